This is an optimization exercise on Yosys and OpenROAD, whose aim is small area, not a production implementation.
RTL that was checked went through simulation tests only; none was proved equivalent to the original.
The runs stand in the order in which they began. Some may have run side by side, so a run need not build on the results above it, and the first need not be the original design.
Some runs may be left out. An edit can pass the tests and still lose a function that they never use.
No functional check of the RTL was part of run 4.
No activity file was given, so power comes from the tool's default toggle rates. No driver is modelled on the clock port, so clocking that relies on it looks cheaper here than on a real chip.

==> flow/design.v <==
package memory_map_pkg;
  localparam int unsigned DATA_W     = 8;
  localparam int unsigned ADDR_W     = 8;
  localparam int unsigned NUM_PORTS  = 4;
  localparam int unsigned PORT_BUS_W = NUM_PORTS * DATA_W;
  localparam int unsigned PROG_DEPTH = 128;
  localparam int unsigned RAM_DEPTH  = 96;
  localparam int unsigned MEM_IDX_W  = 7;
  localparam int unsigned PORT_IDX_W = 2;
  localparam logic [ADDR_W-1:0] PROG_BASE  = 8'h00;
  localparam logic [ADDR_W-1:0] PROG_LIMIT = 8'h7F;
  localparam logic [ADDR_W-1:0] RAM_BASE   = 8'h80;
  localparam logic [ADDR_W-1:0] RAM_LIMIT  = 8'hDF;
  localparam logic [ADDR_W-1:0] OUT_BASE   = 8'hE0;
  localparam logic [ADDR_W-1:0] OUT_LIMIT  = 8'hE3;
  localparam logic [ADDR_W-1:0] IN_BASE    = 8'hF0;
  localparam logic [ADDR_W-1:0] IN_LIMIT   = 8'hF3;
  localparam logic [MEM_IDX_W-1:0] LOAD_CNT_MAX = 7'h7F;
  typedef enum logic [1:0] {
    S_LOAD    = 2'd0,
    S_RELEASE = 2'd1,
    S_RUN     = 2'd2
  } load_state_t;
endpackage
module sync_2ff #(
  parameter int unsigned WIDTH = 1
) (
  input  logic             clk,
  input  logic             reset,
  input  logic [WIDTH-1:0] i_d,
  output logic [WIDTH-1:0] o_q
);
  logic [WIDTH-1:0] r_meta;
  logic [WIDTH-1:0] r_sync;
  always_ff @(posedge clk) begin
    if (reset) begin
      r_meta <= '0;
      r_sync <= '0;
    end else begin
      r_meta <= i_d;
      r_sync <= r_meta;
    end
  end
  assign o_q = r_sync;
endmodule
module memory_system #(
  parameter bit BOOT_LOAD = 1'b1
) (
  input  logic                  clk,
  input  logic                  reset,
  input  logic [memory_map_pkg::ADDR_W-1:0]     address,
  input  logic [memory_map_pkg::DATA_W-1:0]     to_memory,
  input  logic                  write,
  output logic [memory_map_pkg::DATA_W-1:0]     from_memory,
  output logic                  cpu_reset,
  input  logic                  load_valid,
  input  logic [memory_map_pkg::DATA_W-1:0]     load_data,
  input  logic                  load_last,
  output logic                  load_ready,
  input  logic [memory_map_pkg::PORT_BUS_W-1:0] port_in,
  output logic [memory_map_pkg::PORT_BUS_W-1:0] port_out
);
  memory_map_pkg::load_state_t r_state;
  memory_map_pkg::load_state_t w_next_state;
  logic [memory_map_pkg::DATA_W-1:0]     r_prog [memory_map_pkg::PROG_DEPTH];
  logic [memory_map_pkg::DATA_W-1:0]     r_ram  [memory_map_pkg::RAM_DEPTH];
  logic [memory_map_pkg::MEM_IDX_W-1:0]  r_load_cnt;
  logic [memory_map_pkg::DATA_W-1:0]     r_from_memory;
  logic [memory_map_pkg::PORT_BUS_W-1:0] r_port_out;
  logic                  r_cpu_reset;
  logic                  r_load_ready;
  logic [memory_map_pkg::PORT_BUS_W-1:0] w_port_sync;
  logic                  w_load_fire;
  logic                  w_is_prog;
  logic                  w_is_ram;
  logic                  w_is_out;
  logic                  w_is_in;
  logic [memory_map_pkg::MEM_IDX_W-1:0]  w_prog_idx;
  logic [memory_map_pkg::MEM_IDX_W-1:0]  w_ram_idx;
  logic [memory_map_pkg::PORT_IDX_W-1:0] w_out_idx;
  logic [memory_map_pkg::PORT_IDX_W-1:0] w_in_idx;
  logic [memory_map_pkg::DATA_W-1:0]     w_rd_data;
  logic                  w_cpu_wr;
  logic                  w_wr_ram;
  logic                  w_wr_out;
  sync_2ff #(
    .WIDTH (memory_map_pkg::PORT_BUS_W)
  ) u_port_in_sync (
    .clk   (clk),
    .reset (reset),
    .i_d   (port_in),
    .o_q   (w_port_sync)
  );
  always_comb begin
    w_is_prog  = (address <= memory_map_pkg::PROG_LIMIT);
    w_is_ram   = (address >= memory_map_pkg::RAM_BASE) && (address <= memory_map_pkg::RAM_LIMIT);
    w_is_out   = (address >= memory_map_pkg::OUT_BASE) && (address <= memory_map_pkg::OUT_LIMIT);
    w_is_in    = (address >= memory_map_pkg::IN_BASE)  && (address <= memory_map_pkg::IN_LIMIT);
    w_prog_idx = memory_map_pkg::MEM_IDX_W'(address - memory_map_pkg::PROG_BASE);
    w_ram_idx  = memory_map_pkg::MEM_IDX_W'(address - memory_map_pkg::RAM_BASE);
    w_out_idx  = memory_map_pkg::PORT_IDX_W'(address - memory_map_pkg::OUT_BASE);
    w_in_idx   = memory_map_pkg::PORT_IDX_W'(address - memory_map_pkg::IN_BASE);
    w_rd_data  = '0;
    if (w_is_prog) begin
      w_rd_data = r_prog[w_prog_idx];
    end else if (w_is_ram) begin
      w_rd_data = r_ram[w_ram_idx];
    end else if (w_is_out) begin
      w_rd_data = r_port_out[{w_out_idx, 3'b000} +: memory_map_pkg::DATA_W];
    end else if (w_is_in) begin
      w_rd_data = w_port_sync[{w_in_idx, 3'b000} +: memory_map_pkg::DATA_W];
    end
  end
  assign w_cpu_wr = write && (r_state == memory_map_pkg::S_RUN) && !reset;
  assign w_wr_ram = w_cpu_wr && w_is_ram;
  assign w_wr_out = w_cpu_wr && w_is_out;
  always_ff @(posedge clk) begin
    if (reset) begin
      r_state <= BOOT_LOAD ? memory_map_pkg::S_LOAD : memory_map_pkg::S_RELEASE;
    end else begin
      r_state <= w_next_state;
    end
  end
  always_comb begin
    w_next_state = r_state;
    w_load_fire  = 1'b0;
    case (r_state)
      memory_map_pkg::S_LOAD: begin
        w_load_fire = load_valid;
        if (load_valid && (load_last || (r_load_cnt == memory_map_pkg::LOAD_CNT_MAX))) begin
          w_next_state = memory_map_pkg::S_RELEASE;
        end
      end
      memory_map_pkg::S_RELEASE: w_next_state = memory_map_pkg::S_RUN;
      memory_map_pkg::S_RUN:     w_next_state = memory_map_pkg::S_RUN;
      default:   w_next_state = memory_map_pkg::S_RUN;
    endcase
  end
  always_ff @(posedge clk) begin
    if (reset) begin
      r_cpu_reset  <= 1'b1;
      r_load_ready <= BOOT_LOAD;
    end else begin
      r_cpu_reset  <= (w_next_state != memory_map_pkg::S_RUN);
      r_load_ready <= (w_next_state == memory_map_pkg::S_LOAD);
    end
  end
  always_ff @(posedge clk) begin
    if (reset) begin
      r_load_cnt <= '0;
    end else if (w_load_fire && (r_load_cnt != memory_map_pkg::LOAD_CNT_MAX)) begin
      r_load_cnt <= r_load_cnt + memory_map_pkg::MEM_IDX_W'(1);
    end
  end
  always_ff @(posedge clk) begin
    if (w_load_fire && !reset) begin
      r_prog[r_load_cnt] <= load_data;
    end
    if (w_wr_ram) begin
      r_ram[w_ram_idx] <= to_memory;
    end
  end
  always_ff @(posedge clk) begin
    if (reset) begin
      r_port_out <= '0;
    end else if (w_wr_out) begin
      r_port_out[{w_out_idx, 3'b000} +: memory_map_pkg::DATA_W] <= to_memory;
    end
  end
  always_ff @(posedge clk) begin
    if (reset || (r_state != memory_map_pkg::S_RUN)) begin
      r_from_memory <= '0;
    end else if (write && (w_is_ram || w_is_out)) begin
      r_from_memory <= to_memory;
    end else begin
      r_from_memory <= w_rd_data;
    end
  end
  assign from_memory = r_from_memory;
  assign port_out    = r_port_out;
  assign cpu_reset   = r_cpu_reset;
  assign load_ready  = r_load_ready;
endmodule
==> flow/run.sh <==
#!/bin/bash
# synth_recipe.tcl (not shown) runs the flow's synth.tcl, then flattens the netlist and writes it again
# the make line also repeats each setting of config.mk as NAME=value (left out here)
make -C /OpenROAD-flow-scripts/flow DESIGN_CONFIG=/design/flow/config.mk WORK_HOME=/design/flow/orfs CLKGATE_MAP_FILE= SYNTH_SCRIPT=/design/flow/synth_recipe.tcl finish
==> flow/config.mk <==
export PLATFORM = sky130hd
export DESIGN_NAME = memory_system
export DESIGN_NICKNAME = memory_system
export VERILOG_FILES = /design/flow/design.v
export SDC_FILE = /design/flow/constraint.sdc
export NUM_CORES = 4
export LEC_CHECK = 0
export CAP_MARGIN = 20
export CORE_MARGIN = 2
export CORE_UTILIZATION = 40
export SLEW_MARGIN = 20
==> flow/constraint.sdc <==
create_clock -name core_clock -period 5.0 [get_ports {clk}]
set_input_delay 1.0000 -clock core_clock [delete_from_list [all_inputs] [get_ports {clk}]]
set_output_delay 1.0000 -clock core_clock [all_outputs]
set_load 0.01 [all_outputs]
==> flow_summary.ini, run 1 <==
[outcome]
outcome = no timing/DRC/antenna violations

[routing]
ant_nets = 0
routed_wl_um = 228400
num_vias = 43470
wl_per_cell_um = 31.37
avgViaCountPerCell = 5.970
drc = 0
first_iter_violations = 6120
firstDrtPassIters = 6

[global_route]
antenna_found_initial = 5
gr-usage-all-layers_pct = 23.62
grt_start_max_net_pins = 97
grt-ovfl-total = 0
grt_pass1_wl_um = 320800
first_global_vias = 41860

[flow_run]
drv_cap = 0

[die]
die_x_um = 435.2
boundaryPins = 103
start_util_pct = 40.20
coreArea_um2 = 185000
die_h_um = 435.2
placementRows = 158
dieArea_um2 = 189400

[worst_setup_path]
worstPathMaxFanout = 45
path_delay_family = compound AO/OA/AOI/OAI gates
worstPathArrival_ns = 4.65
worst_ep_required_time_ns = 5.67
crit_path_frequent_cell = a31oi_1
cpMaxStageDelayCell = o41ai_1
cp_cell_sequence = buf_8 > buf_12 > buf_4 > mux2_2 > a221oi_1 > a21oi_1 > o21ai_0 > a31oi_1 > o41ai_1 > a31oi_1
endpoint_kind = flip-flop
cp.depth = 10
reg2reg_depth = 5
cp_slowest_stage_delay_ns = 1.14
crit_type = input port to flip-flop
worst-path-buf-inv = 3
start_kind = input port

[cts]
postCtsSetupRepairBufs = 0
postCtsResizedCells = 0
hold_buffers = 0
cts_root_buffer = clkbuf_16
clk_path_buf_depth = 3
insertion_delay_ns = 0.85
clk_pin_slew_ns = 0.06
cts_made_buffers = 183
cts.sinks = 1907
cts_tree = done
cts_max_level = 4

[sta]
setup_viol = 0
fin_crit_ns = 3.977
worstMarginPinSlew_ns = 1.254
fmax_mhz = 251.4
period_share_pct = 79.55
hold_viol_final = 0
fin_skew_ns = 0.03879
maxSlewHeadroom_pct = 15.33
slew_viol_final = 0
fin_tns_setup_ns = 0
rsz0062_at_grt = no

[synthesis]
async_flop_share_pct = 0
synth_flop_cell = edfxtp_1
synth_edf_count = 1792
synth_top_area_share_pct = 72.35
yosysSeqAreaShare_pct = 75.44
syn_inst = 4267
yosysUniqueCellTypes = 83
ys_ff_latch = 1907
synth.most_common_cell = edfxtp_1
netlist_top_cells_area = edfxtp_1, mux4_2, dfxtp_1, mux2i_1, nor2_1
synth.top_cells.by_count = edfxtp_1, nor2_1, mux2i_1
synth_area_leader_cell = edfxtp_1
syn_area_um2 = 74380
synth_warnings = 2
syn_area_per_cell_um2 = 17.43

[placed_design]
postPlaceCellArea_um2 = 79970
dp_hpwl_um = 144300
io_buffers = 102
dp_cells = 6940
gp_congestion = 0.9313

[finish]
regArea_um2 = 56110
fin_nets = 4712
multi_input_area_um2 = 16650
syn_to_final_growth_pct = 15.42
fin_area_um2 = 85840
n_fill_cell = 15840
instances_no_fill = 7281
layout-drive-gt1-share_pct = 20.59

[pwr]
power_leakage_uw = 0.02771
total_power_uw = 33120
power_density_nw_per_um2 = 385.8
ir_drop_v = 0.0003029

[min_path]
hold_depth = 2
hp-class = input port to flip-flop
==> routing by layer <==
metal | vias up | track usage [%] | wire, µm
met5 | - | 0 | 67
met4 | 8 | 9.543 | 9990
met3 | 500 | 5.462 | 23890
met2 | 2586 | 35.79 | 103700
met1 | 22470 | 32.98 | 90770
li1 | 17910 | - | -
==> cell type report <==
class	instances	share of cell area (%)
timing repair buffer	477	4.738
antenna	3	0.008745
inverter	9	0.04518
multi-input combinational	2067	19.39
clock buffer	216	5.626
tap	2480	3.615
sequential	1907	65.37
clock inverter	122	1.210
==> path summary, 6_finish.rpt <==
path	start	to	slack (ns)
max	address[2]	r_from_memory[6]	1.02
min	reset	r_load_cnt[2]	0.43
max reg2reg	r_state[0]	r_ram[61][1]	1.62
min reg2reg	u_port_in_sync.r_meta[15]	u_port_in_sync.r_sync[15]	0.43
==> sequential cells by signal, indices dropped and copies added, names as in the netlist <==
signal / cells
u_port_in_sync.r_sync: 32
u_port_in_sync.r_meta: 32
r_load_cnt: 7
r_prog: 1024
r_load_ready: 1
r_ram: 768
r_state: 2
r_cpu_reset: 1
r_from_memory: 8
r_port_out: 32
==> placed cells by master (no fill, tap or decap), drive strengths merged, types with 17 or more instances in the layout <==
cell type,n
nor2,390
a22oi,94
a221oi,157
clkdlybuf4s50,80
o211ai,28
edfxtp,1792
dfxtp,115
clkbuf,216
nand2,187
mux2,121
clkinv,91
mux4,187
mux2i,188
nor2b,77
o21ai,116
a21oi,165
o221ai,18
a31oi,35
nand3,38
a22o,24
o22ai,17
inv,18
a221o,35
a211oi,23
buf,397
==> where the power goes <==
part	total [µW]	switching [µW]	internal, µW
Combinational	1930	1360	579
Sequential	17500	16.8	17500
Clock	13700	5970	7720
Total	33100	7340	25800
==> cells by family after synthesis <==
group                      Yosys count  share of synthesized area (%)
DFF                               1907                          75.44
AOI/OAI and AO/OA                  787                          7.483
and+or+nand+nor                    773                          4.582
muxes                              496                          10.08
buffers and inverters              293                          2.251
adders and majority gates            6                         0.1009
xor gates and xnor gates             5                        0.05889
==> stage by stage <==
stage,hold WS [ns],util [%],setup slack (ns)
CTS,0.3810,46.39,1.250
global placement,0.4166,43.22,0.3308
global route,0.4132,46.39,1.111
detailed placement,0.4231,43.22,0.3573
floorplan,0.4138,-,1.723
finish,0.4268,46.39,1.023
==> inputs of run 2 (changes only) <==
==> flow/design.v (replaced) <==
package memory_map_pkg;
  localparam int unsigned DATA_W     = 8;
  localparam int unsigned ADDR_W     = 8;
  localparam int unsigned NUM_PORTS  = 4;
  localparam int unsigned PORT_BUS_W = NUM_PORTS * DATA_W;
  localparam int unsigned PROG_DEPTH = 128;
  localparam int unsigned RAM_DEPTH  = 96;
  localparam int unsigned MEM_IDX_W  = 7;
  localparam int unsigned PORT_IDX_W = 2;
  localparam logic [ADDR_W-1:0] PROG_BASE  = 8'h00;
  localparam logic [ADDR_W-1:0] PROG_LIMIT = 8'h7F;
  localparam logic [ADDR_W-1:0] RAM_BASE   = 8'h80;
  localparam logic [ADDR_W-1:0] RAM_LIMIT  = 8'hDF;
  localparam logic [ADDR_W-1:0] OUT_BASE   = 8'hE0;
  localparam logic [ADDR_W-1:0] OUT_LIMIT  = 8'hE3;
  localparam logic [ADDR_W-1:0] IN_BASE    = 8'hF0;
  localparam logic [ADDR_W-1:0] IN_LIMIT   = 8'hF3;
  localparam logic [MEM_IDX_W-1:0] LOAD_CNT_MAX = 7'h7F;
  typedef enum logic [1:0] {
    S_LOAD    = 2'd0,
    S_RELEASE = 2'd1,
    S_RUN     = 2'd2
  } load_state_t;
endpackage
module sync_2ff #(
  parameter int unsigned WIDTH = 1
) (
  input  logic             clk,
  input  logic             reset,
  input  logic [WIDTH-1:0] i_d,
  output logic [WIDTH-1:0] o_q
);
  logic [WIDTH-1:0] r_meta;
  logic [WIDTH-1:0] r_sync;
  always_ff @(posedge clk) begin
    r_meta <= i_d;
    r_sync <= r_meta;
  end
  assign o_q = r_sync;
endmodule
module memory_system #(
  parameter bit BOOT_LOAD = 1'b1
) (
  input  logic                  clk,
  input  logic                  reset,
  input  logic [memory_map_pkg::ADDR_W-1:0]     address,
  input  logic [memory_map_pkg::DATA_W-1:0]     to_memory,
  input  logic                  write,
  output logic [memory_map_pkg::DATA_W-1:0]     from_memory,
  output logic                  cpu_reset,
  input  logic                  load_valid,
  input  logic [memory_map_pkg::DATA_W-1:0]     load_data,
  input  logic                  load_last,
  output logic                  load_ready,
  input  logic [memory_map_pkg::PORT_BUS_W-1:0] port_in,
  output logic [memory_map_pkg::PORT_BUS_W-1:0] port_out
);
  localparam int unsigned DW = memory_map_pkg::DATA_W;
  localparam int unsigned PD = memory_map_pkg::PROG_DEPTH;
  localparam int unsigned RD = memory_map_pkg::RAM_DEPTH;
  localparam int unsigned NP = memory_map_pkg::NUM_PORTS;
  localparam int unsigned IW = memory_map_pkg::MEM_IDX_W;
  localparam int unsigned NH = RD + 2*NP;
  logic                  r_load_ready;
  logic                  r_cpu_reset;
  logic [IW-1:0]         r_load_cnt;
  logic [DW-1:0]         r_from_memory;
  logic [NP*DW-1:0]      r_port_out;
  logic [PD*DW-1:0]      r_prog;
  logic [RD*DW-1:0]      r_ram;
  logic [NP*DW-1:0]      r_sync_meta;
  logic [NP*DW-1:0]      r_sync;
  logic                  w_load_fire;
  logic                  w_load_done;
  logic                  w_wr_hi;
  logic [IW-1:0]         w_idx;
  logic [7:0]            w_lo_n;
  logic [15:0]           w_hi;
  logic [15:0]           w_hi_n;
  logic [15:0]           w_hi_ld_n;
  logic [RD/8-1:0]       w_hi_wr_n;
  logic [PD-1:0]         w_dec;
  logic [PD-1:0]         w_prog_we;
  logic [RD-1:0]         w_ram_we;
  logic [NP-1:0]         w_port_we;
  logic [NH-1:0]         w_hi_sel;
  logic [DW-1:0]         w_rd_data;
  logic                  w_wr_through;
  assign w_load_fire = r_load_ready & load_valid & ~reset;
  assign w_load_done = load_valid & (load_last | (&r_load_cnt));
  assign w_wr_hi     = write & ~r_cpu_reset & ~reset & address[7];
  always_ff @(posedge clk) begin
    if (reset) begin
      r_load_ready <= BOOT_LOAD;
      r_cpu_reset  <= 1'b1;
      r_load_cnt   <= '0;
    end else begin
      r_cpu_reset <= r_load_ready;
      if (r_load_ready && load_valid) begin
        r_load_cnt <= r_load_cnt + IW'(1);
        if (w_load_done) begin
          r_load_ready <= 1'b0;
        end
      end
    end
  end
  always_ff @(posedge clk) begin
    r_sync_meta <= port_in;
    r_sync      <= r_sync_meta;
  end
  assign w_idx = r_load_ready ? r_load_cnt : address[IW-1:0];
  always_comb begin
    for (int l = 0; l < 8; l++) begin
      w_lo_n[l] = ~(w_idx[2:0] == 3'(l));
    end
    for (int h = 0; h < 16; h++) begin
      w_hi[h]      = (w_idx[6:3] == 4'(h));
      w_hi_n[h]    = ~w_hi[h];
      w_hi_ld_n[h] = ~(w_hi[h] & w_load_fire);
    end
    for (int h = 0; h < RD/8; h++) begin
      w_hi_wr_n[h] = ~(w_hi[h] & w_wr_hi);
    end
  end
  for (genvar i = 0; i < PD; i++) begin : g_row
    cell_nor2 u_dec (.i_a(w_lo_n[i%8]), .i_b(w_hi_n[i/8]),    .o_y(w_dec[i]));
    cell_nor2 u_pwe (.i_a(w_lo_n[i%8]), .i_b(w_hi_ld_n[i/8]), .o_y(w_prog_we[i]));
    if (i < RD) begin : g_ram
      cell_nor2 u_rwe (.i_a(w_lo_n[i%8]), .i_b(w_hi_wr_n[i/8]), .o_y(w_ram_we[i]));
    end
  end
  for (genvar k = 0; k < NP; k++) begin : g_pwe
    assign w_port_we[k] = w_wr_hi & w_dec[RD + k];
  end
  for (genvar i = 0; i < PD; i++) begin : g_prog
    always_ff @(posedge clk) begin
      if (w_prog_we[i]) begin
        r_prog[i*DW +: DW] <= load_data;
      end
    end
  end
  for (genvar i = 0; i < RD; i++) begin : g_ram
    always_ff @(posedge clk) begin
      if (w_ram_we[i]) begin
        r_ram[i*DW +: DW] <= to_memory;
      end
    end
  end
  for (genvar k = 0; k < NP; k++) begin : g_port
    always_ff @(posedge clk) begin
      if (reset) begin
        r_port_out[k*DW +: DW] <= '0;
      end else if (w_port_we[k]) begin
        r_port_out[k*DW +: DW] <= to_memory;
      end
    end
  end
  assign w_hi_sel = {w_dec[RD+16 +: NP], w_dec[RD +: NP], w_dec[RD-1:0]};
  for (genvar b = 0; b < DW; b++) begin : g_rd
    logic [PD-1:0] w_pcol;
    logic [NH-1:0] w_hcol;
    logic          w_p;
    logic          w_h;
    for (genvar i = 0; i < PD; i++) begin : g_p
      assign w_pcol[i] = r_prog[i*DW+b];
    end
    for (genvar i = 0; i < RD; i++) begin : g_r
      assign w_hcol[i] = r_ram[i*DW+b];
    end
    for (genvar k = 0; k < NP; k++) begin : g_k
      assign w_hcol[RD+k]    = r_port_out[k*DW+b];
      assign w_hcol[RD+NP+k] = r_sync[k*DW+b];
    end
    col_sel_prog u_psel (.i_d(w_pcol), .i_s(w_dec),    .o_y(w_p));
    col_sel_hi   u_hsel (.i_d(w_hcol), .i_s(w_hi_sel), .o_y(w_h));
    assign w_rd_data[b] = address[7] ? w_h : w_p;
  end
  assign w_wr_through = write & address[7] &
                        (~(address[6] & address[5]) | (address[4:2] == 3'b000));
  always_ff @(posedge clk) begin
    if (reset || r_cpu_reset) begin
      r_from_memory <= '0;
    end else if (w_wr_through) begin
      r_from_memory <= to_memory;
    end else begin
      r_from_memory <= w_rd_data;
    end
  end
  assign from_memory = r_from_memory;
  assign port_out    = r_port_out;
  assign cpu_reset   = r_cpu_reset;
  assign load_ready  = r_load_ready;
endmodule
module col_sel_prog (
  input  logic [127:0] i_d,
  input  logic [127:0] i_s,
  output logic o_y
);
  logic w_t0;
  cell_aoi222 u_t0 (.i_a1(i_d[0]), .i_a2(i_s[0]), .i_b1(i_d[1]), .i_b2(i_s[1]), .i_c1(i_d[2]), .i_c2(i_s[2]), .o_y(w_t0));
  logic w_t1;
  cell_aoi222 u_t1 (.i_a1(i_d[3]), .i_a2(i_s[3]), .i_b1(i_d[4]), .i_b2(i_s[4]), .i_c1(i_d[5]), .i_c2(i_s[5]), .o_y(w_t1));
  logic w_t2;
  cell_aoi222 u_t2 (.i_a1(i_d[6]), .i_a2(i_s[6]), .i_b1(i_d[7]), .i_b2(i_s[7]), .i_c1(i_d[8]), .i_c2(i_s[8]), .o_y(w_t2));
  logic w_t3;
  cell_aoi222 u_t3 (.i_a1(i_d[9]), .i_a2(i_s[9]), .i_b1(i_d[10]), .i_b2(i_s[10]), .i_c1(i_d[11]), .i_c2(i_s[11]), .o_y(w_t3));
  logic w_t4;
  cell_aoi222 u_t4 (.i_a1(i_d[12]), .i_a2(i_s[12]), .i_b1(i_d[13]), .i_b2(i_s[13]), .i_c1(i_d[14]), .i_c2(i_s[14]), .o_y(w_t4));
  logic w_t5;
  cell_aoi222 u_t5 (.i_a1(i_d[15]), .i_a2(i_s[15]), .i_b1(i_d[16]), .i_b2(i_s[16]), .i_c1(i_d[17]), .i_c2(i_s[17]), .o_y(w_t5));
  logic w_t6;
  cell_aoi222 u_t6 (.i_a1(i_d[18]), .i_a2(i_s[18]), .i_b1(i_d[19]), .i_b2(i_s[19]), .i_c1(i_d[20]), .i_c2(i_s[20]), .o_y(w_t6));
  logic w_t7;
  cell_aoi222 u_t7 (.i_a1(i_d[21]), .i_a2(i_s[21]), .i_b1(i_d[22]), .i_b2(i_s[22]), .i_c1(i_d[23]), .i_c2(i_s[23]), .o_y(w_t7));
  logic w_t8;
  cell_aoi222 u_t8 (.i_a1(i_d[24]), .i_a2(i_s[24]), .i_b1(i_d[25]), .i_b2(i_s[25]), .i_c1(i_d[26]), .i_c2(i_s[26]), .o_y(w_t8));
  logic w_t9;
  cell_aoi222 u_t9 (.i_a1(i_d[27]), .i_a2(i_s[27]), .i_b1(i_d[28]), .i_b2(i_s[28]), .i_c1(i_d[29]), .i_c2(i_s[29]), .o_y(w_t9));
  logic w_t10;
  cell_aoi222 u_t10 (.i_a1(i_d[30]), .i_a2(i_s[30]), .i_b1(i_d[31]), .i_b2(i_s[31]), .i_c1(i_d[32]), .i_c2(i_s[32]), .o_y(w_t10));
  logic w_t11;
  cell_aoi222 u_t11 (.i_a1(i_d[33]), .i_a2(i_s[33]), .i_b1(i_d[34]), .i_b2(i_s[34]), .i_c1(i_d[35]), .i_c2(i_s[35]), .o_y(w_t11));
  logic w_t12;
  cell_aoi222 u_t12 (.i_a1(i_d[36]), .i_a2(i_s[36]), .i_b1(i_d[37]), .i_b2(i_s[37]), .i_c1(i_d[38]), .i_c2(i_s[38]), .o_y(w_t12));
  logic w_t13;
  cell_aoi222 u_t13 (.i_a1(i_d[39]), .i_a2(i_s[39]), .i_b1(i_d[40]), .i_b2(i_s[40]), .i_c1(i_d[41]), .i_c2(i_s[41]), .o_y(w_t13));
  logic w_t14;
  cell_aoi222 u_t14 (.i_a1(i_d[42]), .i_a2(i_s[42]), .i_b1(i_d[43]), .i_b2(i_s[43]), .i_c1(i_d[44]), .i_c2(i_s[44]), .o_y(w_t14));
  logic w_t15;
  cell_aoi222 u_t15 (.i_a1(i_d[45]), .i_a2(i_s[45]), .i_b1(i_d[46]), .i_b2(i_s[46]), .i_c1(i_d[47]), .i_c2(i_s[47]), .o_y(w_t15));
  logic w_t16;
  cell_aoi222 u_t16 (.i_a1(i_d[48]), .i_a2(i_s[48]), .i_b1(i_d[49]), .i_b2(i_s[49]), .i_c1(i_d[50]), .i_c2(i_s[50]), .o_y(w_t16));
  logic w_t17;
  cell_aoi222 u_t17 (.i_a1(i_d[51]), .i_a2(i_s[51]), .i_b1(i_d[52]), .i_b2(i_s[52]), .i_c1(i_d[53]), .i_c2(i_s[53]), .o_y(w_t17));
  logic w_t18;
  cell_aoi222 u_t18 (.i_a1(i_d[54]), .i_a2(i_s[54]), .i_b1(i_d[55]), .i_b2(i_s[55]), .i_c1(i_d[56]), .i_c2(i_s[56]), .o_y(w_t18));
  logic w_t19;
  cell_aoi222 u_t19 (.i_a1(i_d[57]), .i_a2(i_s[57]), .i_b1(i_d[58]), .i_b2(i_s[58]), .i_c1(i_d[59]), .i_c2(i_s[59]), .o_y(w_t19));
  logic w_t20;
  cell_aoi222 u_t20 (.i_a1(i_d[60]), .i_a2(i_s[60]), .i_b1(i_d[61]), .i_b2(i_s[61]), .i_c1(i_d[62]), .i_c2(i_s[62]), .o_y(w_t20));
  logic w_t21;
  cell_aoi222 u_t21 (.i_a1(i_d[63]), .i_a2(i_s[63]), .i_b1(i_d[64]), .i_b2(i_s[64]), .i_c1(i_d[65]), .i_c2(i_s[65]), .o_y(w_t21));
  logic w_t22;
  cell_aoi222 u_t22 (.i_a1(i_d[66]), .i_a2(i_s[66]), .i_b1(i_d[67]), .i_b2(i_s[67]), .i_c1(i_d[68]), .i_c2(i_s[68]), .o_y(w_t22));
  logic w_t23;
  cell_aoi222 u_t23 (.i_a1(i_d[69]), .i_a2(i_s[69]), .i_b1(i_d[70]), .i_b2(i_s[70]), .i_c1(i_d[71]), .i_c2(i_s[71]), .o_y(w_t23));
  logic w_t24;
  cell_aoi222 u_t24 (.i_a1(i_d[72]), .i_a2(i_s[72]), .i_b1(i_d[73]), .i_b2(i_s[73]), .i_c1(i_d[74]), .i_c2(i_s[74]), .o_y(w_t24));
  logic w_t25;
  cell_aoi222 u_t25 (.i_a1(i_d[75]), .i_a2(i_s[75]), .i_b1(i_d[76]), .i_b2(i_s[76]), .i_c1(i_d[77]), .i_c2(i_s[77]), .o_y(w_t25));
  logic w_t26;
  cell_aoi222 u_t26 (.i_a1(i_d[78]), .i_a2(i_s[78]), .i_b1(i_d[79]), .i_b2(i_s[79]), .i_c1(i_d[80]), .i_c2(i_s[80]), .o_y(w_t26));
  logic w_t27;
  cell_aoi222 u_t27 (.i_a1(i_d[81]), .i_a2(i_s[81]), .i_b1(i_d[82]), .i_b2(i_s[82]), .i_c1(i_d[83]), .i_c2(i_s[83]), .o_y(w_t27));
  logic w_t28;
  cell_aoi222 u_t28 (.i_a1(i_d[84]), .i_a2(i_s[84]), .i_b1(i_d[85]), .i_b2(i_s[85]), .i_c1(i_d[86]), .i_c2(i_s[86]), .o_y(w_t28));
  logic w_t29;
  cell_aoi222 u_t29 (.i_a1(i_d[87]), .i_a2(i_s[87]), .i_b1(i_d[88]), .i_b2(i_s[88]), .i_c1(i_d[89]), .i_c2(i_s[89]), .o_y(w_t29));
  logic w_t30;
  cell_aoi222 u_t30 (.i_a1(i_d[90]), .i_a2(i_s[90]), .i_b1(i_d[91]), .i_b2(i_s[91]), .i_c1(i_d[92]), .i_c2(i_s[92]), .o_y(w_t30));
  logic w_t31;
  cell_aoi222 u_t31 (.i_a1(i_d[93]), .i_a2(i_s[93]), .i_b1(i_d[94]), .i_b2(i_s[94]), .i_c1(i_d[95]), .i_c2(i_s[95]), .o_y(w_t31));
  logic w_t32;
  cell_aoi222 u_t32 (.i_a1(i_d[96]), .i_a2(i_s[96]), .i_b1(i_d[97]), .i_b2(i_s[97]), .i_c1(i_d[98]), .i_c2(i_s[98]), .o_y(w_t32));
  logic w_t33;
  cell_aoi222 u_t33 (.i_a1(i_d[99]), .i_a2(i_s[99]), .i_b1(i_d[100]), .i_b2(i_s[100]), .i_c1(i_d[101]), .i_c2(i_s[101]), .o_y(w_t33));
  logic w_t34;
  cell_aoi222 u_t34 (.i_a1(i_d[102]), .i_a2(i_s[102]), .i_b1(i_d[103]), .i_b2(i_s[103]), .i_c1(i_d[104]), .i_c2(i_s[104]), .o_y(w_t34));
  logic w_t35;
  cell_aoi222 u_t35 (.i_a1(i_d[105]), .i_a2(i_s[105]), .i_b1(i_d[106]), .i_b2(i_s[106]), .i_c1(i_d[107]), .i_c2(i_s[107]), .o_y(w_t35));
  logic w_t36;
  cell_aoi222 u_t36 (.i_a1(i_d[108]), .i_a2(i_s[108]), .i_b1(i_d[109]), .i_b2(i_s[109]), .i_c1(i_d[110]), .i_c2(i_s[110]), .o_y(w_t36));
  logic w_t37;
  cell_aoi222 u_t37 (.i_a1(i_d[111]), .i_a2(i_s[111]), .i_b1(i_d[112]), .i_b2(i_s[112]), .i_c1(i_d[113]), .i_c2(i_s[113]), .o_y(w_t37));
  logic w_t38;
  cell_aoi222 u_t38 (.i_a1(i_d[114]), .i_a2(i_s[114]), .i_b1(i_d[115]), .i_b2(i_s[115]), .i_c1(i_d[116]), .i_c2(i_s[116]), .o_y(w_t38));
  logic w_t39;
  cell_aoi222 u_t39 (.i_a1(i_d[117]), .i_a2(i_s[117]), .i_b1(i_d[118]), .i_b2(i_s[118]), .i_c1(i_d[119]), .i_c2(i_s[119]), .o_y(w_t39));
  logic w_t40;
  cell_aoi222 u_t40 (.i_a1(i_d[120]), .i_a2(i_s[120]), .i_b1(i_d[121]), .i_b2(i_s[121]), .i_c1(i_d[122]), .i_c2(i_s[122]), .o_y(w_t40));
  logic w_t41;
  cell_aoi222 u_t41 (.i_a1(i_d[123]), .i_a2(i_s[123]), .i_b1(i_d[124]), .i_b2(i_s[124]), .i_c1(i_d[125]), .i_c2(i_s[125]), .o_y(w_t41));
  logic w_t42;
  cell_nand2 u_t42 (.i_a(i_d[126]), .i_b(i_s[126]), .o_y(w_t42));
  logic w_t43;
  cell_nand2 u_t43 (.i_a(i_d[127]), .i_b(i_s[127]), .o_y(w_t43));
  logic w_l0_0;
  cell_nand4 u_w_l0_0 (.i_a(w_t0), .i_b(w_t1), .i_c(w_t2), .i_d(w_t3), .o_y(w_l0_0));
  logic w_l0_1;
  cell_nand4 u_w_l0_1 (.i_a(w_t4), .i_b(w_t5), .i_c(w_t6), .i_d(w_t7), .o_y(w_l0_1));
  logic w_l0_2;
  cell_nand4 u_w_l0_2 (.i_a(w_t8), .i_b(w_t9), .i_c(w_t10), .i_d(w_t11), .o_y(w_l0_2));
  logic w_l0_3;
  cell_nand4 u_w_l0_3 (.i_a(w_t12), .i_b(w_t13), .i_c(w_t14), .i_d(w_t15), .o_y(w_l0_3));
  logic w_l0_4;
  cell_nand4 u_w_l0_4 (.i_a(w_t16), .i_b(w_t17), .i_c(w_t18), .i_d(w_t19), .o_y(w_l0_4));
  logic w_l0_5;
  cell_nand4 u_w_l0_5 (.i_a(w_t20), .i_b(w_t21), .i_c(w_t22), .i_d(w_t23), .o_y(w_l0_5));
  logic w_l0_6;
  cell_nand4 u_w_l0_6 (.i_a(w_t24), .i_b(w_t25), .i_c(w_t26), .i_d(w_t27), .o_y(w_l0_6));
  logic w_l0_7;
  cell_nand4 u_w_l0_7 (.i_a(w_t28), .i_b(w_t29), .i_c(w_t30), .i_d(w_t31), .o_y(w_l0_7));
  logic w_l0_8;
  cell_nand4 u_w_l0_8 (.i_a(w_t32), .i_b(w_t33), .i_c(w_t34), .i_d(w_t35), .o_y(w_l0_8));
  logic w_l0_9;
  cell_nand4 u_w_l0_9 (.i_a(w_t36), .i_b(w_t37), .i_c(w_t38), .i_d(w_t39), .o_y(w_l0_9));
  logic w_l0_10;
  cell_nand4 u_w_l0_10 (.i_a(w_t40), .i_b(w_t41), .i_c(w_t42), .i_d(w_t43), .o_y(w_l0_10));
  logic w_l1_0;
  cell_nor2 u_w_l1_0 (.i_a(w_l0_0), .i_b(w_l0_1), .o_y(w_l1_0));
  logic w_l1_1;
  cell_nor2 u_w_l1_1 (.i_a(w_l0_2), .i_b(w_l0_3), .o_y(w_l1_1));
  logic w_l1_2;
  cell_nor2 u_w_l1_2 (.i_a(w_l0_4), .i_b(w_l0_5), .o_y(w_l1_2));
  logic w_l1_3;
  cell_nor2 u_w_l1_3 (.i_a(w_l0_6), .i_b(w_l0_7), .o_y(w_l1_3));
  logic w_l1_4;
  cell_nor2 u_w_l1_4 (.i_a(w_l0_8), .i_b(w_l0_9), .o_y(w_l1_4));
  logic w_l1_5;
  assign w_l1_5 = ~w_l0_10;
  logic w_l2_0;
  cell_nand3 u_w_l2_0 (.i_a(w_l1_0), .i_b(w_l1_1), .i_c(w_l1_2), .o_y(w_l2_0));
  logic w_l2_1;
  cell_nand3 u_w_l2_1 (.i_a(w_l1_3), .i_b(w_l1_4), .i_c(w_l1_5), .o_y(w_l2_1));
  logic w_l3_0;
  cell_nor2 u_w_l3_0 (.i_a(w_l2_0), .i_b(w_l2_1), .o_y(w_l3_0));
  assign o_y = ~w_l3_0;
endmodule
module col_sel_hi (
  input  logic [103:0] i_d,
  input  logic [103:0] i_s,
  output logic o_y
);
  logic w_t0;
  cell_aoi222 u_t0 (.i_a1(i_d[0]), .i_a2(i_s[0]), .i_b1(i_d[1]), .i_b2(i_s[1]), .i_c1(i_d[2]), .i_c2(i_s[2]), .o_y(w_t0));
  logic w_t1;
  cell_aoi222 u_t1 (.i_a1(i_d[3]), .i_a2(i_s[3]), .i_b1(i_d[4]), .i_b2(i_s[4]), .i_c1(i_d[5]), .i_c2(i_s[5]), .o_y(w_t1));
  logic w_t2;
  cell_aoi222 u_t2 (.i_a1(i_d[6]), .i_a2(i_s[6]), .i_b1(i_d[7]), .i_b2(i_s[7]), .i_c1(i_d[8]), .i_c2(i_s[8]), .o_y(w_t2));
  logic w_t3;
  cell_aoi222 u_t3 (.i_a1(i_d[9]), .i_a2(i_s[9]), .i_b1(i_d[10]), .i_b2(i_s[10]), .i_c1(i_d[11]), .i_c2(i_s[11]), .o_y(w_t3));
  logic w_t4;
  cell_aoi222 u_t4 (.i_a1(i_d[12]), .i_a2(i_s[12]), .i_b1(i_d[13]), .i_b2(i_s[13]), .i_c1(i_d[14]), .i_c2(i_s[14]), .o_y(w_t4));
  logic w_t5;
  cell_aoi222 u_t5 (.i_a1(i_d[15]), .i_a2(i_s[15]), .i_b1(i_d[16]), .i_b2(i_s[16]), .i_c1(i_d[17]), .i_c2(i_s[17]), .o_y(w_t5));
  logic w_t6;
  cell_aoi222 u_t6 (.i_a1(i_d[18]), .i_a2(i_s[18]), .i_b1(i_d[19]), .i_b2(i_s[19]), .i_c1(i_d[20]), .i_c2(i_s[20]), .o_y(w_t6));
  logic w_t7;
  cell_aoi222 u_t7 (.i_a1(i_d[21]), .i_a2(i_s[21]), .i_b1(i_d[22]), .i_b2(i_s[22]), .i_c1(i_d[23]), .i_c2(i_s[23]), .o_y(w_t7));
  logic w_t8;
  cell_aoi222 u_t8 (.i_a1(i_d[24]), .i_a2(i_s[24]), .i_b1(i_d[25]), .i_b2(i_s[25]), .i_c1(i_d[26]), .i_c2(i_s[26]), .o_y(w_t8));
  logic w_t9;
  cell_aoi222 u_t9 (.i_a1(i_d[27]), .i_a2(i_s[27]), .i_b1(i_d[28]), .i_b2(i_s[28]), .i_c1(i_d[29]), .i_c2(i_s[29]), .o_y(w_t9));
  logic w_t10;
  cell_aoi222 u_t10 (.i_a1(i_d[30]), .i_a2(i_s[30]), .i_b1(i_d[31]), .i_b2(i_s[31]), .i_c1(i_d[32]), .i_c2(i_s[32]), .o_y(w_t10));
  logic w_t11;
  cell_aoi222 u_t11 (.i_a1(i_d[33]), .i_a2(i_s[33]), .i_b1(i_d[34]), .i_b2(i_s[34]), .i_c1(i_d[35]), .i_c2(i_s[35]), .o_y(w_t11));
  logic w_t12;
  cell_aoi222 u_t12 (.i_a1(i_d[36]), .i_a2(i_s[36]), .i_b1(i_d[37]), .i_b2(i_s[37]), .i_c1(i_d[38]), .i_c2(i_s[38]), .o_y(w_t12));
  logic w_t13;
  cell_aoi222 u_t13 (.i_a1(i_d[39]), .i_a2(i_s[39]), .i_b1(i_d[40]), .i_b2(i_s[40]), .i_c1(i_d[41]), .i_c2(i_s[41]), .o_y(w_t13));
  logic w_t14;
  cell_aoi222 u_t14 (.i_a1(i_d[42]), .i_a2(i_s[42]), .i_b1(i_d[43]), .i_b2(i_s[43]), .i_c1(i_d[44]), .i_c2(i_s[44]), .o_y(w_t14));
  logic w_t15;
  cell_aoi222 u_t15 (.i_a1(i_d[45]), .i_a2(i_s[45]), .i_b1(i_d[46]), .i_b2(i_s[46]), .i_c1(i_d[47]), .i_c2(i_s[47]), .o_y(w_t15));
  logic w_t16;
  cell_aoi222 u_t16 (.i_a1(i_d[48]), .i_a2(i_s[48]), .i_b1(i_d[49]), .i_b2(i_s[49]), .i_c1(i_d[50]), .i_c2(i_s[50]), .o_y(w_t16));
  logic w_t17;
  cell_aoi222 u_t17 (.i_a1(i_d[51]), .i_a2(i_s[51]), .i_b1(i_d[52]), .i_b2(i_s[52]), .i_c1(i_d[53]), .i_c2(i_s[53]), .o_y(w_t17));
  logic w_t18;
  cell_aoi222 u_t18 (.i_a1(i_d[54]), .i_a2(i_s[54]), .i_b1(i_d[55]), .i_b2(i_s[55]), .i_c1(i_d[56]), .i_c2(i_s[56]), .o_y(w_t18));
  logic w_t19;
  cell_aoi222 u_t19 (.i_a1(i_d[57]), .i_a2(i_s[57]), .i_b1(i_d[58]), .i_b2(i_s[58]), .i_c1(i_d[59]), .i_c2(i_s[59]), .o_y(w_t19));
  logic w_t20;
  cell_aoi222 u_t20 (.i_a1(i_d[60]), .i_a2(i_s[60]), .i_b1(i_d[61]), .i_b2(i_s[61]), .i_c1(i_d[62]), .i_c2(i_s[62]), .o_y(w_t20));
  logic w_t21;
  cell_aoi222 u_t21 (.i_a1(i_d[63]), .i_a2(i_s[63]), .i_b1(i_d[64]), .i_b2(i_s[64]), .i_c1(i_d[65]), .i_c2(i_s[65]), .o_y(w_t21));
  logic w_t22;
  cell_aoi222 u_t22 (.i_a1(i_d[66]), .i_a2(i_s[66]), .i_b1(i_d[67]), .i_b2(i_s[67]), .i_c1(i_d[68]), .i_c2(i_s[68]), .o_y(w_t22));
  logic w_t23;
  cell_aoi222 u_t23 (.i_a1(i_d[69]), .i_a2(i_s[69]), .i_b1(i_d[70]), .i_b2(i_s[70]), .i_c1(i_d[71]), .i_c2(i_s[71]), .o_y(w_t23));
  logic w_t24;
  cell_aoi222 u_t24 (.i_a1(i_d[72]), .i_a2(i_s[72]), .i_b1(i_d[73]), .i_b2(i_s[73]), .i_c1(i_d[74]), .i_c2(i_s[74]), .o_y(w_t24));
  logic w_t25;
  cell_aoi222 u_t25 (.i_a1(i_d[75]), .i_a2(i_s[75]), .i_b1(i_d[76]), .i_b2(i_s[76]), .i_c1(i_d[77]), .i_c2(i_s[77]), .o_y(w_t25));
  logic w_t26;
  cell_aoi222 u_t26 (.i_a1(i_d[78]), .i_a2(i_s[78]), .i_b1(i_d[79]), .i_b2(i_s[79]), .i_c1(i_d[80]), .i_c2(i_s[80]), .o_y(w_t26));
  logic w_t27;
  cell_aoi222 u_t27 (.i_a1(i_d[81]), .i_a2(i_s[81]), .i_b1(i_d[82]), .i_b2(i_s[82]), .i_c1(i_d[83]), .i_c2(i_s[83]), .o_y(w_t27));
  logic w_t28;
  cell_aoi222 u_t28 (.i_a1(i_d[84]), .i_a2(i_s[84]), .i_b1(i_d[85]), .i_b2(i_s[85]), .i_c1(i_d[86]), .i_c2(i_s[86]), .o_y(w_t28));
  logic w_t29;
  cell_aoi222 u_t29 (.i_a1(i_d[87]), .i_a2(i_s[87]), .i_b1(i_d[88]), .i_b2(i_s[88]), .i_c1(i_d[89]), .i_c2(i_s[89]), .o_y(w_t29));
  logic w_t30;
  cell_aoi222 u_t30 (.i_a1(i_d[90]), .i_a2(i_s[90]), .i_b1(i_d[91]), .i_b2(i_s[91]), .i_c1(i_d[92]), .i_c2(i_s[92]), .o_y(w_t30));
  logic w_t31;
  cell_aoi222 u_t31 (.i_a1(i_d[93]), .i_a2(i_s[93]), .i_b1(i_d[94]), .i_b2(i_s[94]), .i_c1(i_d[95]), .i_c2(i_s[95]), .o_y(w_t31));
  logic w_t32;
  cell_aoi222 u_t32 (.i_a1(i_d[96]), .i_a2(i_s[96]), .i_b1(i_d[97]), .i_b2(i_s[97]), .i_c1(i_d[98]), .i_c2(i_s[98]), .o_y(w_t32));
  logic w_t33;
  cell_aoi222 u_t33 (.i_a1(i_d[99]), .i_a2(i_s[99]), .i_b1(i_d[100]), .i_b2(i_s[100]), .i_c1(i_d[101]), .i_c2(i_s[101]), .o_y(w_t33));
  logic w_t34;
  cell_nand2 u_t34 (.i_a(i_d[102]), .i_b(i_s[102]), .o_y(w_t34));
  logic w_t35;
  cell_nand2 u_t35 (.i_a(i_d[103]), .i_b(i_s[103]), .o_y(w_t35));
  logic w_l0_0;
  cell_nand4 u_w_l0_0 (.i_a(w_t0), .i_b(w_t1), .i_c(w_t2), .i_d(w_t3), .o_y(w_l0_0));
  logic w_l0_1;
  cell_nand4 u_w_l0_1 (.i_a(w_t4), .i_b(w_t5), .i_c(w_t6), .i_d(w_t7), .o_y(w_l0_1));
  logic w_l0_2;
  cell_nand4 u_w_l0_2 (.i_a(w_t8), .i_b(w_t9), .i_c(w_t10), .i_d(w_t11), .o_y(w_l0_2));
  logic w_l0_3;
  cell_nand4 u_w_l0_3 (.i_a(w_t12), .i_b(w_t13), .i_c(w_t14), .i_d(w_t15), .o_y(w_l0_3));
  logic w_l0_4;
  cell_nand4 u_w_l0_4 (.i_a(w_t16), .i_b(w_t17), .i_c(w_t18), .i_d(w_t19), .o_y(w_l0_4));
  logic w_l0_5;
  cell_nand4 u_w_l0_5 (.i_a(w_t20), .i_b(w_t21), .i_c(w_t22), .i_d(w_t23), .o_y(w_l0_5));
  logic w_l0_6;
  cell_nand4 u_w_l0_6 (.i_a(w_t24), .i_b(w_t25), .i_c(w_t26), .i_d(w_t27), .o_y(w_l0_6));
  logic w_l0_7;
  cell_nand4 u_w_l0_7 (.i_a(w_t28), .i_b(w_t29), .i_c(w_t30), .i_d(w_t31), .o_y(w_l0_7));
  logic w_l0_8;
  cell_nand4 u_w_l0_8 (.i_a(w_t32), .i_b(w_t33), .i_c(w_t34), .i_d(w_t35), .o_y(w_l0_8));
  logic w_l1_0;
  cell_nor2 u_w_l1_0 (.i_a(w_l0_0), .i_b(w_l0_1), .o_y(w_l1_0));
  logic w_l1_1;
  cell_nor2 u_w_l1_1 (.i_a(w_l0_2), .i_b(w_l0_3), .o_y(w_l1_1));
  logic w_l1_2;
  cell_nor2 u_w_l1_2 (.i_a(w_l0_4), .i_b(w_l0_5), .o_y(w_l1_2));
  logic w_l1_3;
  cell_nor2 u_w_l1_3 (.i_a(w_l0_6), .i_b(w_l0_7), .o_y(w_l1_3));
  logic w_l1_4;
  assign w_l1_4 = ~w_l0_8;
  logic w_l2_0;
  cell_nand3 u_w_l2_0 (.i_a(w_l1_0), .i_b(w_l1_1), .i_c(w_l1_2), .o_y(w_l2_0));
  logic w_l2_1;
  cell_nand2 u_w_l2_1 (.i_a(w_l1_3), .i_b(w_l1_4), .o_y(w_l2_1));
  logic w_l3_0;
  cell_nor2 u_w_l3_0 (.i_a(w_l2_0), .i_b(w_l2_1), .o_y(w_l3_0));
  assign o_y = ~w_l3_0;
endmodule
module cell_aoi222 (
  input  logic i_a1,
  input  logic i_a2,
  input  logic i_b1,
  input  logic i_b2,
  input  logic i_c1,
  input  logic i_c2,
  output logic o_y
);
  assign o_y = ~((i_a1 & i_a2) | (i_b1 & i_b2) | (i_c1 & i_c2));
endmodule
module cell_nand2 (
  input  logic i_a,
  input  logic i_b,
  output logic o_y
);
  assign o_y = ~(i_a & i_b);
endmodule
module cell_nand3 (
  input  logic i_a,
  input  logic i_b,
  input  logic i_c,
  output logic o_y
);
  assign o_y = ~(i_a & i_b & i_c);
endmodule
module cell_nand4 (
  input  logic i_a,
  input  logic i_b,
  input  logic i_c,
  input  logic i_d,
  output logic o_y
);
  assign o_y = ~(i_a & i_b & i_c & i_d);
endmodule
module cell_nor2 (
  input  logic i_a,
  input  logic i_b,
  output logic o_y
);
  assign o_y = ~(i_a | i_b);
endmodule
--- a/flow/config.mk
+++ b/flow/config.mk
@@ -9,3 +9,5 @@
 export CORE_MARGIN = 2
 export CORE_UTILIZATION = 40
 export SLEW_MARGIN = 20
+export SYNTH_HIERARCHICAL = 1
+export SYNTH_MINIMUM_KEEP_SIZE = 0
==> run 2 against run 1 <==
Clock skew fell by 0.012 ns. Worst hold slack got worse by 0.10 ns. Flip-flop and latch count shrank 2. Highest routed layer unchanged. Critical path depth grew 4. Critical endpoint is now r_from_memory[2].
==> flow_summary.ini, run 2 <==
[outcome]
outcome = no timing/DRC/antenna violations

[finish]
reg_top3 = r_prog x1024, r_ram x768
mostFrequentLayoutCell = edfxtp_1
n_fill_cell = 13970
regMostFlops = r_prog
layout_common_cells = edfxtp_1, a222oi_1, nor2_1, buf_4, clkbuf_16
layout-drive-gt1-share_pct = 13.28
syn_to_final_growth_pct = 16.80
instances_no_fill = 6355
largest_reg_flops = 1024
fin_nets = 4063

[pwr]
combPwrFrac_pct = 3.2
power_density_nw_per_um2 = 406.6
seq_power_share_pct = 55.0
power_leakage_uw = 0.02435
swShare_pct = 20.90
power_switching_uw = 6643
internal_power_uw = 25150
ir_drop_v = 0.0002852
power.share.clock_pct = 41.8

[sta]
period_share_pct = 88.05
rsz0062_at_grt = no
fmax_mhz = 227.1
slew_viol_final = 0
fin_skew_ns = 0.02701
worstMarginPinSlew_ns = 1.178
setup_viol = 0
hold_viol_final = 0
fin_crit_ns = 4.403
fin_tns_setup_ns = 0
maxSlewHeadroom_pct = 21.19

[global_route]
antenna_found_initial = 10
gr-usage-all-layers_pct = 21.70
grt_pass1_wl_um = 268600
first_global_vias = 37710
grt_start_max_net_pins = 73
grt-ovfl-total = 0

[synthesis]
netlist_top_cells_area = edfxtp_1, a222oi_1, dfxtp_1, nor2_1, nand4_1
synth_flop_cell = edfxtp_1
synth_area_leader_cell = edfxtp_1
syn_inst = 3526
synth.top_cells.by_count = edfxtp_1, a222oi_1, nor2_1
async_flop_share_pct = 0
yosysUniqueCellTypes = 39
synth_warnings = 7
syn_area_per_cell_um2 = 18.99
yosysSeqAreaShare_pct = 83.75
synth_edf_count = 1792
ys_ff_latch = 1905
synth.most_common_cell = edfxtp_1
synth_top_area_share_pct = 80.37
syn_area_um2 = 66950

[placed_design]
dp_hpwl_um = 123200
gp_congestion = 0.9082
dp_cells = 6021
io_buffers = 102

[die]
dieArea_um2 = 170700
die_h_um = 413.1
boundaryPins = 103
die_x_um = 413.1
coreArea_um2 = 166700
placementRows = 150
start_util_pct = 40.17

[worst_setup_path]
worstPathArrival_ns = 5.08
reg2reg_slack_ns = 0.60
path_delay_family = simple AND/OR/NAND/NOR gates
endpoint_kind = flip-flop
worst-path-buf-inv = 4
worst_ep_required_time_ns = 5.68
worstPathMaxFanout = 18
reg2reg_to = r_from_memory[2]
cp_cell_sequence = buf_4 > o32ai_2 > buf_4 > nand2_1 > nor2_1 > buf_4 > a222oi_1 > nand4_1 > nor2_1 > nand3_1 > nor2_1 > inv_1 > mux2i_1 > a21oi_1
cpMaxStageDelayCell = dfxtp_1
crit_type = flip-flop to flip-flop
r2r_start = r_load_ready
reg2reg_depth = 14
cp_slowest_stage_delay_ns = 0.68
start_kind = flip-flop

[cts]
cts.sinks = 1905
postCtsSetupRepairBufs = 0
clk_path_buf_depth = 3
postCtsResizedCells = 0
cts_max_level = 4
hold_buffers = 0
cts_root_buffer = clkbuf_16
cts_tree = done
cts_made_buffers = 182
clk_pin_slew_ns = 0.06
insertion_delay_ns = 0.82

[flow_run]
drv_cap = 0

[min_path]
hp-start = r_sync_meta[8]
hold_depth = 0
hp-class = flip-flop to flip-flop
hold_end = r_sync[8]

[routing]
ant_nets = 0
num_vias = 39590
drc = 0
first_iter_violations = 8048
firstDrtPassIters = 14
avgViaCountPerCell = 6.230
routed_wl_um = 188800
wl_per_cell_um = 29.71
run 2: cell types whose count changed after synthesis, sizes merged, moves of 94 or more:
cell	change
nand2	-100
mux2	-120
a22oi	-94
a222oi	+603
nand4	+152
mux4	-187
a21oi	-119
buf	-144
a221oi	-157
mux2i	-179
run 2: layer usage:
layer	up-vias	routed length, µm	track usage, %
met3	325	21130	4.301
met2	2455	86900	33.10
met4	12	5630	6.897
li1	16470	-	-
met5	-	77	0
met1	20330	75080	31.36
run 2: how the worst max path moves through the flow:
stage | start | end | slack [ns] | cells past startpoint
4_1_cts | r_load_ready | r_from_memory[2] | 0.64 | 14
6_report | r_load_ready | r_from_memory[2] | 0.60 | 14
5_1_grt | r_load_ready | r_from_memory[4] | 0.52 | 15
3_5_place_dp | address[3] | r_from_memory[2] | -0.008 | 15
3_3_place_gp | address[0] | r_from_memory[2] | -0.03 | 15
2_1_floorplan | address[0] | r_port_out[10] | 1.50 | 8
run 2: power by group through the flow:
stage	registers [µW]	clock network (µW)	logic [µW]
2_1_floorplan	17800	0	271
3_3_place_gp	17800	0	987
3_5_place_dp	17800	0	990
4_1_cts	17500	13500	992
5_1_grt	17500	14100	1050
6_report	17500	13300	1010
run 2: layout make-up:
type / instances / area (µm²) / share of cell area (%)
Sequential cell: 1905 / 56070 / 71.70
Multi-Input combinational cell: 1516 / 10440 / 13.35
Clock buffer: 227 / 4786 / 6.120
Timing Repair Buffer: 353 / 3010 / 3.850
Tap cell: 2204 / 2758 / 3.526
Clock inverter: 105 / 967.2 / 1.237
Inverter: 43 / 161.4 / 0.2064
Antenna cell: 2 / 5.005 / 0.006400
run 2: cells by family (layout without fill, tap and decap cells):
logic type	after synthesis	count (layout)	share of synthesized area [%]
mux	10	10	0.1514
other cells	0	2	0
simple gates	791	791	5.277
xor+xnor	2	2	0.02617
compound gates	712	712	9.962
flops	1905	1905	83.75
buf+inv	105	728	0.8148
fa+ha+maj	1	1	0.01868
run 2: per-module statistics from Yosys, one instance, submodules excluded:
module	flip-flops and latches	area (µm²)	times used
cell_nand4	0	6.256	160
cell_nor2	0	3.754	440
col_sel_prog	0	7.507	8
memory_system	1905	57830	1
cell_nand3	0	5.005	24
col_sel_hi	0	7.507	8
cell_nand2	0	3.754	40
cell_aoi222	0	10.01	608
run 2: metrics by stage:
stage / setup slack (ns) / utilization [%] / hold slack [ns] / total power (µW) / area (µm²)
2_1_floorplan: 1.498 / - / 0.3096 / 18090 / 66950
3_3_place_gp: -0.02906 / 43.45 / 0.3116 / 18820 / 72420
3_5_place_dp: -0.008249 / 43.46 / 0.3121 / 18820 / 72440
4_1_cts: 0.6361 / 46.92 / 0.3262 / 31970 / 78190
5_1_grt: 0.5205 / 46.92 / 0.3289 / 32580 / 78200
6_report: 0.5975 / 46.92 / 0.3256 / 31790 / 78200
==> inputs of run 3 (changes only) <==
--- a/flow/config.mk
+++ b/flow/config.mk
@@ -7,7 +7,8 @@
 export LEC_CHECK = 0
 export CAP_MARGIN = 20
 export CORE_MARGIN = 2
-export CORE_UTILIZATION = 40
+export CORE_UTILIZATION = 60
+export CTS_BUF_LIST = sky130_fd_sc_hd__clkbuf_4 sky130_fd_sc_hd__clkbuf_8
 export SLEW_MARGIN = 20
 export SYNTH_HIERARCHICAL = 1
 export SYNTH_MINIMUM_KEEP_SIZE = 0
==> run 3 against run 2 <==
Die area down 33%. First-iteration DRC count up 0.99%. Global-route usage up 11 points. Non-clock buffer count down 82. Sequential share of layout area up 1.4 points. Clock skew up 0.014 ns. Fmax down 6.9%. Flip-flop and latch count unchanged. Sequential power about the same. Total power down 2.2%. Combinational power down 5%. Largest cell class unchanged. Highest routed layer unchanged.
==> flow_summary.ini, run 3 <==
[pwr]
total_power_uw = 31090
ir_drop_v = 0.0003154
power_leakage_uw = 0.02414
power_density_nw_per_um2 = 405.5

[sta]
rsz0062_at_grt = no
slew_viol_final = 0
hold_viol_final = 0
maxSlewHeadroom_pct = 22.57
worstMarginPinSlew_ns = 1.157
period_share_pct = 94.61
fmax_mhz = 211.4
fin_crit_ns = 4.731
fin_skew_ns = 0.04053
setup_viol = 0

[global_route]
grt-ovfl-total = 0
antenna_found_initial = 10
grt_start_max_net_pins = 76
grt_pass1_wl_um = 267000
gr-usage-all-layers_pct = 32.92
first_global_vias = 38790

[worst_setup_path]
cp_cell_sequence = buf_4 > o21ai_1 > buf_4 > nand2_1 > nor2_1 > buf_4 > a222oi_1 > nand4_1 > nor2_1 > nand3_1 > nor2_1 > inv_1 > mux2i_1 > a21oi_1
cpMaxStageDelayCell = dfxtp_1
worstPathMaxFanout = 21
start_kind = flip-flop
cp_slowest_stage_delay_ns = 0.78
worstPathArrival_ns = 5.54
crit_type = flip-flop to flip-flop
worst_ep_required_time_ns = 5.81
endpoint_kind = flip-flop

[synthesis]
synth_comb_area_leader = compound AO/OA/AOI/OAI gates
ys_ff_latch = 1905
synth_area_leader_cell = edfxtp_1
synth_top_area_share_pct = 80.37
synth_simple_gate_area_share_pct = 5.277
syn_inst = 3526
synth_edf_count = 1792
netlist_top_cells_area = edfxtp_1, a222oi_1, dfxtp_1, nor2_1, nand4_1
syn_area_um2 = 66950
synth_compound_area_share_pct = 9.962
synthXorXnorAreaFrac_pct = 0.02616
async_flop_share_pct = 0
yosysSeqAreaShare_pct = 83.75
synth.top_cells.by_count = edfxtp_1, a222oi_1, nor2_1
synth_mux_area_share_pct = 0.1514
synth_flop_cell = edfxtp_1
syn_area_per_cell_um2 = 18.99
synth_warnings = 7
synth-adder-area-share_pct = 0.01869
synth.most_common_cell = edfxtp_1
yosysUniqueCellTypes = 39

[cts]
clk_pin_slew_ns = 0.06
hold_buffers = 0
cts_max_level = 5
cts.sinks = 1905
clk_path_buf_depth = 4
insertion_delay_ns = 0.98
postCtsResizedCells = 0
postCtsSetupRepairBufs = 0
cts_tree = done
cts_made_buffers = 310
cts_root_buffer = clkbuf_8

[finish]
mostFrequentLayoutCell = edfxtp_1
regMostFlops = r_prog
layout-drive-gt1-share_pct = 16.13
final_core_util_pct = 69.28
layout_common_cells = edfxtp_1, a222oi_1, nor2_1, clkbuf_8, buf_4
n_fill_cell = 7163
reg_top3 = r_prog x1024, r_ram x768
largest_reg_flops = 1024
fin_nets = 4109
syn_to_final_growth_pct = 14.51

[routing]
routed_wl_um = 188400
first_iter_violations = 8128
num_vias = 40320
wl_per_cell_um = 32.80
avgViaCountPerCell = 7.017
firstDrtPassIters = 13
drc = 0
ant_nets = 0

[placed_design]
io_buffers = 102
gp_congestion = 0.8932
dp_hpwl_um = 122100

[die]
die_h_um = 338.1
coreArea_um2 = 110700
die_x_um = 338.1
boundaryPins = 103
placementRows = 122
start_util_pct = 60.50
dieArea_um2 = 114300

[flow_run]
drv_cap = 0

[outcome]
outcome = no timing/DRC/antenna violations

[min_path]
hp-class = flip-flop to flip-flop
==> run 3: changes by cell type in the layout (fill, tap and decap cells not counted), sizes merged <==
cell | previous run | this run
clkbuf | 227 | 417
clkinv | 77 | 83
bufinv | 12 | 4
inv | 49 | 48
clkinvlp | 10 | 8
diode | 2 | 5
buf | 268 | 185
clkdlybuf4s50 | 85 | 86
==> run 3: final timing paths <==
path                   startpoint                to  slack, ns  depth (start not counted)
hold reg to reg   r_sync_meta[10]        r_sync[10]       0.32                          0
setup reg to reg     r_load_ready  r_from_memory[4]       0.27                         14
setup / recovery     r_load_ready  r_from_memory[4]       0.27                         14
hold / removal    r_sync_meta[10]        r_sync[10]       0.32                          0
==> run 3: cell families (layout without fill, tap and decap cells) <==
kind of cell / Yosys count / after routing
xor gates and xnor gates: 2 / 2
muxes: 10 / 10
other: 0 / 5
and+or+nand+nor: 791 / 791
buffers and inverters: 105 / 831
AOI/OAI and AO/OA: 712 / 712
DFF: 1905 / 1905
adders and majority gates: 1 / 1
==> run 3: routing by layer <==
layer	vias up	GRT usage (%)	routed length, µm
met5	-	0	82
met4	12	9.305	4711
met3	291	7.780	23710
met2	2934	50.57	87510
met1	20460	47.89	72400
li1	16620	-	-
==> run 3: where the power goes <==
part | switching (µW) | internal, µW
Clock | 5770 | 6860
Sequential | 22.3 | 17500
Combinational | 746 | 214
Total | 6540 | 24600
==> run 3: per-module statistics from Yosys, one instance, submodules excluded <==
module,cell area (µm²),flops+latches
cell_aoi222,10.01,0
cell_nand2,3.754,0
cell_nand3,5.005,0
cell_nand4,6.256,0
cell_nor2,3.754,0
col_sel_hi,7.507,0
col_sel_prog,7.507,0
memory_system,57830,1905
==> run 3: critical path: cells and delay by family (launching register included) <==
kind            cells  cell delay [ns]
buf+inv             4             0.81
flops               1             0.78
simple gates        6             2.23
mux                 1             0.12
compound gates      3             0.63
==> run 3: area by class of cell <==
type | count | area [µm²] | area share (%)
sequential | 1905 | 56070 | 73.14
timing repair buffer | 271 | 2387 | 3.114
multi-input combinational | 1516 | 10440 | 13.62
antenna | 5 | 12.51 | 0.01632
tap | 1488 | 1862 | 2.428
clock buffer | 417 | 5157 | 6.727
inverter | 43 | 161.4 | 0.2105
clock inverter | 100 | 575.6 | 0.7507
==> run 3: per-stage QoR <==
step	area [µm²]	hold slack, ns	setup WS [ns]	setup TNS [ns]	std cells
finish	76670	0.3202	0.2694	0	5745
floorplan	66950	0.3096	1.498	0	3526
global placement	70850	0.3125	-0.4465	-0.7496	5223
CTS	76630	0.3222	0.3899	0	5740
detailed placement	70900	0.3121	-0.2983	-0.4282	5223
global route	76660	0.3305	0.04150	0	5742
==> inputs of run 4 (changes only) <==
--- a/flow/design.v
+++ b/flow/design.v
@@ -83,6 +83,9 @@
   logic [PD-1:0]         w_prog_we;
   logic [RD-1:0]         w_ram_we;
   logic [NP-1:0]         w_port_we;
+  logic [DW-1:0]         w_load_dn;
+  logic [DW-1:0]         w_wdat_dn;
+  logic [DW-1:0]         w_port_dn;
   logic [NH-1:0]         w_hi_sel;
   logic [DW-1:0]         w_rd_data;
   logic                  w_wr_through;
@@ -130,31 +133,37 @@
     end
   end
   for (genvar k = 0; k < NP; k++) begin : g_pwe
-    assign w_port_we[k] = w_wr_hi & w_dec[RD + k];
+    assign w_port_we[k] = reset | (w_wr_hi & w_dec[RD + k]);
   end
+  assign w_load_dn = ~load_data;
+  assign w_wdat_dn = ~to_memory;
+  assign w_port_dn = ~to_memory | {DW{reset}};
+  logic [PD*DW-1:0] w_prog_nx;
+  logic [RD*DW-1:0] w_ram_nx;
+  logic [NP*DW-1:0] w_port_nx;
   for (genvar i = 0; i < PD; i++) begin : g_prog
-    always_ff @(posedge clk) begin
-      if (w_prog_we[i]) begin
-        r_prog[i*DW +: DW] <= load_data;
-      end
+    for (genvar b = 0; b < DW; b++) begin : g_bit
+      cell_hold u_hold (.i_a1n(w_prog_we[i]), .i_a2n(r_prog[i*DW+b]),
+                        .i_b1(w_prog_we[i]), .i_b2(w_load_dn[b]), .o_y(w_prog_nx[i*DW+b]));
     end
   end
   for (genvar i = 0; i < RD; i++) begin : g_ram
-    always_ff @(posedge clk) begin
-      if (w_ram_we[i]) begin
-        r_ram[i*DW +: DW] <= to_memory;
-      end
+    for (genvar b = 0; b < DW; b++) begin : g_bit
+      cell_hold u_hold (.i_a1n(w_ram_we[i]), .i_a2n(r_ram[i*DW+b]),
+                        .i_b1(w_ram_we[i]), .i_b2(w_wdat_dn[b]), .o_y(w_ram_nx[i*DW+b]));
     end
   end
   for (genvar k = 0; k < NP; k++) begin : g_port
-    always_ff @(posedge clk) begin
-      if (reset) begin
-        r_port_out[k*DW +: DW] <= '0;
-      end else if (w_port_we[k]) begin
-        r_port_out[k*DW +: DW] <= to_memory;
-      end
+    for (genvar b = 0; b < DW; b++) begin : g_bit
+      cell_hold u_hold (.i_a1n(w_port_we[k]), .i_a2n(r_port_out[k*DW+b]),
+                        .i_b1(w_port_we[k]), .i_b2(w_port_dn[b]), .o_y(w_port_nx[k*DW+b]));
     end
   end
+  always_ff @(posedge clk) begin
+    r_prog     <= w_prog_nx;
+    r_ram      <= w_ram_nx;
+    r_port_out <= w_port_nx;
+  end
   assign w_hi_sel = {w_dec[RD+16 +: NP], w_dec[RD +: NP], w_dec[RD-1:0]};
   for (genvar b = 0; b < DW; b++) begin : g_rd
     logic [PD-1:0] w_pcol;
@@ -439,6 +448,15 @@
   cell_nor2 u_w_l3_0 (.i_a(w_l2_0), .i_b(w_l2_1), .o_y(w_l3_0));
   assign o_y = ~w_l3_0;
 endmodule
+module cell_hold (
+  input  logic i_a1n,
+  input  logic i_a2n,
+  input  logic i_b1,
+  input  logic i_b2,
+  output logic o_y
+);
+  assign o_y = (i_a1n | i_a2n) & ~(i_b1 & i_b2);
+endmodule
 module cell_aoi222 (
   input  logic i_a1,
   input  logic i_a2,
==> flow/flow/run.sh (new file) <==
#!/bin/bash
# Layout flow: the standard synthesis; then the storage hold gates, which
# ABC maps one module at a time and sizes up (a2bb2oi_2), are set back to the
# smallest size of the same cell; then the standard layout from that
# netlist, with the smallest buffer on the ports and a clock tree built
# without dummy loads. Each step's output goes to its own log in the work folder.
set -euo pipefail
R=orfs/results/${FLOW_PLATFORM}/memory_system/base
bash standard.sh synth > flow_synth.log 2>&1
python3 flow/downsize.py "$R/1_2_yosys.v" > flow_downsize.log 2>&1
export BUFFER_PORTS_ARGS="-buffer_cell sky130_fd_sc_hd__buf_1"
export CTS_ARGS="-sink_clustering_enable -repair_clock_nets -dont_use_dummy_load -sink_clustering_size 30 -sink_clustering_max_diameter 80 -buf_list {sky130_fd_sc_hd__clkbuf_8 sky130_fd_sc_hd__clkbuf_16}"
bash standard.sh finish > flow_finish.log 2>&1
==> flow/flow/downsize.py (new file) <==
"""Rewrites a synthesized netlist in place, setting every instance of the cells
in SMALLER to the _1 size of the same cell (same pins, same function)."""
import re
import sys

SMALLER = ['a2bb2oi']

path = sys.argv[1]
text = open(path).read()
total = 0
for cell in SMALLER:
    pat = re.compile(r'\bsky130_fd_sc_hd__%s_(2|4)\b' % cell)
    text, n = pat.subn('sky130_fd_sc_hd__%s_1' % cell, text)
    print(f'{cell}: {n} instances set to size 1')
    total += n
open(path, 'w').write(text)
print(f'total {total}')
==> flow/standard.sh (new file) <==
#!/bin/bash
# synth_recipe.tcl (not shown) runs the flow's synth.tcl, then flattens the netlist and writes it again
# the make line also repeats each setting of config.mk as NAME=value (left out here)
make -C /OpenROAD-flow-scripts/flow DESIGN_CONFIG=/design/flow/config.mk WORK_HOME=/design/flow/orfs CLKGATE_MAP_FILE= SYNTH_SCRIPT=/design/flow/synth_recipe.tcl "${@:-finish}"
--- a/flow/config.mk
+++ b/flow/config.mk
@@ -7,8 +7,7 @@
 export LEC_CHECK = 0
 export CAP_MARGIN = 20
 export CORE_MARGIN = 2
-export CORE_UTILIZATION = 60
-export CTS_BUF_LIST = sky130_fd_sc_hd__clkbuf_4 sky130_fd_sc_hd__clkbuf_8
+export CORE_UTILIZATION = 50
 export SLEW_MARGIN = 20
 export SYNTH_HIERARCHICAL = 1
 export SYNTH_MINIMUM_KEEP_SIZE = 0
removed: flow/run.sh
==> run 4 against run 3 <==
Still clean. Flip-flop and latch count did not move. Fmax rose by 4.8%. Synthesized area fell by 3.6%. Routed wire length rose by 12%. Worst hold slack got worse by 0.024 ns.
==> flow_summary.ini, run 4 <==
[outcome]
outcome = no timing/DRC/antenna violations

[flow_run]
drv_cap = 0

[finish]
regMostFlops = r_prog
n_antenna_cell = 0
largest_reg_flops = 1024
n_fill_cell = 10900
layout-drive-gt1-share_pct = 9.097
layout_common_cells = dfxtp_1, a2bb2oi_1, a222oi_1, nor2_1, buf_4
syn_to_final_growth_pct = 11.64
fin_nets = 5857
reg_top3 = r_prog x1024, r_ram x768
mostFrequentLayoutCell = dfxtp_1

[die]
boundaryPins = 103
placementRows = 131
start_util_pct = 50.50
dieArea_um2 = 132000
die_h_um = 363.3
coreArea_um2 = 127800
die_x_um = 363.3

[min_path]
hp-class = flip-flop to flip-flop

[synthesis]
syn_area_um2 = 64560
syn_area_per_cell_um2 = 12.28
synth_warnings = 7
syn_inst = 5259

[global_route]
antenna_found_initial = 3
first_global_vias = 46840
grt_start_max_net_pins = 104
gr-usage-all-layers_pct = 31.05
grt-ovfl-total = 0
grt_pass1_wl_um = 313700

[pwr]
total_power_uw = 25570
power_density_nw_per_um2 = 354.7
power_leakage_uw = 0.02651
ir_drop_v = 0.0003044

[cts]
cts.sinks = 1905
clk_path_buf_depth = 3
postCtsSetupRepairBufs = 0
postCtsResizedCells = 0
cts_max_level = 3
hold_buffers = 0
cts_made_buffers = 86
cts_tree = done
clk_pin_slew_ns = 0.11
cts_root_buffer = clkbuf_16
insertion_delay_ns = 0.72

[worst_setup_path]
crit_path_frequent_cell = nor2_1
crit_type = flip-flop to flip-flop
reg2reg_slack_ns = 0.49
worstPathArrival_ns = 5.08
cpMaxStageDelayCell = dfxtp_1
worst-path-buf-inv = 3
start_kind = flip-flop
worst_ep_required_time_ns = 5.57
cp_cell_sequence = mux2_2 > nand2_4 > buf_4 > nor2_1 > buf_4 > a222oi_1 > nand4_1 > nor2_1 > nand3_1 > nor2_1 > inv_1 > mux2i_1 > a21oi_1
path_delay_family = simple AND/OR/NAND/NOR gates
endpoint_kind = flip-flop
cp_slowest_stage_delay_ns = 0.72
worstPathMaxFanout = 21

[placed_design]
gp_congestion = 0.9232
dp_hpwl_um = 141500
io_buffers = 102

[sta]
hold_viol_final = 0
fin_tns_setup_ns = 0
fin_skew_ns = 0.06429
rsz0062_at_grt = no
setup_viol = 0
worstMarginPinSlew_ns = 1.199
maxSlewHeadroom_pct = 19.35
slew_viol_final = 0
fmax_mhz = 221.6
fin_crit_ns = 4.512
period_share_pct = 90.24

[routing]
num_vias = 50450
drc = 0
routed_wl_um = 210600
first_iter_violations = 7932
ant_nets = 0
avgViaCountPerCell = 6.768
wl_per_cell_um = 28.24
firstDrtPassIters = 14
==> run 4: changes by cell type in the layout (fill, tap and decap cells not counted), moves of 86 or more <==
cell and change:
clkbuf_4 -93, clkbuf_8 -324, clkbuf_16 +86, clkdlybuf4s50_1 -86
dfxtp_1 +1792, edfxtp_1 -1792, a2bb2oi_1 +1824, buf_1 +102
buf_4 +217
==> run 4: path summary, 6_finish.rpt <==
kind	from	endpoint	depth (start not counted)
setup / recovery	r_load_ready	r_from_memory[4]	13
hold / removal	r_sync_meta[30]	r_sync[30]	0
setup reg to reg	r_load_ready	r_from_memory[4]	13
hold reg to reg	r_sync_meta[30]	r_sync[30]	0
==> run 4: report_power, final <==
part | switching, µW | internal (µW) | total, µW | leakage (µW)
combinational | 956 | 631 | 1590 | 0.00998
clock | 4700 | 3090 | 7790 | 0.00106
sequential | 387 | 15800 | 16200 | 0.0155
==> run 4: layout make-up <==
class	instances	area, µm²	area share [%]
Timing Repair Buffer	498	3418	4.743
Clock buffer	86	2152	2.986
Tap cell	1662	2079	2.885
Multi-Input combinational cell	3248	26020	36.10
Sequential cell	1905	38140	52.91
Inverter	56	270.3	0.3750
==> run 4: worst reg2reg max path, cell delays in order (launching register included) <==
cell	delay (ns)
dfxtp_1	0.72
mux2_2	0.51
nand2_4	0.49
buf_4	0.40
nor2_1	0.07
buf_4	0.21
a222oi_1	0.34
nand4_1	0.24
nor2_1	0.54
nand3_1	0.39
nor2_1	0.20
inv_1	0.05
mux2i_1	0.12
a21oi_1	0.09
==> run 4: stage by stage <==
stage | setup WS, ns | cell area (µm²) | utilization (%) | hold WS, ns | instances
2_1_floorplan | 1.504 | 64560 | - | 0.3096 | 5259
3_3_place_gp | 0.1981 | 69870 | 54.65 | 0.3103 | 7365
3_5_place_dp | 0.2519 | 69870 | 54.65 | 0.3121 | 7365
4_1_cts | 0.5905 | 72030 | 56.34 | 0.2913 | 7451
5_1_grt | 0.3421 | 72080 | 56.38 | 0.2981 | 7455
6_report | 0.4882 | 72080 | 56.38 | 0.2963 | 7455
==> run 4: metal layers <==
metal / vias up / global-route usage (%) / wire (µm)
met5: - / 0 / 11
met4: 2 / 11.25 / 8863
met3: 353 / 4.527 / 16580
met2: 2232 / 46.56 / 90270
met1: 24310 / 45.35 / 94840
li1: 23550 / - / -
==> inputs of run 5 (changes only) <==
==> flow/design.v: back to that of run 2 <==
==> flow/run.sh (new file) <==
#!/bin/bash
# synth_recipe.tcl (not shown) runs the flow's synth.tcl, then flattens the netlist and writes it again
# the make line also repeats each setting of config.mk as NAME=value (left out here)
make -C /OpenROAD-flow-scripts/flow DESIGN_CONFIG=/design/flow/config.mk WORK_HOME=/design/flow/orfs CLKGATE_MAP_FILE= SYNTH_SCRIPT=/design/flow/synth_recipe.tcl finish
--- a/flow/config.mk
+++ b/flow/config.mk
@@ -8,6 +8,9 @@
 export CAP_MARGIN = 20
 export CORE_MARGIN = 2
 export CORE_UTILIZATION = 50
+export CTS_BUF_LIST = sky130_fd_sc_hd__clkbuf_8 sky130_fd_sc_hd__clkbuf_16
+export CTS_CLUSTER_DIAMETER = 80
+export CTS_CLUSTER_SIZE = 30
 export SLEW_MARGIN = 20
 export SYNTH_HIERARCHICAL = 1
 export SYNTH_MINIMUM_KEEP_SIZE = 0
removed: flow/flow/run.sh
removed: flow/flow/downsize.py
removed: flow/standard.sh
==> run 5 against run 4 <==
Still clean. Flip-flop and latch count stayed put. Global-route usage is 4.5 points lower. Sequential power is 8% higher. Fmax is 1.5% higher. Highest routed layer unchanged.
==> flow_summary.ini, run 5 <==
[routing]
drc = 0
num_vias = 38770
firstDrtPassIters = 13
first_iter_violations = 7762
avgViaCountPerCell = 6.683
routed_wl_um = 184100
wl_per_cell_um = 31.74
ant_nets = 0

[worst_setup_path]
crit_type = flip-flop to flip-flop
reg2reg_depth = 13
start_kind = flip-flop
cp-endpoint = r_from_memory[5]
crit_path_frequent_cell = nor2_1
cp_slowest_stage_delay_ns = 0.90
reg2reg_slack_ns = 0.55
reg2reg_to = r_from_memory[5]
r2r_start = r_load_ready
cpMaxStageDelayCell = dfxtp_1
worstPathMaxFanout = 24
cp_cell_sequence = o21ai_1 > buf_4 > nand2_1 > nor2_1 > buf_4 > a222oi_1 > nand4_1 > nor2_1 > nand2_1 > nor2_1 > inv_1 > mux2i_1 > a21oi_1
worst_ep_required_time_ns = 5.62
cp-startpoint = r_load_ready
endpoint_kind = flip-flop
worstPathArrival_ns = 5.06

[sta]
slew_viol_final = 0
period_share_pct = 88.91
setup_viol = 0
rsz0062_at_grt = no
fin_hold_ws_ns = 0.3283
fin_tns_setup_ns = 0
fin_crit_ns = 4.445
fmax_mhz = 225.0
fin_skew_ns = 0.04140
maxSlewHeadroom_pct = 25.36
worstMarginPinSlew_ns = 1.115
hold_viol_final = 0

[cts]
cts_tree = done
postCtsResizedCells = 0
cts.sinks = 1905
clk_path_buf_depth = 3
insertion_delay_ns = 0.75
cts_max_level = 3
clk_pin_slew_ns = 0.11
hold_buffers = 0
cts_made_buffers = 82
cts_root_buffer = clkbuf_16
postCtsSetupRepairBufs = 0

[global_route]
antenna_found_initial = 7
grt_start_max_net_pins = 75
grt_pass1_wl_um = 262700
gr-usage-all-layers_pct = 26.57
first_global_vias = 37100
grt-ovfl-total = 0

[synthesis]
synth_comb_area_leader = compound AO/OA/AOI/OAI gates
synth_compound_area_share_pct = 9.962
ys_ff_latch = 1905
syn_area_um2 = 66950
syn_inst = 3526
yosysSeqAreaShare_pct = 83.75
synth_warnings = 7
synth_top_area_share_pct = 80.37
synth_edf_count = 1792
syn_area_per_cell_um2 = 18.99
yosysUniqueCellTypes = 39
synth_flop_cell = edfxtp_1
async_flop_share_pct = 0
synth.most_common_cell = edfxtp_1
netlist_top_cells_area = edfxtp_1, a222oi_1, dfxtp_1, nor2_1, nand4_1
synth_mux_area_share_pct = 0.1514
synthXorXnorAreaFrac_pct = 0.02616
synth.top_cells.by_count = edfxtp_1, a222oi_1, nor2_1
synth_simple_gate_area_share_pct = 5.277
synth_area_leader_cell = edfxtp_1
synth-adder-area-share_pct = 0.01869

[finish]
n_fill_cell = 10220
largest_reg_flops = 1024
instances_no_fill = 5801
syn_to_final_growth_pct = 12.37
layout_common_cells = edfxtp_1, a222oi_1, nor2_1, buf_4, nand4_1
fin_nets = 4036
layout-drive-gt1-share_pct = 12.33
regMostFlops = r_prog
reg_top3 = r_prog x1024, r_ram x768
mostFrequentLayoutCell = edfxtp_1

[placed_design]
dp_cells = 5658
io_buffers = 102
dp_hpwl_um = 121800
gp_congestion = 0.9014

[flow_run]
drv_cap = 0

[pwr]
power_leakage_uw = 0.02338
power.share.clock_pct = 31.4
internal_power_uw = 21230
ir_drop_v = 0.0002745
power_switching_uw = 5736
power_density_nw_per_um2 = 358.4
seq_power_share_pct = 64.8
combPwrFrac_pct = 3.8
swShare_pct = 21.27

[die]
dieArea_um2 = 136900
die_h_um = 369.9
start_util_pct = 50.30
coreArea_um2 = 133100
die_x_um = 369.9
boundaryPins = 103
placementRows = 134

[outcome]
outcome = no timing/DRC/antenna violations

[min_path]
hp-start = r_sync_meta[13]
hp-class = flip-flop to flip-flop
-- run 5: changes by cell type in the layout (fill, tap and decap cells not counted), moves of 23 or more --
cell / previous run / this run
a21oi_1: 13 / 46
dfxtp_1: 1905 / 113
buf_1: 102 / 0
clkdlybuf4s50_1: 0 / 85
buf_4: 391 / 325
nand3_1: 55 / 78
edfxtp_1: 0 / 1792
a2bb2oi_1: 1824 / 0
-- run 5: how the worst min path moves through the flow --
stage / cells after the start / slack [ns] / end
6_report: 0 / 0.33 / r_sync[13]
5_1_grt: 0 / 0.34 / r_sync[5]
4_1_cts: 0 / 0.33 / r_sync[13]
3_5_place_dp: 0 / 0.31 / r_sync[26]
3_3_place_gp: 0 / 0.31 / r_sync[26]
2_1_floorplan: 0 / 0.31 / r_sync[0]
-- run 5: cells by family (layout without fill, tap and decap cells) --
family          after synthesis  in the layout
flops                      1905           1905
buf+inv                     105            611
mux                          10             10
simple gates                791            791
other cells                   0              1
fa+ha+maj                     1              1
xor+xnor                      2              2
compound gates              712            712
-- run 5: metal layers --
metal | global-route usage, % | vias to the layer above | share of wire [%]
li1 | - | 16320 | -
met1 | 38.89 | 19810 | 40
met3 | 3.638 | 248 | 10
met5 | 0 | - | 0.0071
met4 | 8.279 | 2 | 3.1
met2 | 41.76 | 2389 | 47
-- run 5: area by class of cell --
| type | count | area (µm²) | area share [%] |
|---|---|---|---|
| Antenna cell | 1 | 2.502 | 0.003326 |
| Sequential cell | 1905 | 56070 | 74.53 |
| Timing Repair Buffer | 426 | 3596 | 4.780 |
| Clock inverter | 54 | 569.3 | 0.7567 |
| Inverter | 43 | 161.4 | 0.2145 |
| Multi-Input combinational cell | 1516 | 10450 | 13.89 |
| Clock buffer | 88 | 2168 | 2.882 |
| Tap cell | 1768 | 2212 | 2.940 |
-- run 5: Yosys stat by module, one instance, submodules excluded --
| module | cell area (µm²) | cells | times used |
|---|---|---|---|
| cell_aoi222 | 10.01 | 1 | 608 |
| cell_nand3 | 5.005 | 1 | 24 |
| col_sel_prog | 7.507 | 2 | 8 |
| cell_nand4 | 6.256 | 1 | 160 |
| col_sel_hi | 7.507 | 2 | 8 |
| memory_system | 57830 | 2222 | 1 |
| cell_nor2 | 3.754 | 1 | 440 |
| cell_nand2 | 3.754 | 1 | 40 |
-- run 5: per-stage QoR --
| step | power, µW | setup slack (ns) | util [%] | instance area [µm²] |
|---|---|---|---|---|
| 4_1_cts | 27090 | 0.7024 | 56.50 | 75210 |
| 2_1_floorplan | 18090 | 1.498 | - | 66950 |
| 3_5_place_dp | 18840 | -0.03402 | 54.44 | 72480 |
| 3_3_place_gp | 18840 | -0.06825 | 54.43 | 72460 |
| 6_report | 26960 | 0.5547 | 56.51 | 75230 |
| 5_1_grt | 27660 | 0.4370 | 56.51 | 75230 |
-- run 5: power by group through the flow --
stage               registers (µW)  logic (µW)  clock network [µW]
detailed placement           17800        1010                   0
global route                 17500        1060                9130
global placement             17800        1000                   0
CTS                          17500        1010                8610
finish                       17500        1020                8470
floorplan                    17800         271                   0
-- run 5: worst max-delay path, delay by kind of cell (launching register included) --
family	cells	cell delay, ns
and+or+nand+nor	6	1.44
buffers and inverters	3	0.63
AOI/OAI and AO/OA	3	1.22
DFF	1	0.90
muxes	1	0.12
==> inputs of run 6 (changes only) <==
--- a/flow/design.v
+++ b/flow/design.v
@@ -73,9 +73,8 @@
   logic                  w_load_fire;
   logic                  w_load_done;
   logic                  w_wr_hi;
-  logic [IW-1:0]         w_idx;
   logic [7:0]            w_lo_n;
-  logic [15:0]           w_hi;
+  logic [7:0]            w_ld_lo_n;
   logic [15:0]           w_hi_n;
   logic [15:0]           w_hi_ld_n;
   logic [RD/8-1:0]       w_hi_wr_n;
@@ -83,6 +82,9 @@
   logic [PD-1:0]         w_prog_we;
   logic [RD-1:0]         w_ram_we;
   logic [NP-1:0]         w_port_we;
+  logic [DW-1:0]         w_load_dn;
+  logic [DW-1:0]         w_wdat_dn;
+  logic [DW-1:0]         w_port_dn;
   logic [NH-1:0]         w_hi_sel;
   logic [DW-1:0]         w_rd_data;
   logic                  w_wr_through;
@@ -108,53 +110,58 @@
     r_sync_meta <= port_in;
     r_sync      <= r_sync_meta;
   end
-  assign w_idx = r_load_ready ? r_load_cnt : address[IW-1:0];
   always_comb begin
     for (int l = 0; l < 8; l++) begin
-      w_lo_n[l] = ~(w_idx[2:0] == 3'(l));
+      w_lo_n[l]    = ~(address[2:0] == 3'(l));
+      w_ld_lo_n[l] = ~(r_load_cnt[2:0] == 3'(l));
     end
     for (int h = 0; h < 16; h++) begin
-      w_hi[h]      = (w_idx[6:3] == 4'(h));
-      w_hi_n[h]    = ~w_hi[h];
-      w_hi_ld_n[h] = ~(w_hi[h] & w_load_fire);
+      w_hi_n[h]    = ~(address[6:3] == 4'(h));
+      w_hi_ld_n[h] = ~((r_load_cnt[6:3] == 4'(h)) & w_load_fire);
     end
     for (int h = 0; h < RD/8; h++) begin
-      w_hi_wr_n[h] = ~(w_hi[h] & w_wr_hi);
+      w_hi_wr_n[h] = ~((address[6:3] == 4'(h)) & w_wr_hi);
     end
   end
   for (genvar i = 0; i < PD; i++) begin : g_row
     cell_nor2 u_dec (.i_a(w_lo_n[i%8]), .i_b(w_hi_n[i/8]),    .o_y(w_dec[i]));
-    cell_nor2 u_pwe (.i_a(w_lo_n[i%8]), .i_b(w_hi_ld_n[i/8]), .o_y(w_prog_we[i]));
+    cell_nor2 u_pwe (.i_a(w_ld_lo_n[i%8]), .i_b(w_hi_ld_n[i/8]), .o_y(w_prog_we[i]));
     if (i < RD) begin : g_ram
       cell_nor2 u_rwe (.i_a(w_lo_n[i%8]), .i_b(w_hi_wr_n[i/8]), .o_y(w_ram_we[i]));
     end
   end
   for (genvar k = 0; k < NP; k++) begin : g_pwe
-    assign w_port_we[k] = w_wr_hi & w_dec[RD + k];
+    assign w_port_we[k] = reset | (w_wr_hi & w_dec[RD + k]);
   end
+  assign w_load_dn = ~load_data;
+  assign w_wdat_dn = ~to_memory;
+  assign w_port_dn = ~to_memory | {DW{reset}};
+  logic [PD*DW-1:0] w_prog_nx;
+  logic [RD*DW-1:0] w_ram_nx;
+  logic [NP*DW-1:0] w_port_nx;
   for (genvar i = 0; i < PD; i++) begin : g_prog
-    always_ff @(posedge clk) begin
-      if (w_prog_we[i]) begin
-        r_prog[i*DW +: DW] <= load_data;
-      end
+    for (genvar b = 0; b < DW; b++) begin : g_bit
+      cell_hold u_hold (.i_a1n(w_prog_we[i]), .i_a2n(r_prog[i*DW+b]),
+                        .i_b1(w_prog_we[i]), .i_b2(w_load_dn[b]), .o_y(w_prog_nx[i*DW+b]));
     end
   end
   for (genvar i = 0; i < RD; i++) begin : g_ram
-    always_ff @(posedge clk) begin
-      if (w_ram_we[i]) begin
-        r_ram[i*DW +: DW] <= to_memory;
-      end
+    for (genvar b = 0; b < DW; b++) begin : g_bit
+      cell_hold u_hold (.i_a1n(w_ram_we[i]), .i_a2n(r_ram[i*DW+b]),
+                        .i_b1(w_ram_we[i]), .i_b2(w_wdat_dn[b]), .o_y(w_ram_nx[i*DW+b]));
     end
   end
   for (genvar k = 0; k < NP; k++) begin : g_port
-    always_ff @(posedge clk) begin
-      if (reset) begin
-        r_port_out[k*DW +: DW] <= '0;
-      end else if (w_port_we[k]) begin
-        r_port_out[k*DW +: DW] <= to_memory;
-      end
+    for (genvar b = 0; b < DW; b++) begin : g_bit
+      cell_hold u_hold (.i_a1n(w_port_we[k]), .i_a2n(r_port_out[k*DW+b]),
+                        .i_b1(w_port_we[k]), .i_b2(w_port_dn[b]), .o_y(w_port_nx[k*DW+b]));
     end
   end
+  always_ff @(posedge clk) begin
+    r_prog     <= w_prog_nx;
+    r_ram      <= w_ram_nx;
+    r_port_out <= w_port_nx;
+  end
   assign w_hi_sel = {w_dec[RD+16 +: NP], w_dec[RD +: NP], w_dec[RD-1:0]};
   for (genvar b = 0; b < DW; b++) begin : g_rd
     logic [PD-1:0] w_pcol;
@@ -439,6 +446,15 @@
   cell_nor2 u_w_l3_0 (.i_a(w_l2_0), .i_b(w_l2_1), .o_y(w_l3_0));
   assign o_y = ~w_l3_0;
 endmodule
+module cell_hold (
+  input  logic i_a1n,
+  input  logic i_a2n,
+  input  logic i_b1,
+  input  logic i_b2,
+  output logic o_y
+);
+  assign o_y = (i_a1n | i_a2n) & ~(i_b1 & i_b2);
+endmodule
 module cell_aoi222 (
   input  logic i_a1,
   input  logic i_a2,
==> flow/flow/run.sh (new file) <==
#!/bin/bash
# Layout flow: the standard synthesis; then the combinational cells, which
# ABC maps one small module at a time and sizes up (the storage hold gates
# become a2bb2oi_2), are set back to size 1 of the same cell (flow/downsize.py);
# then the standard layout from that netlist, with the synthesis buffers
# removed at floorplan, the smallest buffer on the ports and a clock tree built
# without dummy loads. The layout's repair steps size cells up again where
# needed. Each step's output goes to its own log in the work folder.
set -euo pipefail
R=orfs/results/${FLOW_PLATFORM}/memory_system/base
bash standard.sh synth > flow_synth.log 2>&1
python3 flow/downsize.py "$R/1_2_yosys.v" > flow_downsize.log 2>&1
export REMOVE_ABC_BUFFERS=1
export BUFFER_PORTS_ARGS="-buffer_cell sky130_fd_sc_hd__buf_1"
export CTS_ARGS="-sink_clustering_enable -repair_clock_nets -dont_use_dummy_load -sink_clustering_size 30 -sink_clustering_max_diameter 80 -buf_list {sky130_fd_sc_hd__clkbuf_8 sky130_fd_sc_hd__clkbuf_16}"
bash standard.sh finish > flow_finish.log 2>&1
==> flow/flow/downsize.py (new file) <==
"""Rewrites a synthesized netlist in place: every combinational cell instance
of size 2 or more (buffers excepted) is set to the size-1 variant
of the same cell when the library has one with the same pins. The layout's
repair steps size cells up again where slew, load or timing need it."""
import os
import re
import sys

lib = os.path.join(os.environ['FLOW_HOME'], 'platforms', 'sky130hd', 'lib',
                   'sky130_fd_sc_hd__tt_025C_1v80.lib')
text = open(lib).read()
pins = {}
for m in re.finditer(r'\n\s*cell\s*\(\s*"?(sky130_fd_sc_hd__\w+?)"?\s*\)', text):
    name = m.group(1)
    end = text.find('\n    cell (', m.end())
    body = text[m.end():end if end > 0 else len(text)]
    if 'ff (' in body or 'latch (' in body:
        continue
    pins[name] = tuple(sorted(set(re.findall(r'\bpin\s*\(\s*"?(\w+)"?\s*\)', body))))

SKIP = re.compile(r'^sky130_fd_sc_hd__(buf|clkbuf|clkdly|dlygate|dlymetal|bufbuf|bufinv|inv|clkinv|conb|tap|fill|decap|diode|lpflow|probe)')


def smallest(cell):
    m = re.match(r'^(sky130_fd_sc_hd__\w+)_(\d+)$', cell)
    if not m or SKIP.match(cell) or cell not in pins:
        return cell
    base, size = m.group(1), int(m.group(2))
    for s in (1,):
        cand = f'{base}_{s}'
        if s < size and cand in pins and pins[cand] == pins[cell]:
            return cand
    return cell


path = sys.argv[1]
net = open(path).read()
counts = {}


def sub(m):
    new = smallest(m.group(1))
    if new != m.group(1):
        counts[(m.group(1), new)] = counts.get((m.group(1), new), 0) + 1
    return new + m.group(2)


net = re.sub(r'\b(sky130_fd_sc_hd__\w+)(\s+\S+\s*\()', sub, net)
open(path, 'w').write(net)
for (a, b), n in sorted(counts.items()):
    print(f'{n:6d} {a} -> {b}')
print('total', sum(counts.values()))
==> flow/standard.sh (new file) <==
#!/bin/bash
# synth_recipe.tcl (not shown) runs the flow's synth.tcl, then flattens the netlist and writes it again
# the make line also repeats each setting of config.mk as NAME=value (left out here)
make -C /OpenROAD-flow-scripts/flow DESIGN_CONFIG=/design/flow/config.mk WORK_HOME=/design/flow/orfs CLKGATE_MAP_FILE= SYNTH_SCRIPT=/design/flow/synth_recipe.tcl "${@:-finish}"
==> flow/config.mk (replaced) <==
export PLATFORM = sky130hd
export DESIGN_NAME = memory_system
export DESIGN_NICKNAME = memory_system
export VERILOG_FILES = /design/flow/design.v
export SDC_FILE = /design/flow/constraint.sdc
export NUM_CORES = 4
export LEC_CHECK = 0
export CAP_MARGIN = 20
export CORE_MARGIN = 2
export CORE_UTILIZATION = 60
export GPL_TIMING_DRIVEN = 0
export SLEW_MARGIN = 20
export SYNTH_HIERARCHICAL = 1
export SYNTH_MINIMUM_KEEP_SIZE = 0
removed: flow/run.sh
==> run 6 against run 5 <==
Now fails the layout checks on setup timing. Flip-flop and latch count unchanged. Critical endpoint is now r_from_memory[0]. Fmax shrank 14%. Global-route usage up 7.4 points. Combinational power is 5% lower. Synthesized area is 3.5% lower. Non-clock buffer count is 262 lower. Routed wire length up 6.1%.
==> flow_summary.ini, run 6 <==
[routing]
first_iter_violations = 6819
avgViaCountPerCell = 7.179
firstDrtPassIters = 10
drc = 0
ant_nets = 0
num_vias = 49250
wl_per_cell_um = 28.48
routed_wl_um = 195400

[flow_run]
drv_cap = 0

[die]
dieArea_um2 = 110300
coreArea_um2 = 106900
die_x_um = 332.2
placementRows = 120
die_h_um = 332.2
start_util_pct = 60.44
boundaryPins = 103

[placed_design]
dp_hpwl_um = 126500
postPlaceCellArea_um2 = 67710
dp_slack_ns = -0.8340
dp_cells = 6772
io_buffers = 102
gp_congestion = 0.8443

[finish]
final_core_util_pct = 65.24
layout-drive-gt1-share_pct = 5.461
reg_top3 = r_prog x1024, r_ram x768
regMostFlops = r_prog
syn_to_final_growth_pct = 7.938
instances_no_fill = 6860
n_antenna_cell = 0
n_fill_cell = 8448
layout_common_cells = dfxtp_1, a2bb2oi_1, a222oi_1, nor2_1, nand4_1
fin_nets = 5526
largest_reg_flops = 1024
fin_area_um2 = 69740
mostFrequentLayoutCell = dfxtp_1

[cts]
cts_max_level = 3
insertion_delay_ns = 0.70
cts_tree = done
clk_path_buf_depth = 3
cts_made_buffers = 73
hold_buffers = 0
cts_root_buffer = clkbuf_16
clk_pin_slew_ns = 0.11
cts.sinks = 1905

[global_route]
gr-usage-all-layers_pct = 33.99
first_global_vias = 44810
grt-ovfl-total = 0
antenna_found_initial = 8
grt_pass1_wl_um = 289900
grt_start_max_net_pins = 82

[pwr]
power_leakage_uw = 0.02465
power_density_nw_per_um2 = 340.0
ir_drop_v = 0.0003164

[sta]
worstMarginPinSlew_ns = 1.188
slew_viol_final = 0
fmax_mhz = 192.4
fin_tns_setup_ns = -0.1972
fin_ws_ns = -0.1972
fin_crit_ns = 5.197
fin_skew_ns = 0.02870
hold_viol_final = 0
period_share_pct = 103.9
maxSlewHeadroom_pct = 20.18
setup_viol = 1

[synthesis]
syn_inst = 5267
syn_area_um2 = 64610
synth_warnings = 7
syn_area_per_cell_um2 = 12.27

[worst_setup_path]
reg2reg_slack_ns = 1.19
start_kind = input port
endpoint_kind = flip-flop
crit_type = input port to flip-flop
worstPathArrival_ns = 5.70
worst_ep_required_time_ns = 5.51
worstPathMaxFanout = 16

[outcome]
failed_checks = setup timing
outcome = complete, but fails checks

[min_path]
hp-class = flip-flop to flip-flop
-- run 6: power by group --
group / total, µW / internal [µW] / switching [µW]
Combinational: 970 / 302 / 668
Sequential: 15600 / 15400 / 156
Clock: 7150 / 2650 / 4490
-- run 6: path summary, 6_finish.rpt --
| check | from | end | depth (start not counted) |
|---|---|---|---|
| worst min-delay path | r_sync_meta[26] | r_sync[26] | 0 |
| worst max register to register | r_cpu_reset | r_ram[705] | 5 |
| worst max-delay path | address[2] | r_from_memory[0] | 12 |
| worst min register to register | r_sync_meta[26] | r_sync[26] | 0 |
-- run 6: what timing repair did --
item,in CTS,in global routing
cloned,0,0
gates resized for setup,2,2
setup buffers,0,3
setup endpoints to repair,1,1
pin swaps,0,1
-- run 6: stage by stage --
step	hold slack [ns]	power, µW
2_1_floorplan	0.3096	16370
3_3_place_gp	0.3105	16760
3_5_place_dp	0.3121	16880
4_1_cts	0.3264	23810
5_1_grt	0.3375	24430
6_report	0.3327	23710
-- run 6: final cells by class --
cell class                 count  area [µm²]  share of cell area (%)
multi-input combinational   3257       26300                   37.71
tap                         1403        1755                   2.517
sequential                  1905       38140                   54.68
timing repair buffer         164        1416                   2.031
inverter                      58       307.8                  0.4414
clock buffer                  73        1827                   2.619
-- run 6: worst max-delay path, cell delays in order --
cell      delay [ns]
buf_1           0.75
nand3b_1        0.74
buf_8           0.40
nor2_2          0.62
a222oi_1        0.33
nand4_1         0.30
nor2_1          0.13
nand3_1         0.27
nor2_1          0.07
inv_1           0.06
mux2i_1         0.06
a211oi_1        0.92
-- run 6: metal layers --
| metal | track usage [%] | vias to the layer above | wire length, µm |
|---|---|---|---|
| li1 | - | 22850 | - |
| met1 | 49.40 | 23830 | 84560 |
| met2 | 50.89 | 2195 | 85070 |
| met3 | 6.259 | 363 | 18240 |
| met4 | 11.49 | 12 | 7441 |
| met5 | 0 | - | 71 |
==> inputs of run 7 (changes only) <==
--- a/flow/config.mk
+++ b/flow/config.mk
@@ -9,6 +9,7 @@
 export CORE_MARGIN = 2
 export CORE_UTILIZATION = 60
 export GPL_TIMING_DRIVEN = 0
+export SETUP_SLACK_MARGIN = 0.2
 export SLEW_MARGIN = 20
 export SYNTH_HIERARCHICAL = 1
 export SYNTH_MINIMUM_KEEP_SIZE = 0
==> run 7 against run 6 <==
The run now finishes clean. Combinational power about the same. Fmax up 5.7%. First-iteration DRC count down 2.6%. Critical endpoint unchanged. Core utilization about the same. Clock power about the same. Sequential power about the same. Routed wire length about the same. Final area about the same. Largest power group unchanged.
==> flow_summary.ini, run 7 <==
[worst_setup_path]
worstPathMaxFanout = 16
start_kind = input port
crit_type = input port to flip-flop
endpoint_kind = flip-flop
worst_ep_required_time_ns = 5.54
worstPathArrival_ns = 5.46

[pwr]
power_leakage_uw = 0.02464
ir_drop_v = 0.0003131
power_density_nw_per_um2 = 340.0

[routing]
wl_per_cell_um = 28.45
num_vias = 49160
routed_wl_um = 195200
first_iter_violations = 6641
firstDrtPassIters = 13
drc = 0
avgViaCountPerCell = 7.167
ant_nets = 0

[synthesis]
syn_inst = 5267
synth_warnings = 7
syn_area_per_cell_um2 = 12.27
syn_area_um2 = 64610

[sta]
fin_skew_ns = 0.03120
fmax_mhz = 203.3
period_share_pct = 98.38
rsz0062_at_grt = no
fin_ws_ns = 0.08096
worstMarginPinSlew_ns = 1.181
setup_viol = 0
fin_hold_ws_ns = 0.3352
slew_viol_final = 0
fin_crit_ns = 4.919
hold_viol_final = 0
maxSlewHeadroom_pct = 20.63

[min_path]
hp-class = flip-flop to flip-flop

[finish]
multi_input_area_um2 = 26300
regMostFlops = r_prog
layout_common_cells = dfxtp_1, a2bb2oi_1, a222oi_1, nor2_1, nand4_1
largest_reg_flops = 1024
layout-drive-gt1-share_pct = 5.480
n_fill_cell = 8444
fin_area_um2 = 69740
regArea_um2 = 38140
syn_to_final_growth_pct = 7.934
final_core_util_pct = 65.23
reg_top3 = r_prog x1024, r_ram x768
instances_no_fill = 6860
fin_nets = 5525
mostFrequentLayoutCell = dfxtp_1

[cts]
cts_made_buffers = 73
hold_buffers = 0
insertion_delay_ns = 0.70
cts.sinks = 1905
cts_max_level = 3
clk_pin_slew_ns = 0.11
cts_root_buffer = clkbuf_16
cts_tree = done
clk_path_buf_depth = 3

[die]
boundaryPins = 103
die_h_um = 332.2
start_util_pct = 60.44
die_x_um = 332.2
placementRows = 120
dieArea_um2 = 110300
coreArea_um2 = 106900

[outcome]
outcome = no timing/DRC/antenna violations

[placed_design]
postPlaceCellArea_um2 = 67710
io_buffers = 102
dp_hpwl_um = 126500
gp_congestion = 0.8443
dp_cells = 6772
dp_slack_ns = -0.8340

[global_route]
grt_pass1_wl_um = 289900
grt_start_max_net_pins = 82
grt-ovfl-total = 0
first_global_vias = 44830
gr-usage-all-layers_pct = 33.99
antenna_found_initial = 8

[flow_run]
drv_cap = 0
==> run 7: cell count changes in the layout (fill, tap and decap cells not counted), sizes merged <==
cell / delta
diode: +1
buf: -1
==> run 7: layout make-up <==
cell class / count / area share [%]
Sequential cell: 1905 / 54.69
Timing Repair Buffer: 163 / 2.020
Inverter: 58 / 0.4414
Antenna cell: 1 / 0.003588
Tap cell: 1403 / 2.517
Clock buffer: 73 / 2.619
Multi-Input combinational cell: 3257 / 37.71
==> run 7: path summary, 6_finish.rpt <==
kind	slack [ns]	cells after the start	startpoint	endpoint
min reg2reg	0.34	0	r_sync_meta[26]	r_sync[26]
max reg2reg	1.22	5	r_cpu_reset	r_ram[705]
min	0.34	0	r_sync_meta[26]	r_sync[26]
max	0.08	12	address[2]	r_from_memory[0]
==> run 7: metal layers <==
layer / vias to the layer above / GRT usage [%] / part of all wire, %
met5: - / 0 / 0.032
met4: 10 / 11.50 / 3.7
li1: 22850 / - / -
met2: 2199 / 50.80 / 44
met1: 23750 / 49.47 / 43
met3: 351 / 6.259 / 9.5
==> run 7: metrics by stage <==
| step | TNS [ns] | total power (µW) |
|---|---|---|
| 2_1_floorplan | 0 | 16370 |
| 3_3_place_gp | -604.85 | 16760 |
| 3_5_place_dp | -3.871 | 16880 |
| 4_1_cts | 0 | 23810 |
| 5_1_grt | 0 | 24430 |
| 6_report | 0 | 23710 |
==> run 7: what timing repair did <==
item,CTS,global route
gates resized for setup,5,0
setup endpoints to repair,3,0
setup buffers,3,0
==> run 7: where the power goes <==
part | internal (µW) | total (µW) | leakage (µW) | switching, µW
clock network | 2650 | 7140 | 0.000900 | 4490
registers | 15400 | 15600 | 0.0154 | 156
logic | 302 | 969 | 0.00835 | 668
total | 18400 | 23700 | 0.0246 | 5310
==> run 7: worst max-delay path, cell delays in order <==
cell and delay [ns]:
buf_1 0.78, nand3b_1 0.75, buf_8 0.40, nor2_2 0.64, a222oi_1 0.33, nand4_1 0.31
nor2_1 0.13, nand3_1 0.28, nor2_1 0.07, inv_1 0.06, mux2i_1 0.07, a211oi_2 0.59
==> inputs of run 8 (changes only) <==
--- a/flow/config.mk
+++ b/flow/config.mk
@@ -7,9 +7,8 @@
 export LEC_CHECK = 0
 export CAP_MARGIN = 20
 export CORE_MARGIN = 2
-export CORE_UTILIZATION = 60
-export GPL_TIMING_DRIVEN = 0
-export SETUP_SLACK_MARGIN = 0.2
+export CORE_UTILIZATION = 50
+export SETUP_SLACK_MARGIN = 0.1
 export SLEW_MARGIN = 20
 export SYNTH_HIERARCHICAL = 1
 export SYNTH_MINIMUM_KEEP_SIZE = 0
==> run 8 against run 7 <==
Via count up 2.5%. Clock-buffer cell count is 10 higher. Core utilization down 9.3 points. Flip-flop and latch count unchanged. Worst hold slack improved by 0.0021 ns. Critical path type unchanged. Highest routed layer unchanged.
==> flow_summary.ini, run 8 <==
[outcome]
outcome = no timing/DRC/antenna violations

[die]
die_h_um = 363.5
placementRows = 131
dieArea_um2 = 132100
boundaryPins = 103
die_x_um = 363.5
coreArea_um2 = 127800
start_util_pct = 50.54

[synthesis]
synth_warnings = 7
syn_inst = 5267
syn_area_um2 = 64610
syn_area_per_cell_um2 = 12.27

[pwr]
ir_drop_v = 0.0003080
power_leakage_uw = 0.02605
total_power_uw = 24200
power_density_nw_per_um2 = 338.3

[cts]
cts_root_buffer = clkbuf_16
cts_max_level = 3
cts_tree = done
clk_path_buf_depth = 3
hold_buffers = 0
clk_pin_slew_ns = 0.12
cts_made_buffers = 83
insertion_delay_ns = 0.75
postCtsSetupRepairBufs = 0
cts.sinks = 1905
postCtsResizedCells = 0

[worst_setup_path]
reg2reg_slack_ns = 1.94
crit_type = input port to flip-flop
worstPathArrival_ns = 4.94
worst_ep_required_time_ns = 5.56
worstPathMaxFanout = 16
endpoint_kind = flip-flop
start_kind = input port
reg2reg_depth = 6

[sta]
fmax_mhz = 228.6
period_share_pct = 87.49
hold_viol_final = 0
fin_skew_ns = 0.06574
fin_hold_ws_ns = 0.3373
fin_tns_setup_ns = 0
setup_viol = 0
maxSlewHeadroom_pct = 23.32
worstMarginPinSlew_ns = 1.141
slew_viol_final = 0
rsz0062_at_grt = no
fin_crit_ns = 4.374

[finish]
layout-drive-gt1-share_pct = 8.007
regMostFlops = r_prog
layout_common_cells = dfxtp_1, a2bb2oi_1, a222oi_1, nor2_1, buf_4
reg_top3 = r_prog x1024, r_ram x768
fin_nets = 5814
largest_reg_flops = 1024
mostFrequentLayoutCell = dfxtp_1
syn_to_final_growth_pct = 10.71

[routing]
drc = 0
first_iter_violations = 7586
wl_per_cell_um = 29.05
firstDrtPassIters = 14
num_vias = 50400
routed_wl_um = 215400
ant_nets = 0
avgViaCountPerCell = 6.800

[min_path]
hold_depth = 0
hp-class = flip-flop to flip-flop

[placed_design]
gp_congestion = 0.9519
io_buffers = 102
dp_hpwl_um = 145400

[global_route]
grt-ovfl-total = 0
gr-usage-all-layers_pct = 31.78
first_global_vias = 46560
antenna_found_initial = 12
grt_start_max_net_pins = 94
grt_pass1_wl_um = 317500

[flow_run]
drv_cap = 0
-- run 8: cell type report --
type | count | area, µm²
timing repair buffer | 442 | 2993
antenna | 5 | 12.51
fill | 11000 | 56320
clock buffer | 83 | 2077
multi-input combinational | 3257 | 25950
tap | 1662 | 2079
inverter | 58 | 277.8
sequential | 1905 | 38140
-- run 8: metal layers --
metal  part of all wire (%)  track usage, %  vias up
met4                    2.8           8.429       10
met2                     42           46.11     2354
met5                  0.029               0        -
met3                    9.8           6.571      289
li1                       -               -    23450
met1                     46           47.66    24290
-- run 8: power by group --
part           leakage (µW)  switching, µW  total [µW]  internal (µW)
sequential           0.0154            157       15600          15400
clock               0.00102           4650        7640           2990
combinational       0.00963            686         962            275
total                0.0260           5500       24200          18700
-- run 8: worst max-delay path: stages --
cell      delay, ns
buf_1          0.25
or3b_2         0.57
buf_4          0.37
buf_4          0.24
nor2_1         0.06
buf_4          0.23
a222oi_1       0.38
nand4_1        0.28
nor2_1         0.78
nand3_1        0.24
nor2_1         0.16
inv_1          0.06
mux2i_1        0.17
a211oi_1       0.10
-- run 8: through the flow --
step                      area [µm²]  std cells  setup WS [ns]  util (%)
after floorplan                64260       5220          1.844         -
after global placement         69370       7321         0.1049     54.26
after detailed placement       69390       7322         0.1041     54.28
after CTS                      71470       7405         0.8748     55.90
after global routing           71530       7412         0.7171     55.95
final                          71530       7412         0.6257     55.95
-- run 8: final timing paths --
kind | from | end
worst min-delay path | r_sync_meta[13] | r_sync[13]
worst min register to register | r_sync_meta[13] | r_sync[13]
worst max register to register | r_load_cnt[1] | r_prog[927]
worst max-delay path | address[1] | r_from_memory[4]
==> inputs of run 9 (changes only) <==
--- a/flow/config.mk
+++ b/flow/config.mk
@@ -7,8 +7,9 @@
 export LEC_CHECK = 0
 export CAP_MARGIN = 20
 export CORE_MARGIN = 2
-export CORE_UTILIZATION = 50
-export SETUP_SLACK_MARGIN = 0.1
+export CORE_UTILIZATION = 65
+export GPL_TIMING_DRIVEN = 0
+export SETUP_SLACK_MARGIN = 0.3
 export SLEW_MARGIN = 20
 export SYNTH_HIERARCHICAL = 1
 export SYNTH_MINIMUM_KEEP_SIZE = 0
==> run 9 against run 8 <==
Synthesized cell count is the same. Fmax shrank 8.3%. Combinational power is essentially flat. Critical endpoint is now r_from_memory[7]. Highest routed layer unchanged.
==> flow_summary.ini, run 9 <==
[outcome]
outcome = no timing/DRC/antenna violations

[finish]
n_fill_cell = 7162
regArea_um2 = 38140
syn_to_final_growth_pct = 7.692
multi_input_area_um2 = 26300
layout_common_cells = dfxtp_1, a2bb2oi_1, a222oi_1, nor2_1, nand4_1
fin_nets = 5519
regMostFlops = r_prog
largest_reg_flops = 1024
mostFrequentLayoutCell = dfxtp_1
reg_top3 = r_prog x1024, r_ram x768
n_antenna_cell = 0
layout-drive-gt1-share_pct = 5.394

[global_route]
grt_start_max_net_pins = 73
grt_pass1_wl_um = 286800
first_global_vias = 45380
antenna_found_initial = 2
gr-usage-all-layers_pct = 36.07
grt-ovfl-total = 0

[routing]
first_iter_violations = 8344
firstDrtPassIters = 11
drc = 0
wl_per_cell_um = 28.22
ant_nets = 0
num_vias = 49670
routed_wl_um = 190100
avgViaCountPerCell = 7.373

[min_path]
hp-start = r_sync_meta[0]
hold_end = r_sync[0]
hp-class = flip-flop to flip-flop
hold_depth = 0

[placed_design]
dp_hpwl_um = 123500
gp_congestion = 0.9167
io_buffers = 102

[cts]
insertion_delay_ns = 0.69
cts_tree = done
hold_buffers = 0
cts_made_buffers = 73
clk_pin_slew_ns = 0.11
cts_root_buffer = clkbuf_16
cts_max_level = 3
clk_path_buf_depth = 3
cts.sinks = 1905

[synthesis]
syn_inst = 5267
synth_warnings = 7
syn_area_um2 = 64610
syn_area_per_cell_um2 = 12.27

[pwr]
ir_drop_v = 0.0003511
power_leakage_uw = 0.02463
power_density_nw_per_um2 = 340.0

[sta]
fin_crit_ns = 4.773
worstMarginPinSlew_ns = 1.156
period_share_pct = 95.45
fmax_mhz = 209.5
slew_viol_final = 0
hold_viol_final = 0
fin_tns_setup_ns = 0
rsz0062_at_grt = yes
fin_skew_ns = 0.02156
maxSlewHeadroom_pct = 22.67
setup_viol = 0
fin_hold_ws_ns = 0.3358

[worst_setup_path]
r2r_start = r_cpu_reset
endpoint_kind = flip-flop
crit_type = input port to flip-flop
reg2reg_to = r_ram[667]
worstPathArrival_ns = 5.30
worstPathMaxFanout = 16
worst_ep_required_time_ns = 5.52
reg2reg_slack_ns = 1.54
start_kind = input port
reg2reg_depth = 5

[die]
coreArea_um2 = 98420
boundaryPins = 103
start_util_pct = 65.65
dieArea_um2 = 101900
placementRows = 115
die_x_um = 319.3
die_h_um = 319.3

[flow_run]
drv_cap = 0
==> run 9: worst max-delay path, stage by stage <==
cell and delay, ns:
buf_1 0.60, nor2b_2 0.66, nand2_1 0.47, nor2_2 0.84, a222oi_1 0.27, nand4_1 0.23
nor2_1 0.13, nand3_1 0.32, nor2_1 0.08, inv_1 0.06, mux2i_1 0.07, a211oi_1 0.54
==> run 9: per-stage QoR <==
stage / area, µm² / setup WS [ns] / instances / utilization (%) / power, µW
2_1_floorplan: 64260 / 1.844 / 5220 / - / 16370
3_3_place_gp: 66250 / -2.087 / 6609 / 67.32 / 16740
3_5_place_dp: 67600 / -0.6509 / 6656 / 68.69 / 16870
4_1_cts: 69440 / 0.3518 / 6729 / 70.55 / 23720
5_1_grt: 69580 / 0.2983 / 6737 / 70.70 / 24350
6_report: 69580 / 0.2273 / 6737 / 70.70 / 23650
==> run 9: layer usage <==
metal  GRT usage, %  up-vias  share of wire [%]
li1               -    22840                  -
met5              0        -             0.0068
met3          7.265      344                 11
met1          54.16    23820                 43
met2          51.70     2665                 42
met4          12.03        2                3.8
==> run 9: final cells by class <==
| class | count | area share [%] |
|---|---|---|
| well taps | 1287 | 2.314 |
| flip-flops and latches | 1905 | 54.81 |
| multi-input cells | 3257 | 37.80 |
| clock buffers | 73 | 2.625 |
| repair buffers | 157 | 2.023 |
| inverters | 58 | 0.4244 |
==> run 9: worst max path at each step <==
stage | from | endpoint | slack, ns | depth (start not counted)
detailed placement | address[6] | r_from_memory[5] | -0.65 | 12
finish | address[5] | r_from_memory[7] | 0.23 | 12
CTS | address[6] | r_from_memory[5] | 0.35 | 12
global placement | address[2] | r_from_memory[7] | -2.09 | 11
floorplan | load_data[0] | r_prog[0] | 1.84 | 2
global route | address[6] | r_from_memory[3] | 0.30 | 12
==> run 9: power breakdown <==
group / switching, µW / leakage, µW / internal, µW
Combinational: 662 / 0.00833 / 300
Clock: 4440 / 0.000900 / 2650
Sequential: 154 / 0.0154 / 15400
==> run 9: timing repair <==
item                       4_1_cts  5_1_grt
setup buffers                    0        0
hold endpoints to repair         0        0
setup endpoints to repair        5        3
gates resized for setup          3        2
==> inputs of run 10 (changes only) <==
--- a/flow/design.v
+++ b/flow/design.v
@@ -314,24 +314,14 @@
   logic w_l0_10;
   cell_nand4 u_w_l0_10 (.i_a(w_t40), .i_b(w_t41), .i_c(w_t42), .i_d(w_t43), .o_y(w_l0_10));
   logic w_l1_0;
-  cell_nor2 u_w_l1_0 (.i_a(w_l0_0), .i_b(w_l0_1), .o_y(w_l1_0));
+  cell_nor4 u_w_l1_0 (.i_a(w_l0_0), .i_b(w_l0_1), .i_c(w_l0_2), .i_d(w_l0_3), .o_y(w_l1_0));
   logic w_l1_1;
-  cell_nor2 u_w_l1_1 (.i_a(w_l0_2), .i_b(w_l0_3), .o_y(w_l1_1));
+  cell_nor4 u_w_l1_1 (.i_a(w_l0_4), .i_b(w_l0_5), .i_c(w_l0_6), .i_d(w_l0_7), .o_y(w_l1_1));
   logic w_l1_2;
-  cell_nor2 u_w_l1_2 (.i_a(w_l0_4), .i_b(w_l0_5), .o_y(w_l1_2));
-  logic w_l1_3;
-  cell_nor2 u_w_l1_3 (.i_a(w_l0_6), .i_b(w_l0_7), .o_y(w_l1_3));
-  logic w_l1_4;
-  cell_nor2 u_w_l1_4 (.i_a(w_l0_8), .i_b(w_l0_9), .o_y(w_l1_4));
-  logic w_l1_5;
-  assign w_l1_5 = ~w_l0_10;
+  cell_nor3 u_w_l1_2 (.i_a(w_l0_8), .i_b(w_l0_9), .i_c(w_l0_10), .o_y(w_l1_2));
   logic w_l2_0;
   cell_nand3 u_w_l2_0 (.i_a(w_l1_0), .i_b(w_l1_1), .i_c(w_l1_2), .o_y(w_l2_0));
-  logic w_l2_1;
-  cell_nand3 u_w_l2_1 (.i_a(w_l1_3), .i_b(w_l1_4), .i_c(w_l1_5), .o_y(w_l2_1));
-  logic w_l3_0;
-  cell_nor2 u_w_l3_0 (.i_a(w_l2_0), .i_b(w_l2_1), .o_y(w_l3_0));
-  assign o_y = ~w_l3_0;
+  assign o_y = w_l2_0;
 endmodule
 module col_sel_hi (
   input  logic [103:0] i_d,
@@ -429,22 +419,14 @@
   logic w_l0_8;
   cell_nand4 u_w_l0_8 (.i_a(w_t32), .i_b(w_t33), .i_c(w_t34), .i_d(w_t35), .o_y(w_l0_8));
   logic w_l1_0;
-  cell_nor2 u_w_l1_0 (.i_a(w_l0_0), .i_b(w_l0_1), .o_y(w_l1_0));
+  cell_nor3 u_w_l1_0 (.i_a(w_l0_0), .i_b(w_l0_1), .i_c(w_l0_2), .o_y(w_l1_0));
   logic w_l1_1;
-  cell_nor2 u_w_l1_1 (.i_a(w_l0_2), .i_b(w_l0_3), .o_y(w_l1_1));
+  cell_nor3 u_w_l1_1 (.i_a(w_l0_3), .i_b(w_l0_4), .i_c(w_l0_5), .o_y(w_l1_1));
   logic w_l1_2;
-  cell_nor2 u_w_l1_2 (.i_a(w_l0_4), .i_b(w_l0_5), .o_y(w_l1_2));
-  logic w_l1_3;
-  cell_nor2 u_w_l1_3 (.i_a(w_l0_6), .i_b(w_l0_7), .o_y(w_l1_3));
-  logic w_l1_4;
-  assign w_l1_4 = ~w_l0_8;
+  cell_nor3 u_w_l1_2 (.i_a(w_l0_6), .i_b(w_l0_7), .i_c(w_l0_8), .o_y(w_l1_2));
   logic w_l2_0;
   cell_nand3 u_w_l2_0 (.i_a(w_l1_0), .i_b(w_l1_1), .i_c(w_l1_2), .o_y(w_l2_0));
-  logic w_l2_1;
-  cell_nand2 u_w_l2_1 (.i_a(w_l1_3), .i_b(w_l1_4), .o_y(w_l2_1));
-  logic w_l3_0;
-  cell_nor2 u_w_l3_0 (.i_a(w_l2_0), .i_b(w_l2_1), .o_y(w_l3_0));
-  assign o_y = ~w_l3_0;
+  assign o_y = w_l2_0;
 endmodule
 module cell_hold (
   input  logic i_a1n,
@@ -497,3 +479,20 @@
 );
   assign o_y = ~(i_a | i_b);
 endmodule
+module cell_nor3 (
+  input  logic i_a,
+  input  logic i_b,
+  input  logic i_c,
+  output logic o_y
+);
+  assign o_y = ~(i_a | i_b | i_c);
+endmodule
+module cell_nor4 (
+  input  logic i_a,
+  input  logic i_b,
+  input  logic i_c,
+  input  logic i_d,
+  output logic o_y
+);
+  assign o_y = ~(i_a | i_b | i_c | i_d);
+endmodule
==> run 10 against run 9 <==
Clock-buffer cell count is the same. Clock skew grew 0.012 ns. Combinational power shrank 0.4%. Core utilization shrank 0.20 points. Critical path type unchanged. Register-to-register slack lost 0.10 ns. Routed wire length grew 0.88%. Setup slack lost 0.071 ns. Fmax shrank 1.5%. Via count shrank 1.0%. Die area shrank 0.40%.
==> flow_summary.ini, run 10 <==
[outcome]
outcome = no timing/DRC/antenna violations

[worst_setup_path]
start_kind = input port
reg2reg_slack_ns = 1.44
worstPathMaxFanout = 16
worstPathArrival_ns = 5.37
worst_ep_required_time_ns = 5.52
endpoint_kind = flip-flop
crit_type = input port to flip-flop

[global_route]
gr-usage-all-layers_pct = 36.25
grt_start_max_net_pins = 84
grt_pass1_wl_um = 284400
antenna_found_initial = 8
grt-ovfl-total = 0
first_global_vias = 44500

[sta]
rsz0062_at_grt = no
maxSlewHeadroom_pct = 25.26
fin_hold_ws_ns = 0.3346
fin_crit_ns = 4.843
worstMarginPinSlew_ns = 1.117
fin_ws_ns = 0.1567
fmax_mhz = 206.5
period_share_pct = 96.87
setup_viol = 0
hold_viol_final = 0
slew_viol_final = 0
fin_skew_ns = 0.03343

[synthesis]
syn_inst = 5179
synth_warnings = 7
syn_area_um2 = 64350
syn_area_per_cell_um2 = 12.43

[routing]
routed.top_layer = met5
drt-met1-wl_um = 82720
routed-wl-met3_um = 22610
wl_per_cell_um = 28.85
drc = 0
first_iter_violations = 7016
avgViaCountPerCell = 7.394
routed_wl_um = 191800
ant_nets = 0
num_vias = 49160
met2_wirelength_um = 78380
firstDrtPassIters = 13

[die]
start_util_pct = 65.48
die_x_um = 318.6
placementRows = 115
die_h_um = 318.6
coreArea_um2 = 98280
boundaryPins = 103
dieArea_um2 = 101500

[pwr]
ir_drop_v = 0.0003199
total_power_uw = 23670
seq_power_share_pct = 65.9
combPwrFrac_pct = 4.0
swShare_pct = 22.34
power_switching_uw = 5287
power_density_nw_per_um2 = 341.7
power.share.clock_pct = 30.1
internal_power_uw = 18380
power_leakage_uw = 0.02429

[placed_design]
postPlaceCellArea_um2 = 67170
io_buffers = 102
dp_hpwl_um = 124500
gp_congestion = 0.8975
dp_slack_ns = -0.8303

[cts]
clk_path_buf_depth = 3
clk_pin_slew_ns = 0.11
cts_root_buffer = clkbuf_16
cts.sinks = 1905
hold_buffers = 0
cts_max_level = 3
cts_tree = done
postCtsSetupRepairBufs = 0
postCtsResizedCells = 6
insertion_delay_ns = 0.71
cts_made_buffers = 73

[finish]
fin_area_um2 = 69280
largest_reg_flops = 1024
layout-drive-gt1-share_pct = 5.429
syn_to_final_growth_pct = 7.667
layout_common_cells = dfxtp_1, a2bb2oi_1, a222oi_1, nor2_1, nand4_1
regMostFlops = r_prog
mostFrequentLayoutCell = dfxtp_1
fin_nets = 5429
final_core_util_pct = 70.50
reg_top3 = r_prog x1024, r_ram x768

[flow_run]
drv_cap = 0

[min_path]
hp-class = flip-flop to flip-flop
-- run 10: path summary, 6_finish.rpt --
check / depth (start not counted) / end / start
setup / recovery: 11 / r_from_memory[6] / address[6]
hold / removal: 0 / r_sync[29] / r_sync_meta[29]
setup reg to reg: 5 / r_ram[561] / r_cpu_reset
hold reg to reg: 0 / r_sync[29] / r_sync_meta[29]
-- run 10: power groups by stage --
stage	sequential, µW	combinational, µW	clock [µW]
after floorplan	15900	457	0
after global placement	15900	808	0
after detailed placement	15900	920	0
after CTS	15600	919	7200
after global routing	15600	988	7660
final	15600	957	7120
-- run 10: cell type report --
| type | count | area [µm²] |
|---|---|---|
| flip-flops and latches | 1905 | 38140 |
| fillers | 7245 | 28990 |
| multi-input cells | 3201 | 26270 |
| clock buffers | 73 | 1827 |
| well taps | 1287 | 1610 |
| repair buffers | 155 | 1259 |
| inverters | 26 | 177.7 |
| diodes | 2 | 5.005 |
-- run 10: through the flow --
stage | cells | TNS (ns)
floorplan | 5132 | 0
global placement | 6521 | -580.07
detailed placement | 6564 | -2.633
CTS | 6637 | 0
global route | 6647 | 0
finish | 6649 | 0
-- run 10: routing by layer --
layer,vias up,global-route usage (%)
met5,-,0
met4,10,13.97
met3,378,8.738
met2,2553,50.82
met1,23530,53.71
li1,22690,-
-- run 10: worst max-delay path: stages --
cell and delay [ns]:
buf_1 0.36, inv_1 0.12, nor2_1 0.80, nand2_1 0.82
nor2_4 0.63, a222oi_1 0.24, nand4_1 0.23, nor4_1 0.14
nand3_1 0.10, mux2i_1 0.21, a211oi_2 0.68
==> inputs of run 11 (changes only) <==
==> flow/design.v: back to that of run 6 <==
==> flow/config.mk (replaced) <==
export PLATFORM = sky130hd
export DESIGN_NAME = memory_system
export DESIGN_NICKNAME = memory_system
export VERILOG_FILES = /design/flow/design.v
export SDC_FILE = /design/flow/constraint.sdc
export NUM_CORES = 4
export LEC_CHECK = 0
export CAP_MARGIN = 10
export CORE_MARGIN = 2
export CORE_UTILIZATION = 60
export GPL_TIMING_DRIVEN = 0
export SETUP_SLACK_MARGIN = 0.3
export SLEW_MARGIN = 10
export SYNTH_HIERARCHICAL = 1
export SYNTH_MINIMUM_KEEP_SIZE = 0
==> run 11 against run 10 <==
First-iteration DRC count up 1.5%. Critical path depth up 1. Total power up 0.26%. Final cell count up 3.1%. Setup slack better by 0.13 ns. Die area up 8.7%. Clock-buffer cell count unchanged. Sequential power about the same. Fmax up 2.9%. Clock power up 0.6%. Routed wire length up 2.5%.
==> flow_summary.ini, run 11 <==
[global_route]
antenna_found_initial = 6
grt-ovfl-total = 0
grt_pass1_wl_um = 290600
grt_start_max_net_pins = 87
first_global_vias = 44870
gr-usage-all-layers_pct = 34.17

[worst_setup_path]
reg2reg_to = r_ram[744]
start_kind = input port
cp-startpoint = address[5]
worstPathArrival_ns = 5.23
r2r_start = r_cpu_reset
cp-endpoint = r_from_memory[0]
reg2reg_slack_ns = 1.15
endpoint_kind = flip-flop
reg2reg_depth = 5
crit_type = input port to flip-flop
worstPathMaxFanout = 16
worst_ep_required_time_ns = 5.53

[cts]
cts_root_buffer = clkbuf_16
hold_buffers = 0
cts_max_level = 3
cts_tree = done
clk_path_buf_depth = 3
cts_made_buffers = 73
insertion_delay_ns = 0.69
cts.sinks = 1905
clk_pin_slew_ns = 0.11

[die]
die_x_um = 332.2
placementRows = 120
die_h_um = 332.2
boundaryPins = 103
dieArea_um2 = 110300
coreArea_um2 = 106900
start_util_pct = 60.44

[sta]
fin_tns_setup_ns = 0
fin_skew_ns = 0.02958
setup_viol = 0
slew_viol_final = 0
fmax_mhz = 212.4
fin_crit_ns = 4.709
maxSlewHeadroom_pct = 17.13
worstMarginPinSlew_ns = 1.239
hold_viol_final = 0
fin_hold_ws_ns = 0.3293
fin_ws_ns = 0.2913
rsz0062_at_grt = no
period_share_pct = 94.17

[placed_design]
dp_cells = 6767
io_buffers = 102
gp_congestion = 0.8443
dp_slack_ns = -1.183
dp_hpwl_um = 125700

[finish]
reg_top3 = r_prog x1024, r_ram x768
layout_common_cells = dfxtp_1, a2bb2oi_1, a222oi_1, nor2_1, nand4_1
instances_no_fill = 6852
layout-drive-gt1-share_pct = 4.717
syn_to_final_growth_pct = 7.733
fin_nets = 5517
mostFrequentLayoutCell = dfxtp_1
largest_reg_flops = 1024
regMostFlops = r_prog
n_fill_cell = 8384

[routing]
drc = 0
first_iter_violations = 7120
wl_per_cell_um = 28.68
num_vias = 49350
ant_nets = 0
avgViaCountPerCell = 7.203
routed_wl_um = 196500
firstDrtPassIters = 10

[pwr]
total_power_uw = 23730
power_density_nw_per_um2 = 341.0
internal_power_uw = 18400
ir_drop_v = 0.0003396
power_switching_uw = 5338
power.share.clock_pct = 30.2
combPwrFrac_pct = 4.1
seq_power_share_pct = 65.7
swShare_pct = 22.49
power_leakage_uw = 0.02458

[synthesis]
syn_area_um2 = 64610
syn_area_per_cell_um2 = 12.27
syn_inst = 5267
synth_warnings = 7

[min_path]
hp-class = flip-flop to flip-flop
hold_depth = 0

[flow_run]
drv_cap = 0

[outcome]
outcome = no timing/DRC/antenna violations
[run 11: worst min-delay path by stage]
stage	startpoint	end	slack (ns)
final	r_sync_meta[25]	r_sync[25]	0.33
after global routing	r_sync_meta[2]	r_sync[2]	0.34
after CTS	r_sync_meta[25]	r_sync[25]	0.33
after detailed placement	r_sync_meta[2]	r_sync[2]	0.31
after global placement	r_sync_meta[31]	r_sync[31]	0.31
after floorplan	r_sync_meta[0]	r_sync[0]	0.31
[run 11: power groups by stage]
stage	combinational, µW	clock, µW	sequential, µW
CTS	948	7260	15600
detailed placement	936	0	15900
finish	972	7160	15600
floorplan	459	0	15900
global route	1010	7750	15600
global placement	827	0	15900
[run 11: metrics by stage]
stage / util (%) / cell area [µm²]
final: 65.11 / 69610
after global placement: 62.11 / 66400
after floorplan: - / 64260
after detailed placement: 63.09 / 67450
after global routing: 65.11 / 69600
after CTS: 65.04 / 69530
[run 11: area by class of cell]
cell class / count / area [µm²] / area share (%)
diodes: 1 / 2.502 / 0.003595
clock buffers: 73 / 1827 / 2.624
inverters: 58 / 277.8 / 0.3991
multi-input cells: 3259 / 26290 / 37.77
flip-flops and latches: 1905 / 38140 / 54.79
well taps: 1403 / 1755 / 2.522
repair buffers: 153 / 1318 / 1.893
[run 11: timing repair]
action / CTS / global route
setup buffers: 4 / 0
pin swaps: 2 / 0
setup endpoints to repair: 8 / 5
resized for setup: 68 / 10
cloned: 2 / 0
[run 11: metal layers]
metal	up-vias	wire length, µm	track usage, %
met1	23810	85280	49.60
li1	22830	-	-
met4	10	7759	12.66
met3	357	18820	6.428
met2	2346	84620	50.62
met5	-	60	0
[run 11: worst max-delay path, cell delays in order]
cell      delay (ns)
buf_1           0.28
nor2b_1         0.75
nand2_1         0.64
nor2_2          0.91
a222oi_1        0.21
nand4_1         0.24
nor2_1          0.14
nand3_1         0.25
nor2_1          0.08
inv_1           0.06
mux2i_1         0.07
a211oi_2        0.59
==> inputs of run 12 (changes only) <==
==> flow/design.v: back to that of run 10 <==
--- a/flow/config.mk
+++ b/flow/config.mk
@@ -7,7 +7,7 @@
 export LEC_CHECK = 0
 export CAP_MARGIN = 10
 export CORE_MARGIN = 2
-export CORE_UTILIZATION = 60
+export CORE_UTILIZATION = 65
 export GPL_TIMING_DRIVEN = 0
 export SETUP_SLACK_MARGIN = 0.3
 export SLEW_MARGIN = 10
==> run 12 against run 11 <==
Core utilization grew 5.4 points. Sequential power is essentially flat. Critical path type unchanged. Final area shrank 0.43%. Critical path depth shrank 1. Clock-buffer cell count is the same. Highest routed layer unchanged. Setup slack lost 0.12 ns.
==> flow_summary.ini, run 12 <==
[pwr]
combPwrFrac_pct = 4.1
power_density_nw_per_um2 = 341.9
seq_power_share_pct = 65.8
swShare_pct = 22.34
power_leakage_uw = 0.02433
power.share.clock_pct = 30.1
power_switching_uw = 5293
internal_power_uw = 18400
ir_drop_v = 0.0003981

[finish]
fin_nets = 5429
reg_top3 = r_prog x1024, r_ram x768
largest_reg_flops = 1024
fin_area_um2 = 69310
regMostFlops = r_prog
mostFrequentLayoutCell = dfxtp_1
layout_common_cells = dfxtp_1, a2bb2oi_1, a222oi_1, nor2_1, nand4_1
layout-drive-gt1-share_pct = 4.888
n_fill_cell = 7230
syn_to_final_growth_pct = 7.702

[die]
placementRows = 115
coreArea_um2 = 98280
die_x_um = 318.6
start_util_pct = 65.48
dieArea_um2 = 101500
boundaryPins = 103
die_h_um = 318.6

[cts]
cts_tree = done
cts_root_buffer = clkbuf_16
cts_made_buffers = 73
clk_path_buf_depth = 3
insertion_delay_ns = 0.70
clk_pin_slew_ns = 0.11
cts_max_level = 3
cts.sinks = 1905

[sta]
worstMarginPinSlew_ns = 1.378
fin_crit_ns = 4.824
slew_viol_final = 0
fin_skew_ns = 0.03771
setup_viol = 0
hold_viol_final = 0
maxSlewHeadroom_pct = 8.015
fmax_mhz = 207.3
period_share_pct = 96.48
fin_ws_ns = 0.1758
rsz0062_at_grt = no

[routing]
avgViaCountPerCell = 7.421
routed-wl-met3_um = 22380
ant_nets = 0
first_iter_violations = 7964
routed_wl_um = 192500
firstDrtPassIters = 10
wl_per_cell_um = 28.96
routed.top_layer = met5
met2_wirelength_um = 79690
num_vias = 49340
drt-met1-wl_um = 83090
drc = 0

[worst_setup_path]
cp.depth = 11
r2r_start = r_cpu_reset
cp_cell_sequence = buf_1 > inv_1 > nor2_1 > nand2_1 > nor2_4 > a222oi_1 > nand4_1 > nor3_1 > nand3_1 > mux2i_1 > a211oi_2
cpMaxStageDelayCell = a211oi_2
path_delay_family = simple AND/OR/NAND/NOR gates
reg2reg_depth = 5
crit_type = input port to flip-flop
worst-path-buf-inv = 2
cp-startpoint = address[6]
start_kind = input port
worstPathMaxFanout = 16
worstPathArrival_ns = 5.34
cp_slowest_stage_delay_ns = 0.72
endpoint_kind = flip-flop
worst_ep_required_time_ns = 5.52

[outcome]
outcome = no timing/DRC/antenna violations

[global_route]
first_global_vias = 44370
grt_start_max_net_pins = 95
grt-ovfl-total = 0
grt_pass1_wl_um = 286100
antenna_found_initial = 9
gr-usage-all-layers_pct = 36.43

[flow_run]
drv_cap = 0

[synthesis]
syn_inst = 5179
syn_area_um2 = 64350
synth_warnings = 7
syn_area_per_cell_um2 = 12.43

[placed_design]
gp_congestion = 0.8975
io_buffers = 102
dp_hpwl_um = 123800
dp_slack_ns = -1.219
postPlaceCellArea_um2 = 66990

[min_path]
hp-class = flip-flop to flip-flop
hp-start = r_sync_meta[19]
hold_depth = 0
[run 12: area by class of cell]
cell class | instances | area [µm²] | area share [%]
well taps | 1287 | 1610 | 2.323
flip-flops and latches | 1905 | 38140 | 55.03
repair buffers | 154 | 1370 | 1.977
multi-input cells | 3202 | 26200 | 37.80
inverters | 26 | 160.2 | 0.2311
clock buffers | 73 | 1827 | 2.636
diodes | 1 | 2.502 | 0.003611
[run 12: stage by stage]
stage,TNS (ns),total power (µW),hold WS (ns),utilization (%),std cells
2_1_floorplan,0,16360,0.3096,-,5132
3_3_place_gp,-580.07,16740,0.3115,67.15,6521
3_5_place_dp,-6.029,16850,0.3121,68.16,6560
4_1_cts,0,23720,0.3300,70.23,6637
5_1_grt,0,24340,0.3446,70.52,6647
6_report,0,23690,0.3279,70.52,6648
[run 12: worst paths after layout]
path,end,slack [ns]
setup / recovery,r_from_memory[6],0.18
hold / removal,r_sync[19],0.33
setup reg to reg,r_ram[531],1.11
hold reg to reg,r_sync[19],0.33
[run 12: routing by layer]
layer,track usage (%),vias up
li1,-,22670
met1,54.38,23700
met2,51.51,2611
met3,8.306,350
met4,12.83,8
met5,0,-
[run 12: power groups by stage]
stage / clock network (µW) / registers [µW] / logic [µW]
6_report: 7120 / 15600 / 975
5_1_grt: 7700 / 15600 / 1010
4_1_cts: 7190 / 15600 / 934
3_5_place_dp: 0 / 15900 / 921
3_3_place_gp: 0 / 15900 / 808
2_1_floorplan: 0 / 15900 / 457
[run 12: timing repair]
item,in CTS,in global routing
cloned,1,0
pin swaps,2,2
setup buffers,3,6
endpoints found under the setup margin,8,4
hold buffers,0,0
resized for setup,59,36

separate check: timing with driven ports:
Ports are ideal in the flow. The routed layouts listed here were re-timed in OpenROAD.
Step 1 assumes that a clkbuf_16 drives the clock port and a buf_2 every other input.
Step 2 moves the port delays by t, midway between the first and last clock arrival at a register: inputs arrive t later, outputs are due t later. That takes back most of the time a late clock gives input paths.
Slacks: no drivers / after step 1 / after step 2; pairs: no drivers / after step 1.
run | t (ns) | setup slack, ns | hold slack, ns | worst setup path after step 2
run 1 | 0.910 | 1.023 / 1.052 / 0.142 | 0.427 / 0.379 / 0.435 | input to register
run 2 | 0.891 | 0.597 / 0.597 / -0.201 | 0.326 / 0.326 / 0.326 | input to register
run 3 | 1.030 | 0.269 / 0.269 / -0.413 | 0.320 / 0.320 / 0.320 | input to register
run 4 | 0.780 | 0.488 / 0.488 / 0.150 | 0.296 / 0.295 / 0.296 | input to register
run 5 | 0.803 | 0.555 / 0.555 / -0.165 | 0.328 / 0.328 / 0.328 | input to register
run 6 | 0.766 | -0.197 / -0.149 / -0.915 | 0.333 / 0.327 / 0.333 | input to register
run 7 | 0.766 | 0.081 / 0.129 / -0.637 | 0.335 / 0.327 / 0.335 | input to register
run 8 | 0.792 | 0.626 / 0.628 / -0.164 | 0.337 / 0.306 / 0.337 | input to register
run 9 | 0.757 | 0.227 / 0.281 / -0.476 | 0.336 / 0.336 / 0.336 | input to register
run 10 | 0.765 | 0.157 / 0.145 / -0.620 | 0.335 / 0.326 / 0.335 | input to register
run 11 | 0.758 | 0.291 / 0.260 / -0.498 | 0.329 / 0.329 / 0.329 | input to register
run 12 | 0.760 | 0.176 / 0.168 / -0.592 | 0.328 / 0.326 / 0.328 | input to register
With both steps, setup timing fails in 9 of these runs, where it was met with ideal ports. The setup slack of run 1, which loses most, moves by +0.029 ns with the drivers and by -0.881 ns with both steps.
